Background: an optimization exercise with open tools, aiming at small area and a short achievable clock period. Do not read the settings as production practice.
At most, simulation tests tie the RTL to the original design; equivalence was not proved.
The runs stand in the order in which they began. Some may have run side by side, so a run need not build on the results above it, and the first need not be the original design.
The series may have gaps, and a smaller design here may also do less where the tests do not look.
The RTL of run 1 was laid out without a check of its function.
Power is estimated from default activity; no workload was simulated.

==> design.v <==
`default_nettype none
package rv_pkg;
    localparam int XLEN   = 32;
    localparam int REG_AW = 5;
    localparam logic [3:0] ALU_ADD  = 4'd0;
    localparam logic [3:0] ALU_SUB  = 4'd1;
    localparam logic [3:0] ALU_SLL  = 4'd2;
    localparam logic [3:0] ALU_SLT  = 4'd3;
    localparam logic [3:0] ALU_SLTU = 4'd4;
    localparam logic [3:0] ALU_XOR  = 4'd5;
    localparam logic [3:0] ALU_SRL  = 4'd6;
    localparam logic [3:0] ALU_SRA  = 4'd7;
    localparam logic [3:0] ALU_OR   = 4'd8;
    localparam logic [3:0] ALU_AND  = 4'd9;
    localparam logic [6:0] OPC_OP     = 7'b0110011;
    localparam logic [6:0] OPC_OP_IMM = 7'b0010011;
    localparam logic [6:0] OPC_LUI    = 7'b0110111;
    localparam logic [6:0] FUNCT7_BASE = 7'b0000000;
    localparam logic [6:0] FUNCT7_ALT  = 7'b0100000;  
    localparam logic [2:0] F3_ADD  = 3'b000;
    localparam logic [2:0] F3_SLL  = 3'b001;
    localparam logic [2:0] F3_SLT  = 3'b010;
    localparam logic [2:0] F3_SLTU = 3'b011;
    localparam logic [2:0] F3_XOR  = 3'b100;
    localparam logic [2:0] F3_SR   = 3'b101;  
    localparam logic [2:0] F3_OR   = 3'b110;
    localparam logic [2:0] F3_AND  = 3'b111;
endpackage
`default_nettype wire
`timescale 1ns/10ps
`default_nettype none
import rv_pkg::*;
module regfile
(
    input  logic              clk_i,
    input  logic              rst_n_i,
    input  logic              wr_valid_i,
    input  logic              wr_valid_n_i,  
    input  logic [4:0]        wr_rd_i,
    input  logic [31:0]       wr_data_i,
    input  logic [3:0]        rs1_hi_i,
    input  logic [7:0]        rs1_lo_i,
    input  logic [3:0]        rs2_hi_i,
    input  logic [7:0]        rs2_lo_i,
    output logic [31:0]       rs1_data_o,
    output logic [31:0]       rs2_data_o
);
    logic [XLEN-1:0] regs [1:31];
    logic [31:1]     row_valid;
    logic [31:1]     we;
    logic [31:1]     hold;
    logic [31:1]     sel1;
    logic [31:1]     sel2;
    always_comb begin
        for (int r = 1; r < 32; r++) begin
            we[r]   = wr_valid_i && wr_rd_i == r[4:0];
            hold[r] = wr_valid_n_i || wr_rd_i != r[4:0];
            sel1[r] = row_valid[r] && rs1_hi_i[r/8] && rs1_lo_i[r%8];
            sel2[r] = row_valid[r] && rs2_hi_i[r/8] && rs2_lo_i[r%8];
        end
    end
    always_ff @(posedge clk_i or negedge rst_n_i) begin
        if (!rst_n_i) begin
            row_valid <= 31'd0;
        end else begin
            row_valid <= row_valid | we;
        end
    end
    always_ff @(posedge clk_i) begin
        for (int r = 1; r < 32; r++) begin
            if (we[r]) begin
                regs[r] <= wr_data_i;
            end
        end
    end
    always_comb begin
        rs1_data_o = 32'd0;
        rs2_data_o = 32'd0;
        for (int r = 1; r < 32; r++) begin
            rs1_data_o = rs1_data_o | ({XLEN{sel1[r]}} & regs[r]);
            rs2_data_o = rs2_data_o | ({XLEN{sel2[r]}} & regs[r]);
        end
    end
endmodule
`default_nettype wire
`timescale 1ns/10ps
`default_nettype none
import rv_pkg::*;
module alu
(
    input  logic [31:0] a_i,
    input  logic [31:0] b_i,
    input  logic        sub_i,      
    input  logic        uns_i,      
    input  logic        sra_i,      
    input  logic        sel_add_i,
    input  logic        sel_slt_i,
    input  logic        sel_sr_i,
    input  logic        sel_sll_i,
    input  logic        sel_xor_i,
    input  logic        sel_or_i,
    input  logic        sel_and_i,
    output logic [31:0] y_o
);
    logic [31:0] bx;
    logic [33:0] sum;
    logic        ea;
    logic        eb;
    logic [63:0] sh_ext;
    logic [31:0] sh;
    logic [31:0] sh_rev;
    assign bx  = b_i ^ {32{sub_i}};
    assign ea  = !uns_i && a_i[31];
    assign eb  = (!uns_i && b_i[31]) ^ sub_i;
    assign sum = {ea, a_i, 1'b1} + {eb, bx, sub_i};
    assign sh_ext = {{32{sra_i && a_i[31]}}, a_i} >> b_i[4:0];
    assign sh     = sh_ext[31:0];
    always_comb begin
        for (int i = 0; i < 32; i++) begin
            sh_rev[i] = sh[31-i];
        end
    end
    assign y_o = ({32{sel_add_i}} & sum[32:1])
               | {31'd0, sel_slt_i & sum[33]}
               | ({32{sel_sr_i}}  & sh)
               | ({32{sel_sll_i}} & sh_rev)
               | ({32{sel_xor_i}} & (a_i ^ b_i))
               | ({32{sel_or_i}}  & (a_i | b_i))
               | ({32{sel_and_i}} & (a_i & b_i));
endmodule
`default_nettype wire
`timescale 1ns/10ps
`default_nettype none
import rv_pkg::*;
module decode_stage
(
    input  logic              clk_i,
    input  logic              rst_n_i,
    input  logic              instr_valid_i,
    input  logic [31:0]       instr_i,
    input  logic              mem_valid_i,   
    input  logic              mem_valid_n_i,
    input  logic [4:0]        mem_rd_i,
    input  logic [31:0]       mem_data_i,
    output logic              ex_valid_o,    
    output logic [4:0]        ex_rd_o,
    output logic [31:0]       ex_a_o,        
    output logic [31:0]       ex_b_o,        
    output logic              ex_fwd_a_o,    
    output logic              ex_fwd_ar_o,   
    output logic              ex_fwd_b_o,    
    output logic              ex_sub_o,
    output logic              ex_uns_o,
    output logic              ex_sra_o,
    output logic              ex_sel_add_o,
    output logic              ex_sel_slt_o,
    output logic              ex_sel_sr_o,
    output logic              ex_sel_sll_o,
    output logic              ex_sel_xor_o,
    output logic              ex_sel_or_o,
    output logic              ex_sel_and_o
);
    logic [6:0] in_opc;
    logic [2:0] in_f3;
    logic [6:0] in_f7;
    logic       in_is_op;
    logic       in_is_imm;
    logic       in_is_lui;
    logic       in_legal;
    assign in_opc    = instr_i[6:0];
    assign in_f3     = instr_i[14:12];
    assign in_f7     = instr_i[31:25];
    assign in_is_op  = in_opc == OPC_OP;
    assign in_is_imm = in_opc == OPC_OP_IMM;
    assign in_is_lui = in_opc == OPC_LUI;
    always_comb begin
        in_legal = 1'b0;
        if (in_is_op) begin
            in_legal = (in_f7 == FUNCT7_BASE) ||
                       (in_f7 == FUNCT7_ALT && (in_f3 == F3_ADD || in_f3 == F3_SR));
        end else if (in_is_imm) begin
            if (in_f3 == F3_SLL)     in_legal = in_f7 == FUNCT7_BASE;
            else if (in_f3 == F3_SR) in_legal = in_f7 == FUNCT7_BASE || in_f7 == FUNCT7_ALT;
            else                     in_legal = 1'b1;
        end else if (in_is_lui) begin
            in_legal = 1'b1;
        end
    end
    logic [4:0] in_rs1;
    logic [4:0] in_rs2;
    logic [3:0] in_r1hi;
    logic [7:0] in_r1lo;
    logic [3:0] in_r2hi;
    logic [7:0] in_r2lo;
    assign in_rs1 = in_is_lui ? 5'd0 : instr_i[19:15];
    assign in_rs2 = (in_is_lui || in_is_imm) ? 5'd0 : instr_i[24:20];
    always_comb begin
        for (int i = 0; i < 4; i++) begin
            in_r1hi[i] = in_rs1[4:3] == i[1:0];
            in_r2hi[i] = in_rs2[4:3] == i[1:0];
        end
        for (int i = 0; i < 8; i++) begin
            in_r1lo[i] = in_rs1[2:0] == i[2:0];
            in_r2lo[i] = in_rs2[2:0] == i[2:0];
        end
    end
    logic        q_valid;    
    logic        q_imm;      
    logic        q_lui;      
    logic        q_sll;      
    logic [31:7] q;          
    logic [3:0]  q_r1hi;     
    logic [7:0]  q_r1lo;
    logic [3:0]  q_r2hi;
    logic [7:0]  q_r2lo;
    logic        q_fwd_a;    
    logic        q_fwd_b;
    logic        q_byp1;     
    logic        q_byp2;
    always_ff @(posedge clk_i or negedge rst_n_i) begin
        if (!rst_n_i) begin
            q_valid <= 1'b0;
        end else begin
            q_valid <= instr_valid_i && in_legal && instr_i[11:7] != 5'd0;
        end
    end
    always_ff @(posedge clk_i) begin
        q_imm   <= in_is_imm;
        q_lui   <= in_is_lui;
        q_sll   <= (in_is_op || in_is_imm) && in_f3 == F3_SLL;
        q       <= instr_i[31:7];
        q_r1hi  <= in_r1hi;
        q_r1lo  <= in_r1lo;
        q_r2hi  <= in_r2hi;
        q_r2lo  <= in_r2lo;
        q_fwd_a <= q_valid && q[11:7] == in_rs1;
        q_fwd_b <= q_valid && q[11:7] == in_rs2;
        q_byp1  <= ex_valid_o && ex_rd_o == in_rs1;
        q_byp2  <= ex_valid_o && ex_rd_o == in_rs2;
    end
    logic [4:0]  rd;
    logic [2:0]  f3;
    logic        alt;
    logic        b_imm;
    logic [31:0] imm;
    logic [31:0] rf1;
    logic [31:0] rf2;
    logic [31:0] a_val;
    assign rd    = q[11:7];
    assign f3    = q[14:12];
    assign alt   = q[30];
    assign b_imm = q_imm || q_lui;
    assign imm   = q_lui ? {q[31:12], 12'd0} : {{20{q[31]}}, q[31:20]};
    regfile u_regfile (
        .clk_i        (clk_i),
        .rst_n_i      (rst_n_i),
        .wr_valid_i   (mem_valid_i),
        .wr_valid_n_i (mem_valid_n_i),
        .wr_rd_i      (mem_rd_i),
        .wr_data_i    (mem_data_i),
        .rs1_hi_i     (q_r1hi),
        .rs1_lo_i     (q_r1lo),
        .rs2_hi_i     (q_r2hi),
        .rs2_lo_i     (q_r2lo),
        .rs1_data_o   (rf1),
        .rs2_data_o   (rf2)
    );
    assign a_val = q_byp1 ? mem_data_i : rf1;
    always_ff @(posedge clk_i or negedge rst_n_i) begin
        if (!rst_n_i) begin
            ex_valid_o <= 1'b0;
        end else begin
            ex_valid_o <= q_valid;
        end
    end
    always_ff @(posedge clk_i) begin
        ex_rd_o <= rd;
        for (int i = 0; i < 32; i++) begin
            ex_a_o[i] <= q_sll ? a_val[31-i] : a_val[i];
        end
        ex_b_o       <= q_byp2 ? mem_data_i : rf2 | ({32{b_imm}} & imm);
        ex_fwd_a_o   <= q_fwd_a && !q_sll;
        ex_fwd_ar_o  <= q_fwd_a && q_sll;
        ex_fwd_b_o   <= q_fwd_b;
        ex_sub_o     <= !q_lui && ((!q_imm && f3 == F3_ADD && alt) ||
                                   f3 == F3_SLT || f3 == F3_SLTU);
        ex_uns_o     <= f3 == F3_SLTU;
        ex_sra_o     <= alt;
        ex_sel_add_o <= q_lui || f3 == F3_ADD;
        ex_sel_slt_o <= !q_lui && (f3 == F3_SLT || f3 == F3_SLTU);
        ex_sel_sr_o  <= !q_lui && f3 == F3_SR;
        ex_sel_sll_o <= q_sll;
        ex_sel_xor_o <= !q_lui && f3 == F3_XOR;
        ex_sel_or_o  <= !q_lui && f3 == F3_OR;
        ex_sel_and_o <= !q_lui && f3 == F3_AND;
    end
endmodule
`default_nettype wire
`timescale 1ns/10ps
`default_nettype none
import rv_pkg::*;
module execute_stage
(
    input  logic              clk_i,
    input  logic              rst_n_i,
    input  logic              ex_valid_i,
    input  logic [4:0]        ex_rd_i,
    input  logic [31:0]       ex_a_i,
    input  logic [31:0]       ex_b_i,
    input  logic              ex_fwd_a_i,
    input  logic              ex_fwd_ar_i,
    input  logic              ex_fwd_b_i,
    input  logic              ex_sub_i,
    input  logic              ex_uns_i,
    input  logic              ex_sra_i,
    input  logic              ex_sel_add_i,
    input  logic              ex_sel_slt_i,
    input  logic              ex_sel_sr_i,
    input  logic              ex_sel_sll_i,
    input  logic              ex_sel_xor_i,
    input  logic              ex_sel_or_i,
    input  logic              ex_sel_and_i,
    output logic              mem_valid_o,
    output logic              mem_valid_n_o,  
    output logic [4:0]        mem_rd_o,
    output logic [31:0]       mem_data_o,
    output logic              wb_valid_o,
    output logic [4:0]        wb_rd_o,
    output logic [31:0]       wb_data_o
);
    logic [XLEN-1:0] a;
    logic [XLEN-1:0] b;
    logic [XLEN-1:0] alu_y;
    always_comb begin
        for (int i = 0; i < 32; i++) begin
            a[i] = (ex_fwd_a_i  && mem_data_o[i])    ||
                   (ex_fwd_ar_i && mem_data_o[31-i]) ||
                   (!ex_fwd_a_i && !ex_fwd_ar_i && ex_a_i[i]);
        end
    end
    assign b = ex_fwd_b_i ? mem_data_o : ex_b_i;
    alu u_alu (
        .a_i       (a),
        .b_i       (b),
        .sub_i     (ex_sub_i),
        .uns_i     (ex_uns_i),
        .sra_i     (ex_sra_i),
        .sel_add_i (ex_sel_add_i),
        .sel_slt_i (ex_sel_slt_i),
        .sel_sr_i  (ex_sel_sr_i),
        .sel_sll_i (ex_sel_sll_i),
        .sel_xor_i (ex_sel_xor_i),
        .sel_or_i  (ex_sel_or_i),
        .sel_and_i (ex_sel_and_i),
        .y_o       (alu_y)
    );
    always_ff @(posedge clk_i or negedge rst_n_i) begin
        if (!rst_n_i) begin
            mem_valid_o   <= 1'b0;
            mem_valid_n_o <= 1'b1;
            wb_valid_o    <= 1'b0;
        end else begin
            mem_valid_o   <= ex_valid_i;
            mem_valid_n_o <= !ex_valid_i;
            wb_valid_o  <= mem_valid_o;
        end
    end
    always_ff @(posedge clk_i) begin
        mem_rd_o   <= ex_rd_i;
        mem_data_o <= alu_y;
        wb_rd_o    <= mem_rd_o;
        wb_data_o  <= mem_data_o;
    end
endmodule
`default_nettype wire
`timescale 1ns/10ps
`default_nettype none
import rv_pkg::*;
module rv_core_top
(
    input  logic              clk_i,
    input  logic              rst_n_i,
    input  logic              instr_valid_i,
    input  logic [31:0]       instr_i,
    output logic              wb_valid_o,
    output logic [4:0]        wb_rd_o,
    output logic [31:0]       wb_data_o
);
    logic              ex_valid;
    logic [REG_AW-1:0] ex_rd;
    logic [XLEN-1:0]   ex_a;
    logic [XLEN-1:0]   ex_b;
    logic              ex_fwd_a;
    logic              ex_fwd_ar;
    logic              ex_fwd_b;
    logic              ex_sub;
    logic              ex_uns;
    logic              ex_sra;
    logic              ex_sel_add;
    logic              ex_sel_slt;
    logic              ex_sel_sr;
    logic              ex_sel_sll;
    logic              ex_sel_xor;
    logic              ex_sel_or;
    logic              ex_sel_and;
    logic              mem_valid;
    logic              mem_valid_n;
    logic [REG_AW-1:0] mem_rd;
    logic [XLEN-1:0]   mem_data;
    decode_stage u_decode (
        .clk_i         (clk_i),
        .rst_n_i       (rst_n_i),
        .instr_valid_i (instr_valid_i),
        .instr_i       (instr_i),
        .mem_valid_i   (mem_valid),
        .mem_valid_n_i (mem_valid_n),
        .mem_rd_i      (mem_rd),
        .mem_data_i    (mem_data),
        .ex_valid_o    (ex_valid),
        .ex_rd_o       (ex_rd),
        .ex_a_o        (ex_a),
        .ex_b_o        (ex_b),
        .ex_fwd_a_o    (ex_fwd_a),
        .ex_fwd_ar_o   (ex_fwd_ar),
        .ex_fwd_b_o    (ex_fwd_b),
        .ex_sub_o      (ex_sub),
        .ex_uns_o      (ex_uns),
        .ex_sra_o      (ex_sra),
        .ex_sel_add_o  (ex_sel_add),
        .ex_sel_slt_o  (ex_sel_slt),
        .ex_sel_sr_o   (ex_sel_sr),
        .ex_sel_sll_o  (ex_sel_sll),
        .ex_sel_xor_o  (ex_sel_xor),
        .ex_sel_or_o   (ex_sel_or),
        .ex_sel_and_o  (ex_sel_and)
    );
    execute_stage u_execute (
        .clk_i         (clk_i),
        .rst_n_i       (rst_n_i),
        .ex_valid_i    (ex_valid),
        .ex_rd_i       (ex_rd),
        .ex_a_i        (ex_a),
        .ex_b_i        (ex_b),
        .ex_fwd_a_i    (ex_fwd_a),
        .ex_fwd_ar_i   (ex_fwd_ar),
        .ex_fwd_b_i    (ex_fwd_b),
        .ex_sub_i      (ex_sub),
        .ex_uns_i      (ex_uns),
        .ex_sra_i      (ex_sra),
        .ex_sel_add_i  (ex_sel_add),
        .ex_sel_slt_i  (ex_sel_slt),
        .ex_sel_sr_i   (ex_sel_sr),
        .ex_sel_sll_i  (ex_sel_sll),
        .ex_sel_xor_i  (ex_sel_xor),
        .ex_sel_or_i   (ex_sel_or),
        .ex_sel_and_i  (ex_sel_and),
        .mem_valid_o   (mem_valid),
        .mem_valid_n_o (mem_valid_n),
        .mem_rd_o      (mem_rd),
        .mem_data_o    (mem_data),
        .wb_valid_o    (wb_valid_o),
        .wb_rd_o       (wb_rd_o),
        .wb_data_o     (wb_data_o)
    );
endmodule
`default_nettype wire
==> run.sh <==
#!/bin/bash
# synth_recipe.tcl (not shown) runs the flow's synth.tcl, then flattens the netlist and writes it again
# the make line also repeats each setting of config.mk as NAME=value (left out here)
make -C /OpenROAD-flow-scripts/flow DESIGN_CONFIG=/design/flow/config.mk WORK_HOME=/design/flow/orfs CLKGATE_MAP_FILE= SYNTH_SCRIPT=/design/flow/synth_recipe.tcl finish
==> config.mk <==
export PLATFORM = sky130hd
export DESIGN_NAME = rv_core_top
export DESIGN_NICKNAME = rv_core_top
export VERILOG_FILES = /design/flow/design.v
export SDC_FILE = /design/flow/constraint.sdc
export NUM_CORES = 4
export LEC_CHECK = 0
export CAP_MARGIN = 20
export CORE_MARGIN = 2
export CORE_UTILIZATION = 30
export PLACE_DENSITY = 0.5
export SETUP_SLACK_MARGIN = 3.0
export SLEW_MARGIN = 20
==> constraint.sdc <==
create_clock -name core_clock -period 5.5 [get_ports {clk_i}]
set_input_delay 1.1000 -clock core_clock [delete_from_list [all_inputs] [get_ports {clk_i}]]
set_output_delay 1.1000 -clock core_clock [all_outputs]
set_load 0.01 [all_outputs]
==> results.py, run 1 <==
metrics = {
    "finish": {
        "fin_nets": 4668,
        "n_fill_cell": 17300,
        "drive_gt1_share_pct": 27.6,
        "areaGrowthSynthToFinish_pct": 26.7,
    },
    "routing": {
        "dr.pass1.iters": 9,
        "antenna_left": 0,
        "route.detailed.drc": 0,
        "vias": 49200,
        "drtIter0Drc": 11200,
        "vias_per_cell": 6.97,
        "wire_per_inst_um": 43.9,
        "wirelength_um": 310000,
    },
    "setup_path": {
        "path_cells": "buf_12 > buf_8 > buf_6 > mux2i_4 > xnor2_1 > ha_2 > and3_4 > a221oi_4 > o21ai_4 > o21ai_2 > a21oi_2 > a221o_1 > a221o_1 > xor2_1 > a221o_1",
        "end_kind": "flip-flop",
        "crit_required_ps": 6200,
        "r2r-start": "u_decode.ex_fwd_b_o",
        "cpLargestDelayFamily": "compound AO/OA/AOI/OAI gates",
        "critPathBufInv": 3,
        "cp_max_fo": 4,
        "ff2ff_setup_slack_ps": 2040,
        "arrival_ps": 4160,
        "worst_setup_path_start_kind": "flip-flop",
        "cp_common_cell": "a221o_1",
        "criticalPathCategory": "flip-flop to flip-flop",
        "slowest_stage": "dfxtp_4",
        "critPathLaunch": "u_decode.ex_fwd_b_o",
        "slowest_delay_ps": 370,
    },
    "pwr": {
        "finalPower_w": 0.0208,
        "switchingPower_w": 0.00464,
        "power.density_nw_per_um2": 298,
        "p_clk_share_pct": 47.7,
        "p_sw_share_pct": 22.3,
        "p_seq_share_pct": 49.4,
        "pwr-share-comb_pct": 2.9,
        "p_int_w": 0.0161,
        "max-vdd-ir-drop_uv": 322,
        "leakage_nw": 24.3,
    },
    "floorplanning": {
        "die_w_um": 432,
        "pin_count": 73,
        "die_y_um": 432,
        "start_util_pct": 30.1,
        "row_count": 157,
        "die-area_um2": 187000,
        "core_um2": 183000,
    },
    "clock_tree": {
        "clkSlewWorstSetupHoldPaths_ps": 60,
        "clock-sinks": 1239,
        "cts-root-buf": "clkbuf_16",
        "h-tree-depth": 4,
        "cts_tree": "done",
        "cts_max_path_buffers": 3,
        "numCtsBuffers": 140,
        "postCtsHoldBufs": 0,
        "worstSkewPairLatency_ps": 820,
    },
    "timing": {
        "period_minus_slack_ps": 3460,
        "final-setup-viol-count": 0,
        "fin_worst_skew_ps": 30.6,
        "rsz0062_at_grt": "yes",
        "clock.fmax_mhz": 289,
        "hold_viol": 0,
        "fin_setup_tns_ps": 0,
        "worst_slew_pin_slew_ps": 1160,
        "worst_slack_ps": 2040,
        "period_share_pct": 62.9,
        "slew_viol_final": 0,
        "max_slew_margin_pct": 22.7,
    },
    "yosys": {
        "synth_area_leaders": "edfxtp_1 54%, a22oi_1 9.2%, dfxtp_1 7.7%",
        "ys_seq_area_share_pct": 63.4,
        "synth_area_um2": 55000,
        "ys_types": 74,
        "synth_edf_count": 992,
        "syn-num-nets": 4321,
        "synthArstFlopShare_pct": 2.82,
        "ys.flop_type": "edfxtp_1",
        "synth_top_area_cell": "edfxtp_1",
        "synth.avg_cell_area_um2": 13.1,
        "ys_seq_elements": 1239,
        "syn_inst": 4190,
        "synth_warnings": 5,
        "synth_top_area_share_pct": 54.1,
    },
    "placed_design": {
        "routabilityCongestion": 0.944,
        "port-buffer-count": 72,
        "dp_hpwl_um": 174000,
        "dp_slack_ps": 1270,
    },
    "global_routing": {
        "grt-ovfl-total": 0,
        "first_global_vias": 44900,
        "grt_pass1_wl_um": 403000,
        "antenna_found_initial": 25,
        "grt_usage_pct": 31.8,
        "grt_max_degree": 65,
    },
    "run_status": {
        "status": "complete, no violations",
    },
    "worst_hold_path": {
        "hp-start": "u_execute.mem_data_o[6]",
        "min_path_type": "flip-flop to flip-flop",
    },
    "flow_run": {
        "drv_cap": 0,
    },
}
power groups by stage:
| stage | logic (W) | clock network, W | registers (W) |
|---|---|---|---|
| floorplan | 0.000234 | 0 | 0.0104 |
| CTS | 0.000537 | 0.00994 | 0.0102 |
| detailed placement | 0.000503 | 0 | 0.0104 |
| finish | 0.000612 | 0.00991 | 0.0103 |
| global route | 0.000641 | 0.0103 | 0.0102 |
| global placement | 0.000502 | 0 | 0.0104 |
state kept, by name (all words and copies together) (netlist names), 8 cells and up:
name / cells
u_decode.q_r1lo: 8
u_decode.u_regfile.row_valid: 31
u_decode.ex_a_o: 32
u_decode.ex_b_o: 32
u_decode.q: 25
u_decode.u_regfile.regs: 992
u_execute.mem_data_o: 32
u_decode.q_r2lo: 8
u_execute.wb_data_o: 32
cell usage in the layout (no fill, tap or decap), drive strengths merged, types with 12 or more instances in the layout:
master         count
or2               38
a221oi           168
a222oi            19
dfxtp            212
nand2            102
inv              115
nand4            175
nor3              48
and3              76
a211oi            21
o211ai            15
nand3             76
dfrtp             35
clkdlybuf4s15     14
clkbuf           197
buf              481
xnor2             54
edfxtp           992
mux2i             68
diode             14
a31oi             18
a21o              27
a21oi            199
bufinv            15
a221o             26
a22oi            672
ha                96
clkdlybuf4s50     33
xor2              21
nor3b             12
nor4              38
o21ai             70
clkinv            47
mux2              64
nor2             122
a22o             180
nand2b            12
per-layer routing:
layer | vias up | share of wire [%] | global-route usage, %
met4 | 22 | 9.0 | 21.5
li1 | 17900 | - | -
met1 | 24200 | 34 | 39.0
met3 | 1587 | 16 | 13.5
met5 | - | 0.067 | 0.286
met2 | 5506 | 40 | 45.0
cell usage after synthesis, types with 8 or more instances:
| library cell | number |
|---|---|
| nor4_1 | 38 |
| nor3b_1 | 12 |
| nand4_1 | 175 |
| nand3_1 | 76 |
| nor2b_1 | 10 |
| a221oi_1 | 166 |
| mux2i_1 | 65 |
| dfxtp_1 | 212 |
| buf_6 | 11 |
| nor3_1 | 48 |
| xnor2_1 | 54 |
| a211oi_1 | 20 |
| nand2b_1 | 12 |
| xor2_1 | 21 |
| dfrtp_1 | 35 |
| edfxtp_1 | 992 |
| buf_1 | 29 |
| o221ai_1 | 8 |
| a21o_1 | 27 |
| nand2_1 | 102 |
| a222oi_1 | 19 |
| nor2_1 | 119 |
| a22o_1 | 180 |
| a21oi_1 | 181 |
| buf_2 | 8 |
| a21oi_2 | 18 |
| clkbuf_1 | 293 |
| inv_1 | 105 |
| o211ai_1 | 14 |
| o21ai_1 | 13 |
| a31oi_1 | 17 |
| mux2_2 | 57 |
| and3_1 | 67 |
| ha_1 | 96 |
| a22oi_1 | 672 |
| o21ai_0 | 57 |
| a221o_1 | 26 |
| or2_2 | 38 |
area by class of cell:
type / count / area, µm² / area share (%)
flip-flops and latches: 1239 / 35000 / 50.2
multi-input cells: 2504 / 21000 / 30.1
repair buffers: 540 / 5440 / 7.80
clock buffers: 186 / 3940 / 5.65
well taps: 2385 / 2980 / 4.28
clock inverters: 76 / 872 / 1.25
inverters: 110 / 434 / 0.623
diodes: 14 / 35.0 / 0.0503
repair inverters: 2 / 15.0 / 0.0215
stage by stage:
step | utilization, % | cell area (µm²) | instances | hold WS [ps]
after detailed placement | 32.6 | 59500 | 6497 | 353
final | 38.2 | 69700 | 7056 | 370
after global placement | 32.5 | 59400 | 6494 | 344
after CTS | 36.8 | 67200 | 6929 | 363
after global routing | 38.1 | 69700 | 7046 | 376
after floorplan | - | 55300 | 4190 | 310
cells by family after synthesis:
group / after synthesis / synth area share [%]
simple gates: 721 / 7.05
buf+inv: 457 / 3.33
mux: 139 / 2.89
fa+ha+maj: 96 / 2.18
xor+xnor: 75 / 1.19
flops: 1239 / 63.4
compound gates: 1463 / 19.9
worst paths after layout:
path,cells past startpoint,end
max,15,u_execute.mem_data_o[31]
min,0,u_execute.wb_data_o[6]
max reg2reg,15,u_execute.mem_data_o[31]
min reg2reg,0,u_execute.wb_data_o[6]
max in group asynchronous,1,u_decode.u_regfile.row_valid[27]
min in group asynchronous,1,u_execute.wb_valid_o
worst reg2reg max path: stages, from the launching register on:
cell and delay [ps]:
dfxtp_4 370, buf_12 140, buf_8 120, buf_6 100, mux2i_4 230, xnor2_1 150
ha_2 300, and3_4 170, a221oi_4 310, o21ai_4 110, o21ai_2 170, a21oi_2 90
a221o_1 340, a221o_1 340, xor2_1 150, a221o_1 280
what timing repair did:
item                                    4_1_cts  5_1_grt
endpoints found under the setup margin      668      270
cloned                                       13        7
endpoints found under the hold margin         0        0
setup buffers                               157      106
pin swaps                                    82       80
gates resized for setup                     457      300
==> run 2: changes to the inputs <==
--- a/design.v
+++ b/design.v
@@ -35,7 +35,6 @@
     input  logic              clk_i,
     input  logic              rst_n_i,
     input  logic              wr_valid_i,
-    input  logic              wr_valid_n_i,  
     input  logic [4:0]        wr_rd_i,
     input  logic [31:0]       wr_data_i,
     input  logic [3:0]        rs1_hi_i,
@@ -48,13 +47,11 @@
     logic [XLEN-1:0] regs [1:31];
     logic [31:1]     row_valid;
     logic [31:1]     we;
-    logic [31:1]     hold;
     logic [31:1]     sel1;
     logic [31:1]     sel2;
     always_comb begin
         for (int r = 1; r < 32; r++) begin
             we[r]   = wr_valid_i && wr_rd_i == r[4:0];
-            hold[r] = wr_valid_n_i || wr_rd_i != r[4:0];
             sel1[r] = row_valid[r] && rs1_hi_i[r/8] && rs1_lo_i[r%8];
             sel2[r] = row_valid[r] && rs2_hi_i[r/8] && rs2_lo_i[r%8];
         end
@@ -89,7 +86,7 @@
 module alu
 (
     input  logic [31:0] a_i,
-    input  logic [31:0] b_i,
+    input  logic [31:0] bx_i,       
     input  logic        sub_i,      
     input  logic        uns_i,      
     input  logic        sra_i,      
@@ -102,18 +99,16 @@
     input  logic        sel_and_i,
     output logic [31:0] y_o
 );
-    logic [31:0] bx;
     logic [33:0] sum;
     logic        ea;
     logic        eb;
     logic [63:0] sh_ext;
     logic [31:0] sh;
     logic [31:0] sh_rev;
-    assign bx  = b_i ^ {32{sub_i}};
     assign ea  = !uns_i && a_i[31];
-    assign eb  = (!uns_i && b_i[31]) ^ sub_i;
-    assign sum = {ea, a_i, 1'b1} + {eb, bx, sub_i};
-    assign sh_ext = {{32{sra_i && a_i[31]}}, a_i} >> b_i[4:0];
+    assign eb  = uns_i ? sub_i : bx_i[31];
+    assign sum = {ea, a_i, 1'b1} + {eb, bx_i, sub_i};
+    assign sh_ext = {{32{sra_i && a_i[31]}}, a_i} >> bx_i[4:0];
     assign sh     = sh_ext[31:0];
     always_comb begin
         for (int i = 0; i < 32; i++) begin
@@ -124,9 +119,9 @@
                | {31'd0, sel_slt_i & sum[33]}
                | ({32{sel_sr_i}}  & sh)
                | ({32{sel_sll_i}} & sh_rev)
-               | ({32{sel_xor_i}} & (a_i ^ b_i))
-               | ({32{sel_or_i}}  & (a_i | b_i))
-               | ({32{sel_and_i}} & (a_i & b_i));
+               | ({32{sel_xor_i}} & (a_i ^ bx_i))
+               | ({32{sel_or_i}}  & (a_i | bx_i))
+               | ({32{sel_and_i}} & (a_i & bx_i));
 endmodule
 `default_nettype wire
 `timescale 1ns/10ps
@@ -139,16 +134,13 @@
     input  logic              instr_valid_i,
     input  logic [31:0]       instr_i,
     input  logic              mem_valid_i,   
-    input  logic              mem_valid_n_i,
     input  logic [4:0]        mem_rd_i,
     input  logic [31:0]       mem_data_i,
+    input  logic [31:0]       alu_y_i,       
     output logic              ex_valid_o,    
     output logic [4:0]        ex_rd_o,
     output logic [31:0]       ex_a_o,        
     output logic [31:0]       ex_b_o,        
-    output logic              ex_fwd_a_o,    
-    output logic              ex_fwd_ar_o,   
-    output logic              ex_fwd_b_o,    
     output logic              ex_sub_o,
     output logic              ex_uns_o,
     output logic              ex_sra_o,
@@ -255,7 +247,6 @@
         .clk_i        (clk_i),
         .rst_n_i      (rst_n_i),
         .wr_valid_i   (mem_valid_i),
-        .wr_valid_n_i (mem_valid_n_i),
         .wr_rd_i      (mem_rd_i),
         .wr_data_i    (mem_data_i),
         .rs1_hi_i     (q_r1hi),
@@ -266,6 +257,16 @@
         .rs2_data_o   (rf2)
     );
     assign a_val = q_byp1 ? mem_data_i : rf1;
+    logic        sub;
+    logic [31:0] a_dec;
+    logic [31:0] b_dec;
+    assign sub = !q_lui && ((!q_imm && f3 == F3_ADD && alt) || f3 == F3_SLT || f3 == F3_SLTU);
+    always_comb begin
+        for (int i = 0; i < 32; i++) begin
+            a_dec[i] = q_sll ? a_val[31-i] : a_val[i];
+        end
+    end
+    assign b_dec = (q_byp2 ? mem_data_i : rf2 | ({32{b_imm}} & imm)) ^ {32{sub}};
     always_ff @(posedge clk_i or negedge rst_n_i) begin
         if (!rst_n_i) begin
             ex_valid_o <= 1'b0;
@@ -276,14 +277,14 @@
     always_ff @(posedge clk_i) begin
         ex_rd_o <= rd;
         for (int i = 0; i < 32; i++) begin
-            ex_a_o[i] <= q_sll ? a_val[31-i] : a_val[i];
+            ex_a_o[i] <= (q_fwd_a && !q_sll && alu_y_i[i])    ||
+                         (q_fwd_a && q_sll  && alu_y_i[31-i]) ||
+                         (!q_fwd_a && a_dec[i]);
+            ex_b_o[i] <= (q_fwd_b && !sub && alu_y_i[i])  ||
+                         (q_fwd_b && sub  && !alu_y_i[i]) ||
+                         (!q_fwd_b && b_dec[i]);
         end
-        ex_b_o       <= q_byp2 ? mem_data_i : rf2 | ({32{b_imm}} & imm);
-        ex_fwd_a_o   <= q_fwd_a && !q_sll;
-        ex_fwd_ar_o  <= q_fwd_a && q_sll;
-        ex_fwd_b_o   <= q_fwd_b;
-        ex_sub_o     <= !q_lui && ((!q_imm && f3 == F3_ADD && alt) ||
-                                   f3 == F3_SLT || f3 == F3_SLTU);
+        ex_sub_o     <= sub;
         ex_uns_o     <= f3 == F3_SLTU;
         ex_sra_o     <= alt;
         ex_sel_add_o <= q_lui || f3 == F3_ADD;
@@ -307,9 +308,6 @@
     input  logic [4:0]        ex_rd_i,
     input  logic [31:0]       ex_a_i,
     input  logic [31:0]       ex_b_i,
-    input  logic              ex_fwd_a_i,
-    input  logic              ex_fwd_ar_i,
-    input  logic              ex_fwd_b_i,
     input  logic              ex_sub_i,
     input  logic              ex_uns_i,
     input  logic              ex_sra_i,
@@ -320,28 +318,18 @@
     input  logic              ex_sel_xor_i,
     input  logic              ex_sel_or_i,
     input  logic              ex_sel_and_i,
+    output logic [31:0]       alu_y_o,
     output logic              mem_valid_o,
-    output logic              mem_valid_n_o,  
     output logic [4:0]        mem_rd_o,
     output logic [31:0]       mem_data_o,
     output logic              wb_valid_o,
     output logic [4:0]        wb_rd_o,
     output logic [31:0]       wb_data_o
 );
-    logic [XLEN-1:0] a;
-    logic [XLEN-1:0] b;
     logic [XLEN-1:0] alu_y;
-    always_comb begin
-        for (int i = 0; i < 32; i++) begin
-            a[i] = (ex_fwd_a_i  && mem_data_o[i])    ||
-                   (ex_fwd_ar_i && mem_data_o[31-i]) ||
-                   (!ex_fwd_a_i && !ex_fwd_ar_i && ex_a_i[i]);
-        end
-    end
-    assign b = ex_fwd_b_i ? mem_data_o : ex_b_i;
     alu u_alu (
-        .a_i       (a),
-        .b_i       (b),
+        .a_i       (ex_a_i),
+        .bx_i      (ex_b_i),
         .sub_i     (ex_sub_i),
         .uns_i     (ex_uns_i),
         .sra_i     (ex_sra_i),
@@ -354,14 +342,13 @@
         .sel_and_i (ex_sel_and_i),
         .y_o       (alu_y)
     );
+    assign alu_y_o = alu_y;
     always_ff @(posedge clk_i or negedge rst_n_i) begin
         if (!rst_n_i) begin
-            mem_valid_o   <= 1'b0;
-            mem_valid_n_o <= 1'b1;
-            wb_valid_o    <= 1'b0;
+            mem_valid_o <= 1'b0;
+            wb_valid_o  <= 1'b0;
         end else begin
-            mem_valid_o   <= ex_valid_i;
-            mem_valid_n_o <= !ex_valid_i;
+            mem_valid_o <= ex_valid_i;
             wb_valid_o  <= mem_valid_o;
         end
     end
@@ -390,9 +377,6 @@
     logic [REG_AW-1:0] ex_rd;
     logic [XLEN-1:0]   ex_a;
     logic [XLEN-1:0]   ex_b;
-    logic              ex_fwd_a;
-    logic              ex_fwd_ar;
-    logic              ex_fwd_b;
     logic              ex_sub;
     logic              ex_uns;
     logic              ex_sra;
@@ -404,25 +388,22 @@
     logic              ex_sel_or;
     logic              ex_sel_and;
     logic              mem_valid;
-    logic              mem_valid_n;
     logic [REG_AW-1:0] mem_rd;
     logic [XLEN-1:0]   mem_data;
+    logic [XLEN-1:0]   alu_y;
     decode_stage u_decode (
         .clk_i         (clk_i),
         .rst_n_i       (rst_n_i),
         .instr_valid_i (instr_valid_i),
         .instr_i       (instr_i),
         .mem_valid_i   (mem_valid),
-        .mem_valid_n_i (mem_valid_n),
         .mem_rd_i      (mem_rd),
         .mem_data_i    (mem_data),
+        .alu_y_i       (alu_y),
         .ex_valid_o    (ex_valid),
         .ex_rd_o       (ex_rd),
         .ex_a_o        (ex_a),
         .ex_b_o        (ex_b),
-        .ex_fwd_a_o    (ex_fwd_a),
-        .ex_fwd_ar_o   (ex_fwd_ar),
-        .ex_fwd_b_o    (ex_fwd_b),
         .ex_sub_o      (ex_sub),
         .ex_uns_o      (ex_uns),
         .ex_sra_o      (ex_sra),
@@ -441,9 +422,6 @@
         .ex_rd_i       (ex_rd),
         .ex_a_i        (ex_a),
         .ex_b_i        (ex_b),
-        .ex_fwd_a_i    (ex_fwd_a),
-        .ex_fwd_ar_i   (ex_fwd_ar),
-        .ex_fwd_b_i    (ex_fwd_b),
         .ex_sub_i      (ex_sub),
         .ex_uns_i      (ex_uns),
         .ex_sra_i      (ex_sra),
@@ -454,8 +432,8 @@
         .ex_sel_xor_i  (ex_sel_xor),
         .ex_sel_or_i   (ex_sel_or),
         .ex_sel_and_i  (ex_sel_and),
+        .alu_y_o       (alu_y),
         .mem_valid_o   (mem_valid),
-        .mem_valid_n_o (mem_valid_n),
         .mem_rd_o      (mem_rd),
         .mem_data_o    (mem_data),
         .wb_valid_o    (wb_valid_o),
--- a/config.mk
+++ b/config.mk
@@ -7,7 +7,7 @@
 export LEC_CHECK = 0
 export CAP_MARGIN = 20
 export CORE_MARGIN = 2
-export CORE_UTILIZATION = 30
-export PLACE_DENSITY = 0.5
+export CORE_UTILIZATION = 40
+export PLACE_DENSITY = 0.6
 export SETUP_SLACK_MARGIN = 3.0
 export SLEW_MARGIN = 20
==> results.py, run 2 <==
metrics = {
    "run_status": {
        "status": "complete, no violations",
    },
    "global_routing": {
        "grt_usage_pct": 39.3,
        "grt-ovfl-total": 0,
        "antenna_found_initial": 24,
        "use_met3_pct": 21.3,
        "grt_max_degree": 45,
        "first_global_vias": 45100,
        "globalRouteMet2Util_pct": 54.0,
        "grt_pass1_wl_um": 377000,
        "grt.busiest_layer": "met2",
        "use_met1_pct": 47.0,
    },
    "routing": {
        "wirelength_um": 287000,
        "route.detailed.drc": 0,
        "vias": 49400,
        "dr.pass1.iters": 14,
        "vias_per_cell": 7.84,
        "drtIter0Drc": 12500,
        "antenna_left": 0,
        "wire_per_inst_um": 45.5,
    },
    "yosys": {
        "synth_area_um2": 54400,
        "ys_types": 74,
        "yosys.cell_count.top_type": "edfxtp_1",
        "synth_warnings": 5,
        "syn-num-nets": 4198,
        "synth.avg_cell_area_um2": 13.3,
        "synth_top_area_share_pct": 54.8,
        "synth_edf_count": 992,
        "syn_inst": 4098,
        "ys_seq_area_share_pct": 64.1,
        "synth_area_leaders": "edfxtp_1 55%, dfxtp_1 7.7%, a22oi_1 7.5%",
        "ys_seq_elements": 1236,
        "synth_top_area_cell": "edfxtp_1",
        "synthArstFlopShare_pct": 2.83,
        "ys_top_cells_by_count": "992 x edfxtp_1, 544 x a22oi_1, 312 x clkbuf_1",
        "ys.flop_type": "edfxtp_1",
    },
    "timing": {
        "hold_viol": 0,
        "slew_viol_final": 0,
        "period_share_pct": 57.9,
        "max_slew_margin_pct": 16.5,
        "rsz0062_at_grt": "yes",
        "worst_slew_pin_slew_ps": 1250,
        "fin_setup_tns_ps": 0,
        "worst_slack_ps": 2310,
        "period_minus_slack_ps": 3190,
        "fin_worst_skew_ps": 29.9,
        "final-setup-viol-count": 0,
        "clock.fmax_mhz": 314,
        "whs_ps": 401,
    },
    "floorplanning": {
        "die-area_um2": 139000,
        "die_y_um": 373,
        "core_um2": 135000,
        "row_count": 135,
        "die_w_um": 373,
        "pin_count": 73,
        "start_util_pct": 40.2,
    },
    "clock_tree": {
        "worstSkewPairLatency_ps": 790,
        "h-tree-depth": 4,
        "cts-root-buf": "clkbuf_16",
        "clkSlewWorstSetupHoldPaths_ps": 70,
        "cts_max_path_buffers": 3,
        "numCtsBuffers": 135,
        "clock-sinks": 1236,
        "cts_tree": "done",
    },
    "placed_design": {
        "dp_slack_ps": 1690,
        "routabilityCongestion": 1.02,
        "port-buffer-count": 72,
        "dp_hpwl_um": 161000,
        "post-place-cells": 5789,
    },
    "finish": {
        "fin_nets": 4498,
        "final_util_pct": 49.8,
        "largest_reg_flops": 992,
        "fin_cells": 6309,
        "drive_gt1_share_pct": 26.5,
        "areaGrowthSynthToFinish_pct": 23.7,
        "top_register": "u_decode.u_regfile.regs",
        "final_common_cell": "edfxtp_1",
        "layout_common_cells": "992 x edfxtp_1, 536 x a22oi_1, 360 x buf_4, 221 x a221oi_1, 207 x a22o_1",
    },
    "worst_hold_path": {
        "min_path_type": "flip-flop to flip-flop",
    },
    "setup_path": {
        "end_kind": "flip-flop",
        "slowest_stage": "and3_2",
        "slowest_delay_ps": 1160,
        "cp_max_fo": 16,
        "criticalPathCategory": "flip-flop to flip-flop",
        "worst_setup_path_start_kind": "flip-flop",
        "arrival_ps": 3900,
        "path_cells": "and3_2 > a22oi_1 > nand3_1 > o32ai_4 > nor2_1 > a21oi_2 > mux2i_1",
        "crit_required_ps": 6210,
    },
    "flow_run": {
        "drv_cap": 0,
    },
    "pwr": {
        "max-vdd-ir-drop_uv": 267,
        "power.density_nw_per_um2": 305,
        "leakage_nw": 24.5,
    },
}
run 2: changes by cell type in the layout (fill, tap and decap cells not counted), moves of 28 or more:
cell and delta:
a22oi_1 -132, a221oi_1 +87, mux2i_4 -28, a22o_1 +28, mux2i_1 +30, buf_4 +39
ha_1 -46, buf_12 -43
run 2: worst paths after layout:
path,startpoint,endpoint,slack (ps),cells after the start
min in group asynchronous,rst_n_i,u_decode.q_valid,740,2
min,u_execute.mem_rd_o[3],u_execute.wb_rd_o[3],400,0
max reg2reg,u_decode.q_r1lo[1],u_decode.ex_a_o[28],2310,7
max,u_decode.q_r1lo[1],u_decode.ex_a_o[28],2310,7
min reg2reg,u_execute.mem_rd_o[3],u_execute.wb_rd_o[3],400,0
max in group asynchronous,rst_n_i,u_decode.u_regfile.row_valid[31],4410,2
run 2: final cells by class:
class	count	area (µm²)
Fill cell	11500	67900
Sequential cell	1236	35000
Multi-Input combinational cell	2426	20700
Timing Repair Buffer	504	4440
Clock buffer	175	3680
Tap cell	1781	2230
Clock inverter	70	729
Inverter	94	403
Antenna cell	22	55.1
Timing Repair inverter	1	16.3
run 2: cells by family (layout without fill, tap and decap cells):
group	after synthesis	after routing	share of synthesized area, %
compound gates	1436	1436	20.0
flops	1236	1236	64.1
simple gates	734	741	7.14
buf+inv	443	844	3.13
mux	123	123	3.11
fa+ha+maj	65	65	1.51
xor+xnor	61	61	0.983
other cells	0	22	0
run 2: power breakdown:
group | internal, W | total [W] | switching [W] | leakage (nW)
Clock | 0.00532 | 0.00928 | 0.00396 | 2.15
Combinational | 0.000322 | 0.000889 | 0.000567 | 9.27
Sequential | 0.0102 | 0.0104 | 0.000139 | 13.1
Total | 0.0159 | 0.0205 | 0.00467 | 24.5
run 2: timing repair:
action | CTS | global route
endpoints found under the setup margin | 582 | 117
hold buffers | 0 | 0
gates cloned | 6 | 4
setup buffers | 182 | 61
pin swaps | 154 | 93
gates resized for setup | 473 | 118
hold endpoints to repair | 0 | 0
run 2: layer usage:
| metal | up-vias | routed length (µm) |
|---|---|---|
| li1 | 17500 | - |
| met1 | 23600 | 91700 |
| met2 | 6266 | 111000 |
| met3 | 2053 | 55100 |
| met4 | 24 | 28500 |
| met5 | - | 422 |
run 2: worst max-delay path: cells and delay by family (launching register included):
| family | cells | cell delay, ps |
|---|---|---|
| AND/OR/NAND/NOR | 3 | 1740 |
| multiplexers | 1 | 150 |
| flip-flops | 1 | 700 |
| AO/OA/AOI/OAI | 3 | 510 |
run 2: metrics by stage:
stage,power [W],cell area (µm²)
global route,0.0209,67200
detailed placement,0.0112,58100
finish,0.0205,67200
global placement,0.0112,58100
floorplan,0.0109,54900
CTS,0.0204,66100
==> run 3: changes to the inputs <==
--- a/design.v
+++ b/design.v
@@ -37,30 +37,26 @@
     input  logic              wr_valid_i,
     input  logic [4:0]        wr_rd_i,
     input  logic [31:0]       wr_data_i,
-    input  logic [3:0]        rs1_hi_i,
-    input  logic [7:0]        rs1_lo_i,
-    input  logic [3:0]        rs2_hi_i,
-    input  logic [7:0]        rs2_lo_i,
+    output logic [31:1]       valid_next_o,
+    input  logic [31:1]       rs1_sel_i,
+    input  logic [31:1]       rs2_sel_i,
     output logic [31:0]       rs1_data_o,
     output logic [31:0]       rs2_data_o
 );
     logic [XLEN-1:0] regs [1:31];
     logic [31:1]     row_valid;
     logic [31:1]     we;
-    logic [31:1]     sel1;
-    logic [31:1]     sel2;
     always_comb begin
         for (int r = 1; r < 32; r++) begin
             we[r]   = wr_valid_i && wr_rd_i == r[4:0];
-            sel1[r] = row_valid[r] && rs1_hi_i[r/8] && rs1_lo_i[r%8];
-            sel2[r] = row_valid[r] && rs2_hi_i[r/8] && rs2_lo_i[r%8];
         end
     end
+    assign valid_next_o = row_valid | we;
     always_ff @(posedge clk_i or negedge rst_n_i) begin
         if (!rst_n_i) begin
             row_valid <= 31'd0;
         end else begin
-            row_valid <= row_valid | we;
+            row_valid <= valid_next_o;
         end
     end
     always_ff @(posedge clk_i) begin
@@ -74,8 +70,8 @@
         rs1_data_o = 32'd0;
         rs2_data_o = 32'd0;
         for (int r = 1; r < 32; r++) begin
-            rs1_data_o = rs1_data_o | ({XLEN{sel1[r]}} & regs[r]);
-            rs2_data_o = rs2_data_o | ({XLEN{sel2[r]}} & regs[r]);
+            rs1_data_o = rs1_data_o | ({XLEN{rs1_sel_i[r]}} & regs[r]);
+            rs2_data_o = rs2_data_o | ({XLEN{rs2_sel_i[r]}} & regs[r]);
         end
     end
 endmodule
@@ -87,6 +83,7 @@
 (
     input  logic [31:0] a_i,
     input  logic [31:0] bx_i,       
+    input  logic [4:0]  shamt_i,    
     input  logic        sub_i,      
     input  logic        uns_i,      
     input  logic        sra_i,      
@@ -102,14 +99,19 @@
     logic [33:0] sum;
     logic        ea;
     logic        eb;
-    logic [63:0] sh_ext;
+    logic        fill;
+    logic [31:0] sh1, sh2, sh4, sh8;
     logic [31:0] sh;
     logic [31:0] sh_rev;
     assign ea  = !uns_i && a_i[31];
     assign eb  = uns_i ? sub_i : bx_i[31];
     assign sum = {ea, a_i, 1'b1} + {eb, bx_i, sub_i};
-    assign sh_ext = {{32{sra_i && a_i[31]}}, a_i} >> bx_i[4:0];
-    assign sh     = sh_ext[31:0];
+    assign fill = sra_i && a_i[31];
+    assign sh1  = shamt_i[0] ? {fill, a_i[31:1]}          : a_i;
+    assign sh2  = shamt_i[1] ? {{2{fill}}, sh1[31:2]}     : sh1;
+    assign sh4  = shamt_i[2] ? {{4{fill}}, sh2[31:4]}     : sh2;
+    assign sh8  = shamt_i[3] ? {{8{fill}}, sh4[31:8]}     : sh4;
+    assign sh   = shamt_i[4] ? {{16{fill}}, sh8[31:16]}   : sh8;
     always_comb begin
         for (int i = 0; i < 32; i++) begin
             sh_rev[i] = sh[31-i];
@@ -141,6 +143,7 @@
     output logic [4:0]        ex_rd_o,
     output logic [31:0]       ex_a_o,        
     output logic [31:0]       ex_b_o,        
+    output logic [4:0]        ex_shamt_o,    
     output logic              ex_sub_o,
     output logic              ex_uns_o,
     output logic              ex_sra_o,
@@ -180,20 +183,15 @@
     end
     logic [4:0] in_rs1;
     logic [4:0] in_rs2;
-    logic [3:0] in_r1hi;
-    logic [7:0] in_r1lo;
-    logic [3:0] in_r2hi;
-    logic [7:0] in_r2lo;
+    logic [31:1] valid_next;   
+    logic [31:1] in_sel1;
+    logic [31:1] in_sel2;
     assign in_rs1 = in_is_lui ? 5'd0 : instr_i[19:15];
     assign in_rs2 = (in_is_lui || in_is_imm) ? 5'd0 : instr_i[24:20];
     always_comb begin
-        for (int i = 0; i < 4; i++) begin
-            in_r1hi[i] = in_rs1[4:3] == i[1:0];
-            in_r2hi[i] = in_rs2[4:3] == i[1:0];
-        end
-        for (int i = 0; i < 8; i++) begin
-            in_r1lo[i] = in_rs1[2:0] == i[2:0];
-            in_r2lo[i] = in_rs2[2:0] == i[2:0];
+        for (int r = 1; r < 32; r++) begin
+            in_sel1[r] = valid_next[r] && in_rs1 == r[4:0];
+            in_sel2[r] = valid_next[r] && in_rs2 == r[4:0];
         end
     end
     logic        q_valid;    
@@ -201,10 +199,8 @@
     logic        q_lui;      
     logic        q_sll;      
     logic [31:7] q;          
-    logic [3:0]  q_r1hi;     
-    logic [7:0]  q_r1lo;
-    logic [3:0]  q_r2hi;
-    logic [7:0]  q_r2lo;
+    logic [31:1] q_sel1;     
+    logic [31:1] q_sel2;
     logic        q_fwd_a;    
     logic        q_fwd_b;
     logic        q_byp1;     
@@ -221,10 +217,8 @@
         q_lui   <= in_is_lui;
         q_sll   <= (in_is_op || in_is_imm) && in_f3 == F3_SLL;
         q       <= instr_i[31:7];
-        q_r1hi  <= in_r1hi;
-        q_r1lo  <= in_r1lo;
-        q_r2hi  <= in_r2hi;
-        q_r2lo  <= in_r2lo;
+        q_sel1  <= in_sel1;
+        q_sel2  <= in_sel2;
         q_fwd_a <= q_valid && q[11:7] == in_rs1;
         q_fwd_b <= q_valid && q[11:7] == in_rs2;
         q_byp1  <= ex_valid_o && ex_rd_o == in_rs1;
@@ -249,10 +243,9 @@
         .wr_valid_i   (mem_valid_i),
         .wr_rd_i      (mem_rd_i),
         .wr_data_i    (mem_data_i),
-        .rs1_hi_i     (q_r1hi),
-        .rs1_lo_i     (q_r1lo),
-        .rs2_hi_i     (q_r2hi),
-        .rs2_lo_i     (q_r2lo),
+        .valid_next_o (valid_next),
+        .rs1_sel_i    (q_sel1),
+        .rs2_sel_i    (q_sel2),
         .rs1_data_o   (rf1),
         .rs2_data_o   (rf2)
     );
@@ -266,7 +259,9 @@
             a_dec[i] = q_sll ? a_val[31-i] : a_val[i];
         end
     end
-    assign b_dec = (q_byp2 ? mem_data_i : rf2 | ({32{b_imm}} & imm)) ^ {32{sub}};
+    logic [31:0] b_val;
+    assign b_val = q_byp2 ? mem_data_i : rf2 | ({32{b_imm}} & imm);
+    assign b_dec = b_val ^ {32{sub}};
     always_ff @(posedge clk_i or negedge rst_n_i) begin
         if (!rst_n_i) begin
             ex_valid_o <= 1'b0;
@@ -284,6 +279,7 @@
                          (q_fwd_b && sub  && !alu_y_i[i]) ||
                          (!q_fwd_b && b_dec[i]);
         end
+        ex_shamt_o   <= q_fwd_b ? alu_y_i[4:0] : b_val[4:0];
         ex_sub_o     <= sub;
         ex_uns_o     <= f3 == F3_SLTU;
         ex_sra_o     <= alt;
@@ -308,6 +304,7 @@
     input  logic [4:0]        ex_rd_i,
     input  logic [31:0]       ex_a_i,
     input  logic [31:0]       ex_b_i,
+    input  logic [4:0]        ex_shamt_i,
     input  logic              ex_sub_i,
     input  logic              ex_uns_i,
     input  logic              ex_sra_i,
@@ -330,6 +327,7 @@
     alu u_alu (
         .a_i       (ex_a_i),
         .bx_i      (ex_b_i),
+        .shamt_i   (ex_shamt_i),
         .sub_i     (ex_sub_i),
         .uns_i     (ex_uns_i),
         .sra_i     (ex_sra_i),
@@ -377,6 +375,7 @@
     logic [REG_AW-1:0] ex_rd;
     logic [XLEN-1:0]   ex_a;
     logic [XLEN-1:0]   ex_b;
+    logic [4:0]        ex_shamt;
     logic              ex_sub;
     logic              ex_uns;
     logic              ex_sra;
@@ -404,6 +403,7 @@
         .ex_rd_o       (ex_rd),
         .ex_a_o        (ex_a),
         .ex_b_o        (ex_b),
+        .ex_shamt_o    (ex_shamt),
         .ex_sub_o      (ex_sub),
         .ex_uns_o      (ex_uns),
         .ex_sra_o      (ex_sra),
@@ -422,6 +422,7 @@
         .ex_rd_i       (ex_rd),
         .ex_a_i        (ex_a),
         .ex_b_i        (ex_b),
+        .ex_shamt_i    (ex_shamt),
         .ex_sub_i      (ex_sub),
         .ex_uns_i      (ex_uns),
         .ex_sra_i      (ex_sra),
==> results.py, run 3 <==
metrics = {
    "finish": {
        "multi_input_area_um2": 20800,
        "final_util_pct": 49.5,
        "final_cell_area_um2": 68100,
        "areaGrowthSynthToFinish_pct": 22.5,
        "n_fill_cell": 11700,
        "fin_nets": 4569,
        "final_common_cell": "edfxtp_1",
        "top_register": "u_decode.u_regfile.regs",
        "register_area_um2": 36000,
        "largest_reg_flops": 992,
        "drive_gt1_share_pct": 24.4,
        "layout_common_cells": "992 x edfxtp_1, 411 x a22oi_1, 287 x a221oi_1, 285 x a22o_1, 273 x buf_4",
    },
    "global_routing": {
        "grt_max_degree": 53,
        "grt-ovfl-total": 0,
        "grt_usage_pct": 39.0,
        "first_global_vias": 45900,
        "antenna_found_initial": 15,
        "grt_pass1_wl_um": 381000,
    },
    "pwr": {
        "max-vdd-ir-drop_uv": 238,
        "power.density_nw_per_um2": 304,
        "p_seq_share_pct": 51.4,
        "p_clk_share_pct": 45.3,
        "p_sw_share_pct": 22.7,
        "switchingPower_w": 0.00471,
        "pwr-share-comb_pct": 3.4,
        "p_int_w": 0.0160,
        "leakage_nw": 24.6,
    },
    "clock_tree": {
        "clkSlewWorstSetupHoldPaths_ps": 60,
        "cts_tree": "done",
        "clock-sinks": 1279,
        "worstSkewPairLatency_ps": 780,
        "cts_max_path_buffers": 3,
        "cts-root-buf": "clkbuf_16",
        "numCtsBuffers": 137,
        "h-tree-depth": 4,
    },
    "setup_path": {
        "critPathBufInv": 1,
        "arrival_ps": 3580,
        "slowest_delay_ps": 880,
        "criticalPathCategory": "flip-flop to flip-flop",
        "ff2ff_setup_slack_ps": 2560,
        "path_cells": "buf_6 > a22o_1 > a221oi_1 > nand4_1 > o32a_1 > mux2_4 > xnor2_2",
        "end_kind": "flip-flop",
        "worst_setup_path_start_kind": "flip-flop",
        "crit_required_ps": 6140,
        "cp_max_fo": 21,
        "cpLargestDelayFamily": "flip-flops",
        "slowest_stage": "dfxtp_2",
    },
    "timing": {
        "hold_viol": 0,
        "period_share_pct": 53.5,
        "fin_worst_skew_ps": 30.4,
        "final-setup-viol-count": 0,
        "rsz0062_at_grt": "yes",
        "slew_viol_final": 0,
        "clock.fmax_mhz": 340,
        "max_slew_margin_pct": 21.3,
        "period_minus_slack_ps": 2940,
        "worst_slew_pin_slew_ps": 1180,
        "fin_setup_tns_ps": 0,
    },
    "floorplanning": {
        "row_count": 136,
        "start_util_pct": 40.4,
        "die-area_um2": 142000,
        "die_w_um": 377,
        "core_um2": 138000,
        "die_y_um": 377,
        "pin_count": 73,
    },
    "yosys": {
        "ys_top_cells_by_count": "992 x edfxtp_1, 418 x a22oi_1, 291 x a221oi_1",
        "synthArstFlopShare_pct": 2.74,
        "synth_warnings": 5,
        "synth_top_area_cell": "edfxtp_1",
        "synth_area_leaders": "edfxtp_1 54%, dfxtp_1 9.1%, a22oi_1 5.6%",
        "synth_area_um2": 55600,
        "synth_top_area_share_pct": 53.6,
        "syn-num-nets": 4301,
        "syn_inst": 4201,
        "ys_seq_area_share_pct": 64.2,
        "synth.avg_cell_area_um2": 13.2,
        "ys_seq_elements": 1279,
        "yosys.cell_count.top_type": "edfxtp_1",
        "synth_edf_count": 992,
        "ys_types": 83,
        "ys.flop_type": "edfxtp_1",
    },
    "routing": {
        "wire_per_inst_um": 44.7,
        "route.detailed.drc": 0,
        "antenna_left": 0,
        "wirelength_um": 286000,
        "drtIter0Drc": 12000,
        "vias": 50100,
        "dr.pass1.iters": 13,
        "vias_per_cell": 7.83,
    },
    "run_status": {
        "status": "complete, no violations",
    },
    "placed_design": {
        "port-buffer-count": 72,
        "place_area_um2": 59400,
        "dp_hpwl_um": 164000,
        "routabilityCongestion": 0.984,
    },
    "worst_hold_path": {
        "min_path_type": "flip-flop to flip-flop",
    },
    "flow_run": {
        "drv_cap": 0,
    },
}
-- run 3: cell types whose count changed after synthesis, sizes merged, moves of 18 or more --
cell,previous run,this run
nand2,118,138
clkbuf,312,260
mux2i,66,46
a221oi,237,292
and3,76,11
a211oi,4,22
nor3,36,75
dfxtp,209,252
inv,91,127
a22oi,544,418
or2,36,10
nor2,138,188
a22o,207,285
-- run 3: per-stage QoR --
stage / hold WS [ps] / setup slack [ps] / power (W) / cells
after floorplan: 329 / 2800 / 0.0111 / 4201
after global placement: 398 / 1890 / 0.0114 / 5933
after detailed placement: 403 / 1920 / 0.0114 / 5937
after CTS: 407 / 2600 / 0.0206 / 6319
after global routing: 422 / 2540 / 0.0211 / 6375
final: 402 / 2560 / 0.0207 / 6397
-- run 3: worst paths after layout --
path / startpoint / depth (start not counted) / end
worst max-delay path: u_decode.q_sel2[22] / 7 / u_decode.ex_b_o[0]
worst min-delay path: u_execute.mem_rd_o[2] / 0 / u_execute.wb_rd_o[2]
worst max register to register: u_decode.q_sel2[22] / 7 / u_decode.ex_b_o[0]
worst min register to register: u_execute.mem_rd_o[2] / 0 / u_execute.wb_rd_o[2]
max in group asynchronous: rst_n_i / 1 / u_decode.u_regfile.row_valid[17]
min in group asynchronous: rst_n_i / 1 / u_decode.q_valid
-- run 3: final cells by class --
| cell class | count | share of cell area [%] |
|---|---|---|
| Clock buffer | 173 | 5.33 |
| Tap cell | 1794 | 3.30 |
| Sequential cell | 1279 | 52.8 |
| Timing Repair Buffer | 437 | 5.99 |
| Antenna cell | 23 | 0.0845 |
| Clock inverter | 77 | 1.18 |
| Multi-Input combinational cell | 2483 | 30.5 |
| Inverter | 131 | 0.753 |
-- run 3: logic make-up after synthesis --
kind of cell	count (synthesis)	synth area share (%)
AND/OR/NAND/NOR	755	6.82
XOR/XNOR	52	0.832
adder cells (fa/ha/maj)	65	1.48
multiplexers	108	2.93
buffers and inverters	439	3.01
flip-flops	1279	64.2
AO/OA/AOI/OAI	1503	20.7
-- run 3: layer usage --
layer,share of wire (%),up-vias,track usage [%]
li1,-,17900,-
met1,33,24400,47.2
met5,0.095,-,0.377
met4,9.1,16,25.0
met2,40,6032,54.5
met3,18,1764,20.0
-- run 3: worst register-to-register path: stages (launching register included) --
cell      delay (ps)
dfxtp_2          880
buf_6            500
a22o_1           220
a221oi_1          50
nand4_1          190
o32a_1           600
mux2_4           320
xnor2_2           80
-- run 3: repair_timing --
action | CTS | global route
gates resized for setup | 542 | 115
cloned | 4 | 0
pin swaps | 144 | 81
setup endpoints to repair | 611 | 374
setup buffers | 128 | 55
hold buffers | 0 | 0
-- run 3: power by group through the flow --
stage | sequential (W) | clock [W] | combinational [W]
2_1_floorplan | 0.0108 | 0 | 0.000237
3_3_place_gp | 0.0108 | 0 | 0.000555
3_5_place_dp | 0.0108 | 0 | 0.000559
4_1_cts | 0.0106 | 0.00933 | 0.000637
5_1_grt | 0.0106 | 0.00971 | 0.000731
6_report | 0.0106 | 0.00937 | 0.000697
==> run 4: changes to the inputs <==
--- a/design.v
+++ b/design.v
@@ -83,7 +83,9 @@
 (
     input  logic [31:0] a_i,
     input  logic [31:0] bx_i,       
-    input  logic [4:0]  shamt_i,    
+    input  logic [3:0]  sh_lo_i,    
+    input  logic [3:0]  sh_mid_i,   
+    input  logic        sh_hi_i,    
     input  logic        sub_i,      
     input  logic        uns_i,      
     input  logic        sra_i,      
@@ -100,18 +102,27 @@
     logic        ea;
     logic        eb;
     logic        fill;
-    logic [31:0] sh1, sh2, sh4, sh8;
+    logic [34:0] ext_lo;
+    logic [43:0] ext_mid;
+    logic [31:0] sh_l;
+    logic [31:0] sh_m;
     logic [31:0] sh;
     logic [31:0] sh_rev;
     assign ea  = !uns_i && a_i[31];
     assign eb  = uns_i ? sub_i : bx_i[31];
     assign sum = {ea, a_i, 1'b1} + {eb, bx_i, sub_i};
-    assign fill = sra_i && a_i[31];
-    assign sh1  = shamt_i[0] ? {fill, a_i[31:1]}          : a_i;
-    assign sh2  = shamt_i[1] ? {{2{fill}}, sh1[31:2]}     : sh1;
-    assign sh4  = shamt_i[2] ? {{4{fill}}, sh2[31:4]}     : sh2;
-    assign sh8  = shamt_i[3] ? {{8{fill}}, sh4[31:8]}     : sh4;
-    assign sh   = shamt_i[4] ? {{16{fill}}, sh8[31:16]}   : sh8;
+    assign fill    = sra_i && a_i[31];
+    assign ext_lo  = {{3{fill}}, a_i};
+    assign ext_mid = {{12{fill}}, sh_l};
+    always_comb begin
+        for (int i = 0; i < 32; i++) begin
+            sh_l[i] = (sh_lo_i[0] && ext_lo[i])     || (sh_lo_i[1] && ext_lo[i+1]) ||
+                      (sh_lo_i[2] && ext_lo[i+2])   || (sh_lo_i[3] && ext_lo[i+3]);
+            sh_m[i] = (sh_mid_i[0] && ext_mid[i])   || (sh_mid_i[1] && ext_mid[i+4]) ||
+                      (sh_mid_i[2] && ext_mid[i+8]) || (sh_mid_i[3] && ext_mid[i+12]);
+        end
+    end
+    assign sh = sh_hi_i ? {{16{fill}}, sh_m[31:16]} : sh_m;
     always_comb begin
         for (int i = 0; i < 32; i++) begin
             sh_rev[i] = sh[31-i];
@@ -143,7 +154,9 @@
     output logic [4:0]        ex_rd_o,
     output logic [31:0]       ex_a_o,        
     output logic [31:0]       ex_b_o,        
-    output logic [4:0]        ex_shamt_o,    
+    output logic [3:0]        ex_sh_lo_o,    
+    output logic [3:0]        ex_sh_mid_o,   
+    output logic              ex_sh_hi_o,    
     output logic              ex_sub_o,
     output logic              ex_uns_o,
     output logic              ex_sra_o,
@@ -231,7 +244,6 @@
     logic [31:0] imm;
     logic [31:0] rf1;
     logic [31:0] rf2;
-    logic [31:0] a_val;
     assign rd    = q[11:7];
     assign f3    = q[14:12];
     assign alt   = q[30];
@@ -249,19 +261,26 @@
         .rs1_data_o   (rf1),
         .rs2_data_o   (rf2)
     );
-    assign a_val = q_byp1 ? mem_data_i : rf1;
     logic        sub;
-    logic [31:0] a_dec;
+    logic        a_fwd_n;    
+    logic        a_fwd_r;
+    logic        a_byp_n;
+    logic        a_byp_r;
+    logic        a_rf_n;
+    logic        a_rf_r;
     logic [31:0] b_dec;
     assign sub = !q_lui && ((!q_imm && f3 == F3_ADD && alt) || f3 == F3_SLT || f3 == F3_SLTU);
-    always_comb begin
-        for (int i = 0; i < 32; i++) begin
-            a_dec[i] = q_sll ? a_val[31-i] : a_val[i];
-        end
-    end
+    assign a_fwd_n = q_fwd_a && !q_sll;
+    assign a_fwd_r = q_fwd_a && q_sll;
+    assign a_byp_n = !q_fwd_a && q_byp1 && !q_sll;
+    assign a_byp_r = !q_fwd_a && q_byp1 && q_sll;
+    assign a_rf_n  = !q_fwd_a && !q_byp1 && !q_sll;
+    assign a_rf_r  = !q_fwd_a && !q_byp1 && q_sll;
     logic [31:0] b_val;
     assign b_val = q_byp2 ? mem_data_i : rf2 | ({32{b_imm}} & imm);
     assign b_dec = b_val ^ {32{sub}};
+    logic [4:0]  shamt;
+    assign shamt = q_fwd_b ? alu_y_i[4:0] : b_val[4:0];
     always_ff @(posedge clk_i or negedge rst_n_i) begin
         if (!rst_n_i) begin
             ex_valid_o <= 1'b0;
@@ -272,14 +291,21 @@
     always_ff @(posedge clk_i) begin
         ex_rd_o <= rd;
         for (int i = 0; i < 32; i++) begin
-            ex_a_o[i] <= (q_fwd_a && !q_sll && alu_y_i[i])    ||
-                         (q_fwd_a && q_sll  && alu_y_i[31-i]) ||
-                         (!q_fwd_a && a_dec[i]);
+            ex_a_o[i] <= (a_fwd_n  && alu_y_i[i])       ||
+                         (a_fwd_r  && alu_y_i[31-i])    ||
+                         (a_byp_n  && mem_data_i[i])    ||
+                         (a_byp_r  && mem_data_i[31-i]) ||
+                         (a_rf_n   && rf1[i])           ||
+                         (a_rf_r   && rf1[31-i]);
             ex_b_o[i] <= (q_fwd_b && !sub && alu_y_i[i])  ||
                          (q_fwd_b && sub  && !alu_y_i[i]) ||
                          (!q_fwd_b && b_dec[i]);
         end
-        ex_shamt_o   <= q_fwd_b ? alu_y_i[4:0] : b_val[4:0];
+        for (int k = 0; k < 4; k++) begin
+            ex_sh_lo_o[k]  <= shamt[1:0] == k[1:0];
+            ex_sh_mid_o[k] <= shamt[3:2] == k[1:0];
+        end
+        ex_sh_hi_o   <= shamt[4];
         ex_sub_o     <= sub;
         ex_uns_o     <= f3 == F3_SLTU;
         ex_sra_o     <= alt;
@@ -304,7 +330,9 @@
     input  logic [4:0]        ex_rd_i,
     input  logic [31:0]       ex_a_i,
     input  logic [31:0]       ex_b_i,
-    input  logic [4:0]        ex_shamt_i,
+    input  logic [3:0]        ex_sh_lo_i,
+    input  logic [3:0]        ex_sh_mid_i,
+    input  logic              ex_sh_hi_i,
     input  logic              ex_sub_i,
     input  logic              ex_uns_i,
     input  logic              ex_sra_i,
@@ -327,7 +355,9 @@
     alu u_alu (
         .a_i       (ex_a_i),
         .bx_i      (ex_b_i),
-        .shamt_i   (ex_shamt_i),
+        .sh_lo_i   (ex_sh_lo_i),
+        .sh_mid_i  (ex_sh_mid_i),
+        .sh_hi_i   (ex_sh_hi_i),
         .sub_i     (ex_sub_i),
         .uns_i     (ex_uns_i),
         .sra_i     (ex_sra_i),
@@ -375,7 +405,9 @@
     logic [REG_AW-1:0] ex_rd;
     logic [XLEN-1:0]   ex_a;
     logic [XLEN-1:0]   ex_b;
-    logic [4:0]        ex_shamt;
+    logic [3:0]        ex_sh_lo;
+    logic [3:0]        ex_sh_mid;
+    logic              ex_sh_hi;
     logic              ex_sub;
     logic              ex_uns;
     logic              ex_sra;
@@ -403,7 +435,9 @@
         .ex_rd_o       (ex_rd),
         .ex_a_o        (ex_a),
         .ex_b_o        (ex_b),
-        .ex_shamt_o    (ex_shamt),
+        .ex_sh_lo_o    (ex_sh_lo),
+        .ex_sh_mid_o   (ex_sh_mid),
+        .ex_sh_hi_o    (ex_sh_hi),
         .ex_sub_o      (ex_sub),
         .ex_uns_o      (ex_uns),
         .ex_sra_o      (ex_sra),
@@ -422,7 +456,9 @@
         .ex_rd_i       (ex_rd),
         .ex_a_i        (ex_a),
         .ex_b_i        (ex_b),
-        .ex_shamt_i    (ex_shamt),
+        .ex_sh_lo_i    (ex_sh_lo),
+        .ex_sh_mid_i   (ex_sh_mid),
+        .ex_sh_hi_i    (ex_sh_hi),
         .ex_sub_i      (ex_sub),
         .ex_uns_i      (ex_uns),
         .ex_sra_i      (ex_sra),
==> results.py, run 4 <==
metrics = {
    "routing": {
        "dr.pass1.iters": 12,
        "wire_per_inst_um": 44.3,
        "vias_per_cell": 7.78,
        "antenna_left": 0,
        "vias": 49800,
        "route.detailed.drc": 0,
        "drtIter0Drc": 12300,
        "wirelength_um": 283000,
    },
    "global_routing": {
        "grt-ovfl-total": 0,
        "grt_pass1_wl_um": 375000,
        "antenna_found_initial": 12,
        "grt_usage_pct": 38.7,
        "grt_max_degree": 41,
        "first_global_vias": 45100,
    },
    "yosys": {
        "synth_warnings": 5,
        "syn_inst": 4202,
        "ys_top_cells_by_count": "992 x edfxtp_1, 504 x a22oi_1, 268 x a221oi_1",
        "ys.flop_type": "edfxtp_1",
        "synth_edf_count": 992,
        "synth_top_area_cell": "edfxtp_1",
        "ys_seq_area_share_pct": 65.1,
        "ys_types": 84,
        "yosys.cell_count.top_type": "edfxtp_1",
        "syn-num-nets": 4302,
        "ys_seq_elements": 1283,
        "synth_area_um2": 55000,
        "synth_area_leaders": "edfxtp_1 54%, dfxtp_1 9.3%, a22oi_1 6.9%",
        "synth.avg_cell_area_um2": 13.1,
        "synth_top_area_share_pct": 54.2,
        "synthArstFlopShare_pct": 2.73,
    },
    "finish": {
        "fin_nets": 4567,
        "areaGrowthSynthToFinish_pct": 22.5,
        "layout_common_cells": "992 x edfxtp_1, 487 x a22oi_1, 269 x buf_4, 265 x a22o_1, 254 x a221oi_1",
        "final_cell_area_um2": 67400,
        "drive_gt1_share_pct": 23.4,
        "top_register": "u_decode.u_regfile.regs",
        "final_common_cell": "edfxtp_1",
        "largest_reg_flops": 992,
    },
    "setup_path": {
        "cpLargestDelayFamily": "flip-flops",
        "rr_endpoint": "u_decode.ex_a_o[9]",
        "critPathLaunch": "u_decode.q_sel1[28]",
        "cp_max_fo": 18,
        "rr_worst_depth": 8,
        "path_cells": "buf_4 > a22oi_1 > nand3_1 > nor4_4 > a211oi_1 > a21oi_1 > nand2_1 > mux2_4",
        "worst_setup_path_start_kind": "flip-flop",
        "crit_required_ps": 6220,
        "arrival_ps": 3810,
        "slowest_delay_ps": 990,
        "critPathBufInv": 1,
        "ff2ff_setup_slack_ps": 2410,
        "criticalPathCategory": "flip-flop to flip-flop",
        "worst-path-stages": 8,
        "end_kind": "flip-flop",
        "slowest_stage": "dfxtp_2",
        "crit_path_end": "u_decode.ex_a_o[9]",
        "r2r-start": "u_decode.q_sel1[28]",
    },
    "floorplanning": {
        "die-area_um2": 140000,
        "row_count": 136,
        "die_y_um": 375,
        "die_w_um": 375,
        "start_util_pct": 40.2,
        "pin_count": 73,
        "core_um2": 137000,
    },
    "clock_tree": {
        "h-tree-depth": 4,
        "cts-root-buf": "clkbuf_16",
        "numCtsBuffers": 137,
        "clock-sinks": 1283,
        "worstSkewPairLatency_ps": 820,
        "clkSlewWorstSetupHoldPaths_ps": 70,
        "cts_tree": "done",
        "cts_max_path_buffers": 3,
    },
    "timing": {
        "rsz0062_at_grt": "yes",
        "clock.fmax_mhz": 324,
        "worst_slew_pin_slew_ps": 1220,
        "max_slew_margin_pct": 18.5,
        "worst_slack_ps": 2410,
        "hold_viol": 0,
        "fin_setup_tns_ps": 0,
        "period_minus_slack_ps": 3090,
        "final-setup-viol-count": 0,
        "period_share_pct": 56.2,
        "slew_viol_final": 0,
        "fin_worst_skew_ps": 37.7,
    },
    "pwr": {
        "finalPower_w": 0.0210,
        "power.density_nw_per_um2": 312,
        "leakage_nw": 24.5,
        "max-vdd-ir-drop_uv": 289,
    },
    "placed_design": {
        "dp_hpwl_um": 163000,
        "port-buffer-count": 72,
        "routabilityCongestion": 1.01,
        "dp_slack_ps": 1960,
        "place_area_um2": 58900,
    },
    "flow_run": {
        "drv_cap": 0,
    },
    "worst_hold_path": {
        "min_path_type": "flip-flop to flip-flop",
    },
    "run_status": {
        "status": "complete, no violations",
    },
}
## run 4: cell types whose count changed in the layout (fill, tap and decap cells not counted), moves of 20 or more
cell	before	now
mux4_2	42	0
a22o_1	285	265
a221oi_1	287	254
a22oi_1	411	487
a222oi_1	14	43
nand3_1	59	88
o21ai_0	57	82
## run 4: kinds of logic (layout without fill, tap and decap cells)
| logic type | after synthesis | count (layout) | synth area share, % |
|---|---|---|---|
| other cells | 0 | 25 | 0 |
| compound gates | 1543 | 1543 | 21.6 |
| mux | 47 | 47 | 0.878 |
| fa+ha+maj | 65 | 65 | 1.49 |
| flops | 1283 | 1283 | 65.1 |
| buf+inv | 442 | 823 | 3.11 |
| xor+xnor | 51 | 51 | 0.812 |
| simple gates | 771 | 771 | 7.09 |
## run 4: report_power, final
part | switching, W | total, W | internal (W) | leakage, nW
clock network | 0.00413 | 0.00974 | 0.00561 | 2.27
registers | 0.000137 | 0.0106 | 0.0105 | 13.6
logic | 0.000424 | 0.000638 | 0.000214 | 8.66
total | 0.00469 | 0.0210 | 0.0163 | 24.5
## run 4: worst min path at each step
stage | end | depth (start not counted) | slack (ps) | from
detailed placement | u_execute.wb_rd_o[2] | 0 | 390 | u_execute.mem_rd_o[2]
floorplan | u_decode.ex_sel_sll_o | 0 | 340 | u_decode.q_sll
CTS | u_execute.wb_rd_o[2] | 0 | 400 | u_execute.mem_rd_o[2]
global route | u_execute.wb_rd_o[2] | 0 | 410 | u_execute.mem_rd_o[2]
global placement | u_execute.wb_rd_o[2] | 0 | 390 | u_execute.mem_rd_o[2]
finish | u_execute.wb_rd_o[2] | 0 | 400 | u_execute.mem_rd_o[2]
## run 4: per-stage QoR
stage,utilization [%],instances,hold slack [ps]
floorplan,-,4202,343
global placement,42.9,5949,389
detailed placement,43.0,5950,391
CTS,48.3,6315,398
global route,49.1,6377,412
finish,49.2,6402,402
## run 4: cell type report
cell class	count	area [µm²]
Inverter	142	543
Fill cell	11700	69600
Tap cell	1794	2240
Sequential cell	1283	36100
Timing Repair Buffer	426	3870
Clock buffer	189	3870
Clock inverter	66	828
Multi-Input combinational cell	2477	19800
Antenna cell	25	62.6
## run 4: per-layer routing
metal,vias up,wire length [µm],GRT usage [%]
met4,14,27100,25.9
li1,17900,-,-
met2,6044,112000,53.8
met5,-,195,0.172
met3,1883,52000,19.4
met1,24000,92200,47.0
## run 4: repair_timing
action                                  4_1_cts  5_1_grt
setup buffers                               110       61
gates cloned                                  0        1
hold endpoints to repair                      0        0
resized for setup                           471      161
endpoints found under the setup margin      573      159
hold buffers                                  0        0
pin swaps                                   122       95
==> run 5: changes to the inputs <==
--- a/config.mk
+++ b/config.mk
@@ -8,6 +8,8 @@
 export CAP_MARGIN = 20
 export CORE_MARGIN = 2
 export CORE_UTILIZATION = 40
+export CTS_CLUSTER_DIAMETER = 100
+export CTS_CLUSTER_SIZE = 20
 export PLACE_DENSITY = 0.6
 export SETUP_SLACK_MARGIN = 3.0
 export SLEW_MARGIN = 20
==> results.py, run 5 <==
metrics = {
    "finish": {
        "final_common_cell": "edfxtp_1",
        "top_register": "u_decode.u_regfile.regs",
        "drive_gt1_share_pct": 21.6,
        "fin_cells": 6294,
        "layout_common_cells": "992 x edfxtp_1, 489 x a22oi_1, 283 x buf_4, 264 x a22o_1, 253 x a221oi_1",
        "largest_reg_flops": 992,
        "fin_nets": 4525,
        "n_fill_cell": 11900,
        "areaGrowthSynthToFinish_pct": 18.7,
    },
    "timing": {
        "max_slew_margin_pct": 21.6,
        "fin_setup_tns_ps": 0,
        "worst_slack_ps": 2450,
        "slew_viol_final": 0,
        "clock.fmax_mhz": 328,
        "hold_viol": 0,
        "rsz0062_at_grt": "yes",
        "period_minus_slack_ps": 3050,
        "worst_slew_pin_slew_ps": 1180,
        "period_share_pct": 55.5,
        "final-setup-viol-count": 0,
        "whs_ps": 408,
        "fin_worst_skew_ps": 42.7,
    },
    "setup_path": {
        "worst_setup_path_start_kind": "flip-flop",
        "criticalPathCategory": "flip-flop to flip-flop",
        "arrival_ps": 3610,
        "critPathBufInv": 1,
        "cpLargestDelayFamily": "compound AO/OA/AOI/OAI gates",
        "path_cells": "buf_6 > a22o_1 > a221oi_1 > nand4_1 > nor4_4 > a211oi_1 > a21oi_1 > nand2_1 > mux2_4",
        "slowest_stage": "nor4_4",
        "rr_worst_depth": 9,
        "r2r-start": "u_decode.q_sel1[8]",
        "slowest_delay_ps": 520,
        "ff2ff_setup_slack_ps": 2450,
        "cp_max_fo": 16,
        "crit_required_ps": 6050,
        "rr_endpoint": "u_decode.ex_a_o[9]",
        "end_kind": "flip-flop",
    },
    "clock_tree": {
        "cts_tree": "done",
        "clkSlewWorstSetupHoldPaths_ps": 90,
        "cts-root-buf": "clkbuf_16",
        "h-tree-depth": 3,
        "clock-sinks": 1283,
        "numCtsBuffers": 76,
        "postCtsHoldBufs": 0,
        "worstSkewPairLatency_ps": 710,
        "cts_max_path_buffers": 3,
    },
    "yosys": {
        "synth_area_leaders": "edfxtp_1 54%, dfxtp_1 9.3%, a22oi_1 6.9%",
        "synth.avg_cell_area_um2": 13.1,
        "ys_types": 84,
        "ys.flop_type": "edfxtp_1",
        "synth_top_area_cell": "edfxtp_1",
        "synth_area_um2": 55000,
        "ys_seq_area_share_pct": 65.1,
        "syn_inst": 4202,
        "syn-num-nets": 4302,
        "ys_seq_elements": 1283,
        "yosys.cell_count.top_type": "edfxtp_1",
        "ys_top_cells_by_count": "992 x edfxtp_1, 504 x a22oi_1, 268 x a221oi_1",
        "synth_top_area_share_pct": 54.2,
        "synth_warnings": 5,
        "synth_edf_count": 992,
        "synthArstFlopShare_pct": 2.73,
    },
    "pwr": {
        "leakage_nw": 23.6,
        "finalPower_w": 0.0174,
        "max-vdd-ir-drop_uv": 314,
        "power.density_nw_per_um2": 266,
    },
    "floorplanning": {
        "start_util_pct": 40.2,
        "core_um2": 137000,
        "die-area_um2": 140000,
        "pin_count": 73,
        "row_count": 136,
        "die_y_um": 375,
        "die_w_um": 375,
    },
    "global_routing": {
        "grt_usage_pct": 38.6,
        "grt.busiest_layer": "met2",
        "first_global_vias": 44700,
        "use_met3_pct": 18.2,
        "grt_pass1_wl_um": 375000,
        "grt-ovfl-total": 0,
        "antenna_found_initial": 13,
        "use_met1_pct": 47.1,
        "grt_max_degree": 41,
        "globalRouteMet2Util_pct": 53.7,
    },
    "worst_hold_path": {
        "hp-start": "u_execute.mem_rd_o[2]",
        "min_path_type": "flip-flop to flip-flop",
        "hold_path_depth": 0,
        "whs_endpoint": "u_execute.wb_rd_o[2]",
    },
    "flow_run": {
        "drv_cap": 0,
    },
    "routing": {
        "vias": 49400,
        "route.detailed.drc": 0,
        "dr.pass1.iters": 13,
        "vias_per_cell": 7.86,
        "wirelength_um": 285000,
        "antenna_left": 0,
        "drtIter0Drc": 12200,
        "wire_per_inst_um": 45.2,
    },
    "placed_design": {
        "dp_slack_ps": 1960,
        "routabilityCongestion": 1.01,
        "post-place-cells": 5950,
        "dp_hpwl_um": 163000,
        "port-buffer-count": 72,
    },
    "run_status": {
        "status": "complete, no violations",
    },
}
==> run 5: cell counts after synthesis <==
No cell type changed its count.
==> run 5: cells by family (layout without fill, tap and decap cells) <==
family          count (synthesis)  after routing  synth area share (%)
compound gates               1543           1543                  21.6
xor+xnor                       51             51                 0.812
fa+ha+maj                      65             65                  1.49
buf+inv                       442            726                  3.11
flops                        1283           1283                  65.1
mux                            47             47                 0.878
other cells                     0             14                     0
simple gates                  771            771                  7.09
==> run 5: repair_timing <==
| action | 4_1_cts | 5_1_grt |
|---|---|---|
| setup buffers | 124 | 64 |
| resized for setup | 481 | 137 |
| endpoints found under the setup margin | 598 | 147 |
| pin swaps | 145 | 84 |
| cloned | 0 | 3 |
==> run 5: worst max-delay path by stage <==
stage	from	endpoint	slack [ps]	cells after the start
floorplan	u_execute.mem_valid_o	u_decode.q_sel1[21]	2820	5
global placement	u_decode.ex_a_o[11]	u_decode.ex_a_o[7]	1870	11
CTS	u_decode.ex_sub_o	u_decode.ex_a_o[9]	2500	10
global route	u_decode.ex_sub_o	u_decode.ex_a_o[8]	2470	13
finish	u_decode.q_sel1[8]	u_decode.ex_a_o[9]	2450	9
detailed placement	u_decode.ex_a_o[11]	u_decode.ex_a_o[7]	1960	11
==> run 5: per-stage QoR <==
| step | instance area (µm²) | util [%] |
|---|---|---|
| after floorplan | 55300 | - |
| after global placement | 58800 | 42.9 |
| after detailed placement | 58900 | 43.0 |
| after CTS | 64000 | 46.8 |
| after global routing | 65200 | 47.6 |
| final | 65300 | 47.6 |
==> run 5: metal layers <==
layer	vias to the layer above	wire length, µm	share of wire [%]
met5	-	529	0.19
met4	22	28400	10
met3	1827	52000	18
met2	5911	112000	39
met1	24000	91900	32
li1	17700	-	-
==> run 5: area by class of cell <==
class | count | area [µm²] | share of cell area [%]
clock inverters | 9 | 134 | 0.205
flip-flops and latches | 1283 | 36100 | 55.3
diodes | 14 | 35.0 | 0.0537
inverters | 142 | 548 | 0.840
well taps | 1794 | 2240 | 3.44
clock buffers | 130 | 2140 | 3.27
multi-input cells | 2477 | 20000 | 30.6
repair buffers | 445 | 4100 | 6.28
==> run 5: power by group <==
group	switching (W)	total [W]	internal (W)	leakage [nW]
clock network	0.00341	0.00611	0.00271	1.08
registers	0.000137	0.0106	0.0105	13.6
logic	0.000429	0.000651	0.000222	8.88
total	0.00397	0.0174	0.0134	23.6
==> run 6: changes to the inputs <==
==> design.v: back to that of run 3 <==
==> results.py, run 6 <==
metrics = {
    "run_status": {
        "status": "complete, no violations",
    },
    "yosys": {
        "syn-num-nets": 4301,
        "synth.avg_cell_area_um2": 13.2,
        "synth_top_area_share_pct": 53.6,
        "ys.flop_type": "edfxtp_1",
        "synth_edf_count": 992,
        "synth_top_area_cell": "edfxtp_1",
        "ys_types": 83,
        "synth_area_leaders": "edfxtp_1 54%, dfxtp_1 9.1%, a22oi_1 5.6%",
        "synth_warnings": 5,
        "yosys.cell_count.top_type": "edfxtp_1",
        "ys_top_cells_by_count": "992 x edfxtp_1, 418 x a22oi_1, 291 x a221oi_1",
        "synth_area_um2": 55600,
        "syn_inst": 4201,
        "ys_seq_elements": 1279,
        "ys_seq_area_share_pct": 64.2,
        "synthArstFlopShare_pct": 2.74,
    },
    "setup_path": {
        "end_kind": "flip-flop",
        "worst_setup_path_start_kind": "flip-flop",
        "cp_max_fo": 14,
        "criticalPathCategory": "flip-flop to flip-flop",
        "crit_required_ps": 6060,
        "slowest_stage": "nor3_1",
        "arrival_ps": 3610,
        "path_cells": "buf_4 > a22o_1 > a221oi_1 > nand4_1 > nor3_1 > a21oi_1 > o22ai_1 > a21oi_2",
        "slowest_delay_ps": 710,
    },
    "finish": {
        "largest_reg_flops": 992,
        "layout_common_cells": "992 x edfxtp_1, 412 x a22oi_1, 287 x a221oi_1, 285 x a22o_1, 282 x buf_4",
        "fin_nets": 4513,
        "final_common_cell": "edfxtp_1",
        "drive_gt1_share_pct": 22.6,
        "top_register": "u_decode.u_regfile.regs",
        "areaGrowthSynthToFinish_pct": 18.2,
        "multi_input_area_um2": 20700,
        "n_fill_cell": 11900,
        "register_area_um2": 36000,
    },
    "timing": {
        "final-setup-viol-count": 0,
        "fin_worst_skew_ps": 49.8,
        "hold_viol": 0,
        "clock.fmax_mhz": 328,
        "period_share_pct": 55.5,
        "slew_viol_final": 0,
        "rsz0062_at_grt": "yes",
        "period_minus_slack_ps": 3050,
        "max_slew_margin_pct": 23.4,
        "worst_slew_pin_slew_ps": 1150,
        "fin_setup_tns_ps": 0,
    },
    "worst_hold_path": {
        "min_path_type": "flip-flop to flip-flop",
    },
    "global_routing": {
        "grt_usage_pct": 38.9,
        "first_global_vias": 45500,
        "grt_pass1_wl_um": 379000,
        "antenna_found_initial": 15,
        "grt-ovfl-total": 0,
        "grt_max_degree": 53,
    },
    "clock_tree": {
        "worstSkewPairLatency_ps": 730,
        "cts_max_path_buffers": 3,
        "clock-sinks": 1279,
        "clkSlewWorstSetupHoldPaths_ps": 90,
        "cts-root-buf": "clkbuf_16",
        "numCtsBuffers": 75,
        "h-tree-depth": 3,
        "postCtsHoldBufs": 0,
        "cts_tree": "done",
    },
    "placed_design": {
        "routabilityCongestion": 0.984,
        "port-buffer-count": 72,
        "dp_hpwl_um": 164000,
    },
    "pwr": {
        "power.density_nw_per_um2": 264,
        "finalPower_w": 0.0174,
        "leakage_nw": 23.5,
        "max-vdd-ir-drop_uv": 195,
    },
    "floorplanning": {
        "start_util_pct": 40.4,
        "die_y_um": 377,
        "core_um2": 138000,
        "pin_count": 73,
        "die_w_um": 377,
        "die-area_um2": 142000,
        "row_count": 136,
    },
    "routing": {
        "vias": 49300,
        "wirelength_um": 286000,
        "vias_per_cell": 7.87,
        "wire_per_inst_um": 45.6,
        "antenna_left": 0,
        "drtIter0Drc": 11800,
        "route.detailed.drc": 0,
        "dr.pass1.iters": 11,
    },
    "flow_run": {
        "drv_cap": 0,
    },
}
## run 6: cell count changes in the layout (fill, tap and decap cells not counted), sizes merged, moves of 19 or more
cell | before | now
nor3 | 96 | 75
nor2 | 169 | 188
nand3 | 94 | 70
mux4 | 0 | 42
a221oi | 271 | 292
o32ai | 18 | 42
o21ai | 112 | 93
a22oi | 507 | 418
a22o | 266 | 285
a222oi | 43 | 14
nor4 | 42 | 17
## run 6: area by class of cell
class,count,area share (%)
inverters,131,0.775
clock buffers,115,3.15
multi-input cells,2483,31.5
diodes,13,0.0495
clock inverters,8,0.158
repair buffers,443,6.21
flip-flops and latches,1279,54.8
well taps,1794,3.41
## run 6: power by group
part / internal (W) / leakage, nW / switching, W
Clock: 0.00265 / 1.05 / 0.00341
Sequential: 0.0105 / 13.5 / 0.000137
Combinational: 0.000237 / 8.94 / 0.000455
## run 6: cell families after synthesis
family                   after synthesis  synth area share [%]
adder cells (fa/ha/maj)               65                  1.48
flip-flops                          1279                  64.2
AO/OA/AOI/OAI                       1503                  20.7
multiplexers                         108                  2.93
buffers and inverters                439                  3.01
AND/OR/NAND/NOR                      755                  6.82
XOR/XNOR                              52                 0.832
## run 6: timing repair
item                                    in CTS  in global routing
resized for setup                          514                117
endpoints found under the setup margin     637                405
gates cloned                                 2                  0
pin swaps                                  160                 66
setup buffers                              152                 39
## run 6: final timing paths
path                                  startpoint                              end  slack, ps  depth (start not counted)
max                          u_decode.q_sel1[14]               u_decode.ex_a_o[2]       2450                          8
min                        u_execute.mem_rd_o[2]             u_execute.wb_rd_o[2]        400                          0
max reg2reg                  u_decode.q_sel1[14]               u_decode.ex_a_o[2]       2450                          8
min reg2reg                u_execute.mem_rd_o[2]             u_execute.wb_rd_o[2]        400                          0
max in group asynchronous                rst_n_i  u_decode.u_regfile.row_valid[5]       4410                          1
min in group asynchronous                rst_n_i                 u_decode.q_valid        510                          1
## run 6: metrics by stage
step	utilization, %	hold WS, ps	area, µm²	setup WS [ps]	cells
2_1_floorplan	-	329	55900	2800	4201
3_3_place_gp	43.1	398	59300	1890	5933
3_5_place_dp	43.2	403	59400	1920	5937
4_1_cts	47.1	407	64800	2590	6214
5_1_grt	47.7	427	65700	2560	6254
6_report	47.8	404	65700	2450	6266
## run 6: routing by layer
| layer | global-route usage (%) | wire, µm | vias up |
|---|---|---|---|
| met5 | 0 | 160 | - |
| met4 | 25.5 | 26700 | 18 |
| met3 | 19.4 | 52900 | 1793 |
| met2 | 54.2 | 113000 | 5829 |
| met1 | 47.1 | 93200 | 24000 |
| li1 | - | - | 17700 |
## run 6: critical path: cells and delay by family, from the launching register on
kind	cells	cell delay [ps]
compound gates	5	1040
simple gates	2	840
flops	1	630
buf+inv	1	400

-- static timing again, ports no longer ideal --
How much do the figures lean on ideal ports? The routed layouts below were timed once more, with nothing changed but the port constraints. Step 1 sets driving cells, clkbuf_16 on the clock port and buf_2 on the other inputs (assumed; they add their load-dependent delay and slew). Step 2 adds t to the input delays and takes it off the output delays; t is the mean of the earliest and latest rising clock arrival at the registers after step 1. Input paths then give back, and output paths get back, about the clock's delay inside the block. Three values: ideal ports, drivers, drivers and shift; two values: the first two.
run | t (ns) | setup WS [ns] | hold slack, ns
run 1 | 0.889 | 2.041 / 2.041 / 2.041 | 0.370 / 0.344 / 0.370
run 2 | 0.857 | 2.313 / 2.313 / 2.313 | 0.401 / 0.401 / 0.401
run 3 | 0.857 | 2.557 / 2.557 / 2.230 | 0.402 / 0.375 / 0.402
run 4 | 0.879 | 2.409 / 2.409 / 2.288 | 0.402 / 0.385 / 0.402
run 5 | 0.770 | 2.449 / 2.449 / 2.422 | 0.408 / 0.408 / 0.408
run 6 | 0.788 | 2.450 / 2.450 / 2.336 | 0.404 / 0.404 / 0.404
After both steps setup and hold are still met in every run listed. The setup slack of run 3, which loses most, moves by 0.000 ns with the drivers and by -0.327 ns with both steps.
